From an optimization exercise on the open Yosys and OpenROAD flow, aimed at small area and few clock cycles per item; shortcuts taken in it are not production practice. At most, simulation tests tie the RTL to the original design; equivalence was not proved. Runs are listed by start time; runs that overlapped did not see each other's results, and the first one shown may already differ from the original design. The series may have gaps, and a smaller design here may also do less where the tests do not look. For run 1, only the layout was checked, not whether the RTL still works. No driver is modelled on the clock port, so clocking that relies on it looks cheaper here than on a real chip. No activity file was given, so power comes from the tool's default toggle rates.

`design/flow/run.sh`:
```
#!/bin/bash
# synth_recipe.tcl (not shown) runs the flow's synth.tcl, then flattens the netlist and writes it again
# the make line also repeats each setting of config.mk as NAME=value (left out here)
make -C /OpenROAD-flow-scripts/flow DESIGN_CONFIG=/design/flow/config.mk WORK_HOME=/design/flow/orfs CLKGATE_MAP_FILE= SYNTH_SCRIPT=/design/flow/synth_recipe.tcl finish
```
`design/flow/config.mk`:
```
export PLATFORM = sky130hd
export DESIGN_NAME = indexed_list_store_top
export DESIGN_NICKNAME = indexed_list_store_top
export VERILOG_FILES = /design/flow/design.v
export SDC_FILE = /design/flow/constraint.sdc
export NUM_CORES = 8
export LEC_CHECK = 0
export CAP_MARGIN = 20
export CORE_MARGIN = 2
export CORE_UTILIZATION = 55
export SLEW_MARGIN = 20
export SYNTH_HIERARCHICAL = 1
export SYNTH_MINIMUM_KEEP_SIZE = 0
```
`design/flow/constraint.sdc`:
```
create_clock -name core_clock -period 5.5 [get_ports {i_clk}]
set_input_delay 1.1000 -clock core_clock [delete_from_list [all_inputs] [get_ports {i_clk}]]
set_output_delay 1.1000 -clock core_clock [all_outputs]
set_load 0.01 [all_outputs]
```
`design/flow/design.v`:
```
`timescale 1ns / 1ps
`default_nettype none
package ils_pkg;
    localparam int CMD_W   = 3;
    localparam int POS_W   = 5;
    localparam int WORD_W  = 32;
    localparam int COUNT_W = 5;
    localparam int STAT_W  = 2;
    localparam int IDX_W   = 5;
    localparam int DEPTH_DEFAULT = 31;
    localparam int IN_TDATA_W  = 40;
    localparam int OUT_TDATA_W = 40;
    localparam logic [CMD_W-1:0] CMD_APPEND  = 3'd0;
    localparam logic [CMD_W-1:0] CMD_READ    = 3'd1;
    localparam logic [CMD_W-1:0] CMD_REPLACE = 3'd2;
    localparam logic [CMD_W-1:0] CMD_REMOVE  = 3'd3;
    localparam logic [CMD_W-1:0] CMD_INSERT  = 3'd4;
    localparam logic [STAT_W-1:0] ST_DONE  = 2'd0;
    localparam logic [STAT_W-1:0] ST_FULL  = 2'd1;
    localparam logic [STAT_W-1:0] ST_RANGE = 2'd2;
endpackage
`default_nettype wire
`timescale 1ns / 1ps
`default_nettype none
module ils_cell #(
    parameter bit LEFT_SAME = 1'b0
) (
    input  wire                          i_clk,
    input  wire                          i_en,
    input  wire                          i_nsv,
    input  wire                          i_nsl,
    input  wire  [ils_pkg::WORD_W-1:0]   i_x,
    input  wire  [ils_pkg::WORD_W-1:0]   i_left,
    output logic [ils_pkg::WORD_W-1:0]   o_q
);
    logic [ils_pkg::WORD_W-1:0] r_q;
    logic [ils_pkg::WORD_W-1:0] w_left;
    logic [ils_pkg::WORD_W-1:0] w_d;
    assign w_left = LEFT_SAME ? i_left : ~i_left;
    assign w_d    = (~i_x & {ils_pkg::WORD_W{~i_nsv}}) | (w_left & {ils_pkg::WORD_W{~i_nsl}});
    always_ff @(posedge i_clk) begin
        if (i_en) begin
            r_q <= w_d;
        end
    end
    assign o_q = r_q;
endmodule
`default_nettype wire
`timescale 1ns / 1ps
`default_nettype none
module ils_chain #(
    parameter int DEPTH = ils_pkg::DEPTH_DEFAULT
) (
    input  wire                          i_clk,
    input  wire  [DEPTH-1:0]             i_en,
    input  wire  [DEPTH-1:0]             i_nsv,
    input  wire  [DEPTH-1:0]             i_nsl,
    input  wire  [ils_pkg::WORD_W-1:0]   i_val,
    input  wire  [DEPTH-1:0]             i_rd_sel,    
    input  wire                          i_rd_odd,    
    output logic [ils_pkg::WORD_W-1:0]   o_rd_data
);
    localparam int W = ils_pkg::WORD_W;
    logic [W-1:0] w_q [DEPTH];
    logic [W-1:0] w_val_n;
    assign w_val_n = ~i_val;
    for (genvar g = 0; g < DEPTH; g++) begin : g_cell
        localparam int LEFT = (g == 0) ? DEPTH - 1 : g - 1;
        ils_cell #(
            .LEFT_SAME ((LEFT % 2) == (g % 2))
        ) u_cell (
            .i_clk  (i_clk),
            .i_en   (i_en[g]),
            .i_nsv  (i_nsv[g]),
            .i_nsl  (i_nsl[g]),
            .i_x    (((g % 2) == 0) ? w_val_n : i_val),
            .i_left (w_q[LEFT]),
            .o_q    (w_q[g])
        );
    end
    localparam int NE = (DEPTH + 1) / 2;         
    localparam int NO = DEPTH / 2;               
    localparam int GE = (NE + 2) / 3;
    localparam int GO = (NO + 2) / 3;
    logic [W-1:0] w_ne [GE];
    logic [W-1:0] w_no [GO];
    for (genvar g = 0; g < GE + GO; g++) begin : g_rd
        localparam int ODD = (g >= GE) ? 1 : 0;
        localparam int K   = (g >= GE) ? g - GE : g;
        localparam int N   = (g >= GE) ? NO : NE;
        localparam int C0  = 2 * (3 * K) + ODD;
        logic [W-1:0] w_n;
        if (3 * K + 3 <= N) begin : g_three
            ils_rd3 u_rd (
                .i_q0 (w_q[C0]),
                .i_s0 (i_rd_sel[C0]),
                .i_q1 (w_q[C0 + 2]),
                .i_s1 (i_rd_sel[C0 + 2]),
                .i_q2 (w_q[C0 + 4]),
                .i_s2 (i_rd_sel[C0 + 4]),
                .o_n  (w_n)
            );
        end else if (3 * K + 2 == N) begin : g_two
            ils_rd2 u_rd (
                .i_q0 (w_q[C0]),
                .i_s0 (i_rd_sel[C0]),
                .i_q1 (w_q[C0 + 2]),
                .i_s1 (i_rd_sel[C0 + 2]),
                .o_n  (w_n)
            );
        end else begin : g_one
            ils_rd1 u_rd (
                .i_q0 (w_q[C0]),
                .i_s0 (i_rd_sel[C0]),
                .o_n  (w_n)
            );
        end
        if (ODD == 1) begin : g_o
            assign w_no[K] = w_n;
        end else begin : g_e
            assign w_ne[K] = w_n;
        end
    end
    always_comb begin
        logic [W-1:0] e_and;
        logic [W-1:0] o_and;
        e_and = '1;
        for (int k = 0; k < GE; k++) e_and = e_and & w_ne[k];
        o_and = {W{i_rd_odd}};
        for (int k = 0; k < GO; k++) o_and = o_and & w_no[k];
        o_rd_data = ~e_and | o_and;
    end
endmodule
module ils_rd3 (
    input  wire  [ils_pkg::WORD_W-1:0] i_q0,
    input  wire                        i_s0,
    input  wire  [ils_pkg::WORD_W-1:0] i_q1,
    input  wire                        i_s1,
    input  wire  [ils_pkg::WORD_W-1:0] i_q2,
    input  wire                        i_s2,
    output logic [ils_pkg::WORD_W-1:0] o_n
);
    assign o_n = ~((i_q0 & {ils_pkg::WORD_W{i_s0}}) |
                   (i_q1 & {ils_pkg::WORD_W{i_s1}}) |
                   (i_q2 & {ils_pkg::WORD_W{i_s2}}));
endmodule
module ils_rd2 (
    input  wire  [ils_pkg::WORD_W-1:0] i_q0,
    input  wire                        i_s0,
    input  wire  [ils_pkg::WORD_W-1:0] i_q1,
    input  wire                        i_s1,
    output logic [ils_pkg::WORD_W-1:0] o_n
);
    assign o_n = ~((i_q0 & {ils_pkg::WORD_W{i_s0}}) |
                   (i_q1 & {ils_pkg::WORD_W{i_s1}}));
endmodule
module ils_rd1 (
    input  wire  [ils_pkg::WORD_W-1:0] i_q0,
    input  wire                        i_s0,
    output logic [ils_pkg::WORD_W-1:0] o_n
);
    assign o_n = ~(i_q0 & {ils_pkg::WORD_W{i_s0}});
endmodule
`default_nettype wire
`timescale 1ns / 1ps
`default_nettype none
module indexed_list_store_top #(
    parameter int DEPTH = ils_pkg::DEPTH_DEFAULT
) (
    input  wire                                 i_clk,
    input  wire                                 i_rst_n,
    input  wire  [ils_pkg::IN_TDATA_W-1:0]      s_axis_tdata,
    input  wire                                 s_axis_tvalid,
    output logic                                s_axis_tready,
    output logic [ils_pkg::OUT_TDATA_W-1:0]     m_axis_tdata,
    output logic                                m_axis_tvalid,
    input  wire                                 m_axis_tready
);
    localparam int IW = ils_pkg::IDX_W;
    localparam logic [IW-1:0] LAST = IW'(DEPTH - 1);
    function automatic logic [IW-1:0] f_add(input logic [IW-1:0] x, input logic [IW-1:0] y);
        logic [IW:0] s;
        logic [IW:0] t;
        s = {1'b0, x} + {1'b0, y};
        t = s - DEPTH;
        f_add = (s >= DEPTH) ? t[IW-1:0] : s[IW-1:0];
    endfunction
    logic [ils_pkg::CMD_W-1:0]  w_cmd;
    logic [ils_pkg::POS_W-1:0]  w_pos;
    logic [ils_pkg::WORD_W-1:0] w_val;
    logic                       w_accept;
    assign w_cmd    = s_axis_tdata[2:0];
    assign w_pos    = s_axis_tdata[7:3];
    assign w_val    = s_axis_tdata[39:8];
    assign w_accept = s_axis_tvalid && s_axis_tready;
    logic [IW-1:0]              r_len;
    logic [IW-1:0]              r_head;
    logic                       r_out_valid;
    logic [ils_pkg::STAT_W-1:0] r_status;
    logic                       r_rd;
    logic [IW-1:0]              r_rd_idx;
    logic w_full, w_pos_lt, w_pos_gt;
    logic w_app, w_rd, w_rep, w_rem, w_ins;
    logic [ils_pkg::STAT_W-1:0] w_status;
    logic [IW-1:0] w_len_n;
    logic [IW-1:0] w_a;      
    logic [IW-1:0] w_b;      
    logic [IW-1:0] w_lo;     
    logic [IW-1:0] w_hi;
    logic [IW-1:0] w_vidx;   
    logic          w_do_val;
    logic          w_do_left;
    assign w_full   = (r_len == IW'(DEPTH));
    assign w_pos_lt = (w_pos < r_len);
    assign w_pos_gt = (w_pos > r_len);
    always_comb begin
        w_app    = 1'b0;
        w_rd     = 1'b0;
        w_rep    = 1'b0;
        w_rem    = 1'b0;
        w_ins    = 1'b0;
        w_status = ils_pkg::ST_DONE;
        case (w_cmd)
            ils_pkg::CMD_APPEND: begin
                if (w_full) w_status = ils_pkg::ST_FULL;
                else        w_app    = 1'b1;
            end
            ils_pkg::CMD_READ: begin
                if (w_pos_lt) w_rd     = 1'b1;
                else          w_status = ils_pkg::ST_RANGE;
            end
            ils_pkg::CMD_REPLACE: begin
                if (w_pos_lt) w_rep    = 1'b1;
                else          w_status = ils_pkg::ST_RANGE;
            end
            ils_pkg::CMD_REMOVE: begin
                if (w_pos_lt) w_rem    = 1'b1;
                else          w_status = ils_pkg::ST_RANGE;
            end
            ils_pkg::CMD_INSERT: begin
                if (w_full)        w_status = ils_pkg::ST_FULL;
                else if (w_pos_gt) w_status = ils_pkg::ST_RANGE;
                else               w_ins    = 1'b1;
            end
            default: ;
        endcase
    end
    assign w_len_n   = (w_app || w_ins) ? r_len + 1'b1 :
                       w_rem            ? r_len - 1'b1 : r_len;
    assign w_a       = f_add(r_head, w_pos);
    assign w_b       = f_add(r_head, r_len);
    assign w_lo      = w_ins ? w_a : r_head;
    assign w_hi      = w_ins ? w_b : w_a;
    assign w_vidx    = w_app ? w_b : w_a;
    assign w_do_val  = w_accept && (w_app || w_rep || w_ins);
    assign w_do_left = w_accept && (w_ins || w_rem);
    logic [DEPTH-1:0] w_en;
    logic [DEPTH-1:0] w_nsv;
    logic [DEPTH-1:0] w_nsl;
    logic             w_wrap;
    assign w_wrap = (w_lo > w_hi);
    for (genvar j = 0; j < DEPTH; j++) begin : g_ctl
        logic gt_lo, le_hi, take_left, take_val;
        assign gt_lo     = (IW'(j) > w_lo);
        assign le_hi     = (IW'(j) <= w_hi);
        assign take_left = w_do_left && (w_wrap ? (gt_lo || le_hi) : (gt_lo && le_hi));
        assign take_val  = w_do_val && (w_vidx == IW'(j));
        assign w_en[j]   = take_left || take_val;
        assign w_nsv[j]  = !take_val;
        assign w_nsl[j]  = !take_left;
    end
    logic [DEPTH-1:0] w_rd_sel;
    for (genvar j = 0; j < DEPTH; j++) begin : g_rd
        assign w_rd_sel[j] = r_rd && (r_rd_idx == IW'(j));
    end
    logic [ils_pkg::WORD_W-1:0] w_rd_data;
    ils_chain #(
        .DEPTH (DEPTH)
    ) u_chain (
        .i_clk     (i_clk),
        .i_en      (w_en),
        .i_nsv     (w_nsv),
        .i_nsl     (w_nsl),
        .i_val     (w_val),
        .i_rd_sel  (w_rd_sel),
        .i_rd_odd  (r_rd && r_rd_idx[0]),
        .o_rd_data (w_rd_data)
    );
    assign s_axis_tready = !r_out_valid || m_axis_tready;
    always_ff @(posedge i_clk) begin
        if (!i_rst_n) begin
            r_len       <= '0;
            r_head      <= '0;
            r_out_valid <= 1'b0;
        end else begin
            if (w_accept) begin
                r_len       <= w_len_n;
                r_out_valid <= 1'b1;
                if (w_rem) r_head <= (r_head == LAST) ? '0 : r_head + 1'b1;
            end else if (m_axis_tready) begin
                r_out_valid <= 1'b0;
            end
        end
    end
    always_ff @(posedge i_clk) begin
        if (w_accept) begin
            r_status <= w_status;
            r_rd     <= w_rd;
            r_rd_idx <= w_a;
        end
    end
    assign m_axis_tvalid = r_out_valid;
    assign m_axis_tdata  = {1'b0, r_status, r_len, w_rd_data};
endmodule
`default_nettype wire
```
==> impl_results.md, run 1 <==
* Worst hold start: r_out_valid
* Routability cong. at about 1
* CP Launch Type: flop
* Grt ovf at 0
* WL met3 at 45.7 mm
* Initial core utilization at 0.556
* Cell Pwr Density at approximately 310 mW/mm²
* Wire per inst at between 40 and 50 µm
* Core Box Area at about 0.085 mm²
* R2R depth at 18
* Sw frac at 0.237
* Syn_area_per_cell at 13.6 µm²
* Unique masters post-synth at 86
* Syn Inst Count at roughly 3500
* Initial DRC count at around 13000
* Delay of the slowest critical-path stage at between 1 and 1.5 ns
* First-pass DRT Iterations at 17
* Setup WS post-layout at -0.109 ns
* Via count at 43800
* Post-route ant nets at 0
* EDFF count, synth at 1000
* Post-DP HPWL at between 100 and 150 mm
* Slew HR at 0.131
* Status: finished with violations
* Setup TNS at -0.184 ns
* Switching pwr at 4190 µW
* Worst path arrival time at 4.51 ns
* DR top layer: met5
* Root Buffer Master: clkbuf_16
* Cells on Worst Hold Path at 2
* Hold path endpoint: r_out_valid
* H-tree Lvls at 3
* Die Ht at slightly below 300 µm
* DRC Markers at 0
* Final Cycle Share at 1.02
* Hold Crit Class: flop to flop
* Total power at 17700 µW
* Sequential-to-total area share from yosys stat at 0.637
* Clock share of power at 0.436
* Post-synthesis register bit count at 1011
* DP Worst Slack at -0.687 ns
* Max VDD drop at between 0.2 and 0.3 mV
* WP data required at about 4.4 ns
* CTS tree: built
* Clk slew on worst S/H paths at about 0.06 ns
* Nets at about 4000
* Fmax at 0.178 GHz
* Routed WL at approximately 230 mm
* Cell Int Power at roughly 13000 µW
* CP Cell Sequence: nand2b_1, nor2_4, a222oi_1, and4_1, o211ai_2, clkdlybuf4s50_1
* Max clock buf depth at 3
* Hold-fix buffers at CTS at 0
* Total CTS buffers at approximately 100
* # IOs at between 80 and 90
* Gr usage total at 0.494
* Setup skew after layout at 0.0449 ns
* Reg2reg end: u_chain.g_cell[17].u_cell.r_q[17]
* Synth Warn # at 15
* Largest net degree at the start of global routing at 33
* Number of antenna violations at the first check in global routing at 3
* Vias per cell at 8.66
* Setup violations, final at 3
* Final Core Density at 0.666
* Fillcell total at between 6000 and 7000
* Max-cap violation count at 0
* Combinational Power Share at 0.077
* Crit path time final at approximately 5.6 ns
* First-pass GRT wire length at a little over 300 mm
* Max Slew Vio Count at 0
* Layout Cells excl Fill at 5059
* Leakage at between 0.015 and 0.02 µW
* Vias in the first global route at 42000
* Unrepaired setup endpoints after global routing: no
* Failed Checks: setup timing
* Top FF cell, synth: edfxtp_1
* Reg2reg start: r_len[1]
* Die W at a little under 300 µm
* Setup slack, reg-to-reg at roughly 0.27 ns
* Asr flop ratio synth at 0
* CTS Sinks at approximately 1000
* DR WL met2 at approximately 90 mm
* Part of the power in registers at 0.487
* Ratio of cells with drive above 1 in the final layout at 0.206
* Measured slew at the worst slew-check pin at ~1.3 ns
* M1 wire length at 73.4 mm
* CP max stage cell: a222oi_1
* Hold Vio Cnt, Final at 0
* Clk latency of the worst-skew pair at about 0.73 ns
* FP Rows at roughly 110
* Setup Crit Path Kind: flop to output port
* IO buf count at 84
* Post-Place Cells at just under 5000
* Full die area at between 0.08 and 0.09 mm²
* Post-Syn Area at about 0.047 mm²
* Crit path capture type: output port
* Largest fanout on the critical path at 14
* Area Overhead vs Synth at 19.9%
[cells by family after synthesis]
| kind of cell | synth area share |
|---|---|
| fa+ha+maj | 0.00999 |
| other cells | 0.0000790 |
| xor+xnor | 0.00324 |
| compound gates | 0.235 |
| flops | 0.637 |
| simple gates | 0.0497 |
| mux | 0.00132 |
| buf+inv | 0.0635 |
[registers in the layout, summed over array words and instances (netlist names)]
signal and cells:
u_chain.g_cell.u_cell.r_q 992, r_head 5, r_len 5, r_rd_idx 5, r_status 2, r_out_valid 1
r_rd 1
[layout by cell type (no fill, tap or decap), types with 30 or more instances in the layout]
master	n
edfxtp_1	1000
o22ai_1	993
a222oi_1	320
buf_4	293
buf_12	158
nand2_1	124
clkbuf_16	109
inv_1	91
clkdlybuf4s50_1	83
nor2_1	51
nand4_1	39
nand2_2	35
a21oi_1	33
and4_1	33
nor2_4	32
and2_0	31
o211ai_2	30
[worst max-delay path, delay by kind of cell (launching register included)]
| kind | cells | cell delay [ns] |
|---|---|---|
| AOI/OAI and AO/OA | 2 | 1.31 |
| buffers and inverters | 1 | 0.51 |
| DFF | 1 | 0.38 |
| and+or+nand+nor | 3 | 1.59 |
[Yosys stat by module, one instance, submodules excluded, excerpt]
module | area, µm² | cells
indexed_list_store_top | 4270 | 652
ils_rd3 | 403 | 41
ils_rd1 | 154 | 35
[Yosys cell counts, types with 30 or more instances]
cell type  number  area (µm²)
and2_0         31         194
edfxtp_1     1000       30000
a21oi_1        46         230
buf_4          32         240
o211ai_2       30         375
nand3_1        33         165
a222oi_1      320        3200
buf_2          97         485
nor2_1         82         308
o22ai_1       993        6210
nand2_1       165         619
nand4_1        39         244
buf_6         162        1820
inv_1          95         357
and4_1         33         289
[area by class of cell]
type	count	area [µm²]	share of cell area
Multi-Input combinational cell	2067	15000	0.263
Antenna cell	8	20.0	0.000352
Clock inverter	69	878	0.0154
Inverter	96	360	0.00633
Clock buffer	126	2750	0.0483
Timing Repair Buffer	538	6270	0.110
Sequential cell	1011	30300	0.531
Tap cell	1144	1430	0.0251
[how the worst max path moves through the flow]
stage / cells past startpoint / endpoint / slack, ns / startpoint
finish: 6 / m_axis_tdata[7] / -0.11 / r_rd_idx[3]
global route: 7 / m_axis_tdata[19] / 0.01 / r_rd_idx[2]
CTS: 22 / u_chain.g_cell[27].u_cell.r_q[3] / 0.02 / s_axis_tdata[3]
detailed placement: 22 / u_chain.g_cell[29].u_cell.r_q[29] / -0.69 / s_axis_tdata[3]
global placement: 22 / u_chain.g_cell[29].u_cell.r_q[29] / -0.63 / s_axis_tdata[3]
floorplan: 21 / u_chain.g_cell[5].u_cell.r_q[0] / -0.79 / s_axis_tdata[3]
[per-stage QoR]
step,area [µm²],hold slack [ns]
4_1_cts,56600,0.565
3_3_place_gp,53000,0.510
2_1_floorplan,47800,0.548
5_1_grt,56900,0.597
3_5_place_dp,53000,0.551
6_report,56900,0.555
[layer usage]
| layer | up-vias | GRT usage |
|---|---|---|
| li1 | 15900 | - |
| met1 | 20800 | 0.619 |
| met2 | 5656 | 0.678 |
| met3 | 1437 | 0.251 |
| met4 | 14 | 0.299 |
| met5 | - | 0.0265 |
[power groups by stage]
| stage | Clock [µW] | Sequential, µW | Combinational, µW |
|---|---|---|---|
| finish | 7700 | 8600 | 1360 |
| global route | 7950 | 8600 | 1360 |
| CTS | 7640 | 8590 | 1270 |
| detailed placement | 0 | 8750 | 1260 |
| global placement | 0 | 8750 | 1250 |
| floorplan | 0 | 8730 | 534 |
[repair_timing]
action | in CTS | in global routing
setup buffers | 0 | 11
gates resized for setup | 0 | 18
setup endpoints to repair | 0 | 1682
==> run 2, diff against run 1 <==
--- a/design/flow/design.v
+++ b/design/flow/design.v
@@ -28,6 +28,6 @@
     input  wire                          i_clk,
     input  wire                          i_en,
+    input  wire                          i_sv,
     input  wire                          i_nsv,
-    input  wire                          i_nsl,
     input  wire  [ils_pkg::WORD_W-1:0]   i_x,
     input  wire  [ils_pkg::WORD_W-1:0]   i_left,
@@ -38,5 +38,5 @@
     logic [ils_pkg::WORD_W-1:0] w_d;
     assign w_left = LEFT_SAME ? i_left : ~i_left;
-    assign w_d    = (~i_x & {ils_pkg::WORD_W{~i_nsv}}) | (w_left & {ils_pkg::WORD_W{~i_nsl}});
+    assign w_d    = (~i_x & {ils_pkg::WORD_W{~i_nsv}}) | (w_left & {ils_pkg::WORD_W{~i_sv}});
     always_ff @(posedge i_clk) begin
         if (i_en) begin
@@ -54,6 +54,6 @@
     input  wire                          i_clk,
     input  wire  [DEPTH-1:0]             i_en,
+    input  wire  [DEPTH-1:0]             i_sv,
     input  wire  [DEPTH-1:0]             i_nsv,
-    input  wire  [DEPTH-1:0]             i_nsl,
     input  wire  [ils_pkg::WORD_W-1:0]   i_val,
     input  wire  [DEPTH-1:0]             i_rd_sel,    
@@ -72,6 +72,6 @@
             .i_clk  (i_clk),
             .i_en   (i_en[g]),
+            .i_sv   (i_sv[g]),
             .i_nsv  (i_nsv[g]),
-            .i_nsl  (i_nsl[g]),
             .i_x    (((g % 2) == 0) ? w_val_n : i_val),
             .i_left (w_q[LEFT]),
@@ -179,10 +179,45 @@
     localparam int IW = ils_pkg::IDX_W;
     localparam logic [IW-1:0] LAST = IW'(DEPTH - 1);
-    function automatic logic [IW-1:0] f_add(input logic [IW-1:0] x, input logic [IW-1:0] y);
-        logic [IW:0] s;
-        logic [IW:0] t;
-        s = {1'b0, x} + {1'b0, y};
-        t = s - DEPTH;
-        f_add = (s >= DEPTH) ? t[IW-1:0] : s[IW-1:0];
+    function automatic logic [5:0] f_add31(input logic [4:0] x, input logic [4:0] y);
+        logic [4:0] g, p, c;
+        logic       cin;
+        g   = x & y;
+        p   = x ^ y;
+        cin = g[4] | (p[4] & g[3]) | (p[4] & p[3] & g[2]) | (p[4] & p[3] & p[2] & g[1]) |
+              (p[4] & p[3] & p[2] & p[1] & g[0]) | (&p);
+        c[0] = cin;
+        c[1] = g[0] | (p[0] & cin);
+        c[2] = g[1] | (p[1] & g[0]) | (p[1] & p[0] & cin);
+        c[3] = g[2] | (p[2] & g[1]) | (p[2] & p[1] & g[0]) | (p[2] & p[1] & p[0] & cin);
+        c[4] = g[3] | (p[3] & g[2]) | (p[3] & p[2] & g[1]) | (p[3] & p[2] & p[1] & g[0]) |
+               (p[3] & p[2] & p[1] & p[0] & cin);
+        f_add31 = {cin, p ^ c};
+    endfunction
+    function automatic logic [31:0] f_ge(input logic [IW-1:0] x, input logic en);
+        logic [7:0] hgt, heq;
+        logic [3:0] lge;
+        for (int k = 0; k < 8; k++) begin
+            hgt[k] = en && (3'(k) > x[4:2]);
+            heq[k] = en && (3'(k) == x[4:2]);
+        end
+        for (int m = 0; m < 4; m++) lge[m] = (2'(m) >= x[1:0]);
+        for (int j = 0; j < 32; j++) f_ge[j] = hgt[j/4] || (heq[j/4] && lge[j%4]);
+    endfunction
+    function automatic logic [31:0] f_le(input logic [IW-1:0] x, input logic en);
+        logic [7:0] hlt, heq;
+        logic [3:0] lle;
+        for (int k = 0; k < 8; k++) begin
+            hlt[k] = en && (3'(k) < x[4:2]);
+            heq[k] = en && (3'(k) == x[4:2]);
+        end
+        for (int m = 0; m < 4; m++) lle[m] = (2'(m) <= x[1:0]);
+        for (int j = 0; j < 32; j++) f_le[j] = hlt[j/4] || (heq[j/4] && lle[j%4]);
+    endfunction
+    function automatic logic [31:0] f_dec(input logic [IW-1:0] x, input logic en);
+        logic [7:0] h;
+        logic [3:0] l;
+        for (int k = 0; k < 8; k++) h[k] = en && (3'(k) == x[4:2]);
+        for (int m = 0; m < 4; m++) l[m] = (2'(m) == x[1:0]);
+        for (int j = 0; j < 32; j++) f_dec[j] = h[j/4] && l[j%4];
     endfunction
     logic [ils_pkg::CMD_W-1:0]  w_cmd;
@@ -204,11 +239,11 @@
     logic [ils_pkg::STAT_W-1:0] w_status;
     logic [IW-1:0] w_len_n;
+    logic [IW-1:0] w_head1;  
     logic [IW-1:0] w_a;      
     logic [IW-1:0] w_b;      
-    logic [IW-1:0] w_lo;     
-    logic [IW-1:0] w_hi;
-    logic [IW-1:0] w_vidx;   
+    logic [IW-1:0] w_p;
+    logic [IW-1:0] w_q;
     logic          w_do_val;
-    logic          w_do_left;
+    logic          w_do_en;
     assign w_full   = (r_len == IW'(DEPTH));
     assign w_pos_lt = (w_pos < r_len);
@@ -246,32 +281,34 @@
         endcase
     end
-    assign w_len_n   = (w_app || w_ins) ? r_len + 1'b1 :
-                       w_rem            ? r_len - 1'b1 : r_len;
-    assign w_a       = f_add(r_head, w_pos);
-    assign w_b       = f_add(r_head, r_len);
-    assign w_lo      = w_ins ? w_a : r_head;
-    assign w_hi      = w_ins ? w_b : w_a;
-    assign w_vidx    = w_app ? w_b : w_a;
-    assign w_do_val  = w_accept && (w_app || w_rep || w_ins);
-    assign w_do_left = w_accept && (w_ins || w_rem);
+    assign w_len_n  = (w_app || w_ins) ? r_len + 1'b1 :
+                      w_rem            ? r_len - 1'b1 : r_len;
+    logic w_a_wrap, w_b_wrap;
+    assign w_head1  = (r_head == LAST) ? '0 : r_head + 1'b1;
+    assign {w_a_wrap, w_a} = f_add31(r_head, w_pos);
+    assign {w_b_wrap, w_b} = f_add31(r_head, r_len);
+    assign w_p      = (w_cmd == ils_pkg::CMD_APPEND) ? w_b :
+                      (w_cmd == ils_pkg::CMD_REMOVE) ? w_head1 : w_a;
+    assign w_q      = (w_cmd == ils_pkg::CMD_APPEND || w_cmd == ils_pkg::CMD_INSERT) ? w_b : w_a;
+    assign w_do_val = w_accept && (w_app || w_rep || w_ins);
+    assign w_do_en  = w_accept && (w_app || w_rep || w_ins || (w_rem && (w_pos != '0)));
+    logic [31:0]      w_ge_p;
+    logic [31:0]      w_le_q;
+    logic [31:0]      w_at_p;
+    logic             w_wrap;
     logic [DEPTH-1:0] w_en;
+    logic [DEPTH-1:0] w_sv;
     logic [DEPTH-1:0] w_nsv;
-    logic [DEPTH-1:0] w_nsl;
-    logic             w_wrap;
-    assign w_wrap = (w_lo > w_hi);
+    assign w_ge_p = f_ge(w_p, w_do_en);
+    assign w_le_q = f_le(w_q, w_do_en);
+    assign w_at_p = f_dec(w_p, w_do_val);
+    assign w_wrap = (w_cmd == ils_pkg::CMD_INSERT) ? (w_b_wrap && !w_a_wrap) :
+                    (w_cmd == ils_pkg::CMD_REMOVE) ? (w_a_wrap && (r_head != LAST)) : 1'b0;
     for (genvar j = 0; j < DEPTH; j++) begin : g_ctl
-        logic gt_lo, le_hi, take_left, take_val;
-        assign gt_lo     = (IW'(j) > w_lo);
-        assign le_hi     = (IW'(j) <= w_hi);
-        assign take_left = w_do_left && (w_wrap ? (gt_lo || le_hi) : (gt_lo && le_hi));
-        assign take_val  = w_do_val && (w_vidx == IW'(j));
-        assign w_en[j]   = take_left || take_val;
-        assign w_nsv[j]  = !take_val;
-        assign w_nsl[j]  = !take_left;
-    end
-    logic [DEPTH-1:0] w_rd_sel;
-    for (genvar j = 0; j < DEPTH; j++) begin : g_rd
-        assign w_rd_sel[j] = r_rd && (r_rd_idx == IW'(j));
+        assign w_en[j]  = (w_ge_p[j] && w_le_q[j]) || (w_wrap && (w_ge_p[j] || w_le_q[j]));
+        assign w_sv[j]  = w_at_p[j];
+        assign w_nsv[j] = !w_at_p[j];
     end
+    logic [31:0] w_rd_sel;
+    assign w_rd_sel = f_dec(r_rd_idx, r_rd);
     logic [ils_pkg::WORD_W-1:0] w_rd_data;
     ils_chain #(
@@ -280,8 +317,8 @@
         .i_clk     (i_clk),
         .i_en      (w_en),
+        .i_sv      (w_sv),
         .i_nsv     (w_nsv),
-        .i_nsl     (w_nsl),
         .i_val     (w_val),
-        .i_rd_sel  (w_rd_sel),
+        .i_rd_sel  (w_rd_sel[DEPTH-1:0]),
         .i_rd_odd  (r_rd && r_rd_idx[0]),
         .o_rd_data (w_rd_data)
@@ -297,5 +334,5 @@
                 r_len       <= w_len_n;
                 r_out_valid <= 1'b1;
-                if (w_rem) r_head <= (r_head == LAST) ? '0 : r_head + 1'b1;
+                if (w_rem) r_head <= w_head1;
             end else if (m_axis_tready) begin
                 r_out_valid <= 1'b0;
==> design/flow/flow/run.sh (new file) <==
#!/bin/bash
# Layout flow: the standard synthesis, then the standard ORFS steps with
# a few settings changed (see the make variables below). Each step's full
# output goes to a log file in the work folder.
set -euo pipefail
W=$(pwd)
F=$W/flow
TARGET=${OWN_TARGET:-finish}

# The standard synthesis, unchanged.
bash standard.sh synth > "$W/log_1_synth.txt" 2>&1

# Floorplan to final layout.
#  REMOVE_ABC_BUFFERS: drop the buffers that synthesis put on high-fanout
#    nets; repair_design buffers them again from the placement.
#  BUFFER_PORTS_ARGS: every port still gets a buffer, a plain buf_2.
#  CTS_ARGS: leaf clusters of up to 30 flip-flops on clkbuf_16, no dummy loads.
bash standard.sh \
  REMOVE_ABC_BUFFERS=1 \
  BUFFER_PORTS_ARGS="-buffer_cell sky130_fd_sc_hd__buf_2" \
  CTS_ARGS="${OWN_CTS_ARGS:--sink_clustering_enable -repair_clock_nets -dont_use_dummy_load -buf_list sky130_fd_sc_hd__clkbuf_8 -sink_clustering_size 20 -sink_clustering_max_diameter 80}" \
  OWN_FLOW_DIR="$F" OWN_CLK_SLEW_PS=100 POST_RESIZE_TCL="$F/post_resize.tcl" POST_CTS_TCL="$F/post_cts.tcl" \
  "$TARGET" > "$W/log_2_layout.txt" 2>&1
==> design/flow/flow/downsize.tcl (new file) <==
# Downsize cells that drive more than they need to: for each combinational
# cell larger than the smallest drive strength, try the smaller drive strengths of the same cell, smallest first, and
# keep one when it adds no max slew or max capacitance violation and leaves
# the worst slack through the cell at least ds_margin (or no worse than it
# was). Only shrinks cells, so the placement stays legal.
proc ds_family_sizes { lib_cell_name } {
  if { ![regexp {^(sky130_fd_sc_hd__[a-z0-9]+)_([0-9]+)$} $lib_cell_name -> base size] } {
    return {}
  }
  set out {}
  foreach cell [get_lib_cells ${base}_*] {
    set n [get_name $cell]
    if { [regexp "^${base}_(\[0-9\]+)\$" $n -> s] && $s < $size && ![ds_dont_use $n] } {
      lappend out [list $s $n]
    }
  }
  return [lsort -integer -index 0 $out]
}

proc ds_dont_use { name } {
  foreach pat $::env(DONT_USE_CELLS) {
    if { [string match $pat $name] } { return 1 }
  }
  return 0
}

proc ds_inst_slack { inst } {
  set worst 1e30
  foreach pin [get_pins -of_objects $inst] {
    if { [catch { set s [get_property $pin slack_max] }] } { continue }
    if { [string is double -strict $s] && $s < $worst } { set worst $s }
  }
  return $worst
}

proc downsize_cells { ds_margin } {
  set nslew [sta::max_slew_violation_count]
  set ncap [sta::max_capacitance_violation_count]
  set changed 0
  set saved 0.0
  foreach inst [get_cells *] {
    if { [catch { set cell [get_property $inst liberty_cell] }] || $cell eq "" || $cell eq "NULL" } { continue }
    set cname [get_name $cell]
    if { [string match "*df*" $cname] || [string match "*clkbuf*" $cname] || [string match "*conb*" $cname] } { continue }
    if { [regexp {_1$} $cname] || [regexp {_0$} $cname] } { continue }
    set fam [ds_family_sizes $cname]
    if { [llength $fam] == 0 } { continue }
    set s0 [ds_inst_slack $inst]
    set need [expr { $s0 < $ds_margin ? $s0 : $ds_margin }]
    set a0 [get_property $cell area]
    foreach c $fam {
      set cand [lindex $c 1]
      replace_cell $inst $cand
      estimate_parasitics -placement
      if { [sta::max_slew_violation_count] <= $nslew && [sta::max_capacitance_violation_count] <= $ncap && [ds_inst_slack $inst] >= $need } {
        incr changed
        set saved [expr { $saved + $a0 - [get_property [get_lib_cells $cand] area] }]
        break
      }
      replace_cell $inst $cname
      estimate_parasitics -placement
    }
  }
  puts "downsize_cells: $changed cells made smaller, [format %.1f $saved] um2 saved"
}
==> design/flow/flow/post_cts.tcl (new file) <==
# After CTS: upsize the clock buffers whose flip-flops see a slow clock edge,
# then legalize, then shrink logic that repair_timing made larger than needed.
source $::env(OWN_FLOW_DIR)/downsize.tcl
estimate_parasitics -placement

proc clk_net_max_slew { inst } {
  set worst 0.0
  foreach pin [get_pins -of_objects $inst -filter "direction==output"] {
    foreach load [get_pins -of_objects [get_nets -of_objects $pin] -filter "direction==input"] {
      foreach a {slew_max_rise slew_max_fall} {
        if { [catch { set s [get_property $load $a] }] } { continue }
        if { [string is double -strict $s] && $s > $worst } { set worst $s }
      }
    }
  }
  return $worst
}

set clk_up {sky130_fd_sc_hd__clkbuf_1 sky130_fd_sc_hd__clkbuf_2 sky130_fd_sc_hd__clkbuf_4 sky130_fd_sc_hd__clkbuf_8 sky130_fd_sc_hd__clkbuf_16}
set limit [expr { $::env(OWN_CLK_SLEW_PS) / 1000.0 }]
for { set pass 0 } { $pass < 3 } { incr pass } {
  set n 0
  foreach inst [get_cells *] {
    if { [catch { set cell [get_name [get_property $inst liberty_cell]] }] } { continue }
    set i [lsearch $clk_up $cell]
    if { $i < 0 || $i == [llength $clk_up] - 1 } { continue }
    if { [clk_net_max_slew $inst] > $limit } {
      replace_cell $inst [lindex $clk_up [expr { $i + 1 }]]
      incr n
    }
  }
  puts "clock buffers upsized in pass $pass: $n"
  if { $n == 0 } { break }
}
detailed_placement
check_placement -verbose
estimate_parasitics -placement
downsize_cells 0.3
==> design/flow/flow/post_resize.tcl (new file) <==
# After repair_design: shrink oversized buffers and gates.
source $::env(OWN_FLOW_DIR)/downsize.tcl
estimate_parasitics -placement
downsize_cells 0.3
==> design/flow/standard.sh (new file) <==
#!/bin/bash
# synth_recipe.tcl (not shown) runs the flow's synth.tcl, then flattens the netlist and writes it again
# the make line also repeats each setting of config.mk as NAME=value (left out here)
make -C /OpenROAD-flow-scripts/flow DESIGN_CONFIG=/design/flow/config.mk WORK_HOME=/design/flow/orfs CLKGATE_MAP_FILE= SYNTH_SCRIPT=/design/flow/synth_recipe.tcl "${@:-finish}"
--- a/design/flow/config.mk
+++ b/design/flow/config.mk
@@ -6,8 +6,10 @@
 export NUM_CORES = 8
 export LEC_CHECK = 0
-export CAP_MARGIN = 20
+export CAP_MARGIN = 0
 export CORE_MARGIN = 2
 export CORE_UTILIZATION = 55
-export SLEW_MARGIN = 20
+export GPL_TIMING_DRIVEN = 0
+export SETUP_SLACK_MARGIN = 0.15
+export SLEW_MARGIN = 0
 export SYNTH_HIERARCHICAL = 1
 export SYNTH_MINIMUM_KEEP_SIZE = 0
removed: design/flow/run.sh
==> impl_results.md, run 2 <==
* Number of antenna violations at the first check in global routing at 10 (was 3)
* Asr flop ratio synth at 0 (unchanged)
* Unrepaired setup endpoints after global routing: yes (was no)
* Nets at 3436 (was 3890)
* Syn_area_per_cell at 13.8 µm² (was 13.6 µm²)
* Commonest cells post-synth: 1002 x o22ai_1, 1000 x edfxtp_1, 320 x a222oi_1, 162 x buf_6, 136 x nand2_1 (was 1000 x edfxtp_1, 993 x o22ai_1, 320 x a222oi_1, 165 x nand2_1, 162 x buf_6)
* CP Launch Type: flop (unchanged)
* R2R depth at 12 (was 18)
* CTS Sinks at 1011 (unchanged)
* WP data required at 4.40 ns (about the same)
* Clock share of power at 0.316 (was 0.436)
* Cell Pwr Density at 278 mW/mm² (was 310 mW/mm²)
* Reg with most FFs: u_chain.g_cell.u_cell.r_q (unchanged)
* Max-cap violation count at 1 (was 0)
* Setup slack, reg-to-reg at 0.16 ns (was 0.27 ns)
* Yosys top cell by area: edfxtp_1 (unchanged)
* Hold Crit Class: flop to flop (unchanged)
* Hold Vio Cnt, Final at 0 (unchanged)
* Wire per inst at 47.5 µm (was 45.1 µm)
* Reg2reg start: r_head[0] (was r_len[1])
* Final instance area at 0.0489 mm² (was 0.0569 mm²)
* Setup skew after layout at 0.0562 ns (was 0.0449 ns)
* # IOs at 86 (unchanged)
* Hold slack at 0.549 ns (was 0.555 ns)
* CTS tree: built (unchanged)
* Leakage at 0.0146 µW (was 0.0192 µW)
* Top FF cell, synth: edfxtp_1 (unchanged)
* Post-route ant nets at 0 (unchanged)
* Clk latency of the worst-skew pair at 0.68 ns (was 0.73 ns)
* Cells on Worst Hold Path at 2 (unchanged)
* Slew HR at -0.0401 (was 0.131)
* Setup violations, final at 3 (unchanged)
* Cell Int Power at 10400 µW (was 13500 µW)
* Gr usage total at 0.475 (was 0.494)
* Area of the multi-input gates at 0.0140 mm² (was 0.0150 mm²)
* Final Core Density at 0.577 (was 0.666)
* FP Rows at 107 (unchanged)
* First-pass DRT Iterations at 15 (was 17)
* Switching pwr at 3260 µW (was 4190 µW)
* Initial core utilization at 0.553 (was 0.556)
* Max VDD drop at 0.258 mV (was 0.292 mV)
* Max Slew Vio Count at 35 (was 0)
* First-pass GRT wire length at 291 mm (was 312 mm)
* Count leader, synth: o22ai_1 (was edfxtp_1)
* Grt ovf at 0 (unchanged)
* Post-DP HPWL at 143 mm (about the same)
* Fmax at 0.178 GHz (about the same)
* Ratio of cells with drive above 1 in the final layout at 0.100 (was 0.206)
* Core Box Area at 0.0849 mm² (was 0.0854 mm²)
* Vias per cell at 8.95 (was 8.66)
* Sequential-to-total area share from yosys stat at 0.644 (was 0.637)
* Ranking of synthesized cells by area: edfxtp_1 64%, o22ai_1 13%, a222oi_1 6.8%, buf_6 3.9%, buf_2 1.1% (was edfxtp_1 63%, o22ai_1 13%, a222oi_1 6.7%, buf_6 3.8%, nand2_1 1.3%)
* Commonest non-fill, non-tap cell in the layout: o22ai_1 (was edfxtp_1)
* Worst path arrival time at 4.52 ns (was 4.51 ns)
* Largest fanout on the critical path at 20 (was 14)
* Clk slew on worst S/H paths at 0.09 ns (was 0.06 ns)
* DP Area at 0.0481 mm² (was 0.0530 mm²)
* Post-Syn Area at 0.0470 mm² (was 0.0475 mm²)
* Routability cong. at 0.981 (was 0.996)
* Crit path capture type: output port (unchanged)
* Syn Inst Count at 3395 (was 3493)
* DP Worst Slack at -1.33 ns (was -0.687 ns)
* Worst hold start: r_out_valid (unchanged)
* Area Overhead vs Synth at 4.21% (was 19.9%)
* Reg area at 0.0302 mm² (was 0.0303 mm²)
* Die Ht at 296 µm (was 298 µm)
* Initial DRC count at 11400 (was 12800)
* Combinational Power Share at 0.065 (was 0.077)
* Vias in the first global route at 37600 (was 42000)
* Fillcell total at 6951 (was 6276)
* Failed Checks: capacitance limit, slew limit, setup timing (was setup timing)
* Most frequent cells in the layout: 1001 x o22ai_1, 1000 x edfxtp_1, 320 x a222oi_1 (was 1000 x edfxtp_1, 993 x o22ai_1, 320 x a222oi_1)
* Yosys top cell area share at 0.639 (was 0.632)
* Max reg flops at 992 (unchanged)
* Final Cycle Share at 1.02 (about the same)
* Via count at 40500 (was 43800)
* Post-synthesis register bit count at 1011 (unchanged)
* Synth Warn # at 15 (unchanged)
* Setup WS post-layout at -0.116 ns (was -0.109 ns)
* Reg2reg end: u_chain.g_cell[17].u_cell.r_q[22] (was u_chain.g_cell[17].u_cell.r_q[17])
* EDFF count, synth at 1000 (unchanged)
* Routed WL at 215 mm (was 228 mm)
* Part of the power in registers at 0.618 (was 0.487)
* Die W at 296 µm (was 298 µm)
* Hold path endpoint: r_out_valid (unchanged)
* Sw frac at 0.240 (was 0.237)
* Status: finished with violations (unchanged)
* Crit path time final at 5.62 ns (was 5.61 ns)
* Setup Crit Path Kind: flop to output port (unchanged)
* Largest net degree at the start of global routing at 33 (unchanged)
* Full die area at 0.0878 mm² (was 0.0887 mm²)
* DRC Markers at 0 (unchanged)
* Measured slew at the worst slew-check pin at 1.56 ns (was 1.30 ns)
* IO buf count at 84 (unchanged)
* Unique masters post-synth at 88 (was 86)
run 2: final cells by class:
class                           count  share of cell area
Sequential cell                  1011               0.618
Antenna cell                       11            0.000562
Clock buffer                       58              0.0285
Inverter                           88             0.00700
Tap cell                         1144              0.0292
Timing Repair Buffer              224              0.0303
Multi-Input combinational cell   1986               0.286
run 2: Yosys stat by module (local to each module, per instance), a selection:
| module | copies in the design | cells inside | flip-flops and latches |
|---|---|---|---|
| ils_rd3 | 10 | 41 | 0 |
| indexed_list_store_top | 1 | 554 | 19 |
| ils_rd1 | 1 | 35 | 0 |
run 2: worst max path at each step:
stage,from,end,slack [ns],cells past startpoint
after floorplan,s_axis_tdata[7],u_chain.g_cell[1].u_cell.r_q[0],-0.69,8
after global placement,s_axis_tdata[0],u_chain.g_cell[1].u_cell.r_q[19],-5.55,7
after detailed placement,s_axis_tdata[4],u_chain.g_cell[8].u_cell.r_q[29],-1.33,14
after global routing,s_axis_tdata[6],u_chain.g_cell[17].u_cell.r_q[18],0.03,13
final,r_rd_idx[2],m_axis_tdata[9],-0.12,8
run 2: logic make-up (layout without fill, tap and decap cells):
kind of cell    Yosys count  after routing  synth area share
other cells               1             12         0.0000798
buf+inv                 399            370            0.0631
xor+xnor                  7              7           0.00131
compound gates         1493           1493             0.231
simple gates            437            438            0.0476
flops                  1011           1011             0.644
fa+ha+maj                40             40            0.0104
mux                       7              7           0.00202
run 2: through the flow:
| step | TNS [ns] | cells | total power [µW] |
|---|---|---|---|
| global route | 0 | 4513 | 13800 |
| floorplan | -65.26 | 3084 | 8980 |
| detailed placement | -621.38 | 4432 | 9420 |
| global placement | -4177.72 | 4312 | 9400 |
| finish | -0.156 | 4522 | 13600 |
run 2: worst max-delay path: stages (launching register included):
cell,delay [ns]
edfxtp_1,0.45
nor2b_1,0.18
nand3_1,0.35
nor2_4,0.23
buf_2,0.37
a222oi_1,1.32
and4_1,0.61
o211ai_1,0.19
buf_1,0.17
run 2: power groups by stage:
stage	sequential (µW)	combinational, µW	clock (µW)
global placement	8600	796	0
finish	8420	890	4310
global route	8430	889	4520
detailed placement	8600	827	0
floorplan	8590	395	0
run 2: routing by layer:
layer | GRT usage | part of all wire | vias to the layer above
met4 | 0.230 | 0.062 | 20
met1 | 0.604 | 0.33 | 19700
met3 | 0.255 | 0.20 | 1060
met5 | 0.0460 | 0.0030 | -
li1 | - | - | 14700
met2 | 0.656 | 0.41 | 5009
Testbench counts for the RTL of run 2, summed over its fixed seeds: cycles 24,008, items 24,000.
==> run 3, diff against run 2 <==
--- a/design/flow/design.v
+++ b/design/flow/design.v
@@ -23,26 +23,24 @@
 `timescale 1ns / 1ps
 `default_nettype none
-module ils_cell #(
-    parameter bit LEFT_SAME = 1'b0
-) (
+module ils_cell (
     input  wire                          i_clk,
-    input  wire                          i_en,
+    input  wire                          i_hold,
     input  wire                          i_sv,
-    input  wire                          i_nsv,
-    input  wire  [ils_pkg::WORD_W-1:0]   i_x,
-    input  wire  [ils_pkg::WORD_W-1:0]   i_left,
-    output logic [ils_pkg::WORD_W-1:0]   o_q
+    input  wire                          i_sl,
+    input  wire  [ils_pkg::WORD_W-1:0]   i_val,
+    input  wire  [ils_pkg::WORD_W-1:0]   i_left_s,
+    input  wire                          i_left_p,
+    output logic [ils_pkg::WORD_W-1:0]   o_s,
+    output logic                         o_p
 );
-    logic [ils_pkg::WORD_W-1:0] r_q;
-    logic [ils_pkg::WORD_W-1:0] w_left;
-    logic [ils_pkg::WORD_W-1:0] w_d;
-    assign w_left = LEFT_SAME ? i_left : ~i_left;
-    assign w_d    = (~i_x & {ils_pkg::WORD_W{~i_nsv}}) | (w_left & {ils_pkg::WORD_W{~i_sv}});
+    localparam int W = ils_pkg::WORD_W;
+    logic [W-1:0] r_s;
+    logic         r_p;
     always_ff @(posedge i_clk) begin
-        if (i_en) begin
-            r_q <= w_d;
-        end
+        r_s <= ~((r_s & {W{i_hold}}) | (i_val & {W{i_sv}}) | (i_left_s & {W{i_sl}}));
+        r_p <= ~((r_p & i_hold) | (i_left_p & i_sl));
     end
-    assign o_q = r_q;
+    assign o_s = r_s;
+    assign o_p = r_p;
 endmodule
 `default_nettype wire
@@ -53,59 +51,49 @@
 ) (
     input  wire                          i_clk,
-    input  wire  [DEPTH-1:0]             i_en,
+    input  wire  [DEPTH-1:0]             i_hold,
     input  wire  [DEPTH-1:0]             i_sv,
-    input  wire  [DEPTH-1:0]             i_nsv,
+    input  wire  [DEPTH-1:0]             i_sl,
     input  wire  [ils_pkg::WORD_W-1:0]   i_val,
     input  wire  [DEPTH-1:0]             i_rd_sel,    
-    input  wire                          i_rd_odd,    
     output logic [ils_pkg::WORD_W-1:0]   o_rd_data
 );
     localparam int W = ils_pkg::WORD_W;
-    logic [W-1:0] w_q [DEPTH];
-    logic [W-1:0] w_val_n;
-    assign w_val_n = ~i_val;
+    logic [W-1:0]     w_q [DEPTH];
+    logic [DEPTH-1:0] w_p;
     for (genvar g = 0; g < DEPTH; g++) begin : g_cell
         localparam int LEFT = (g == 0) ? DEPTH - 1 : g - 1;
-        ils_cell #(
-            .LEFT_SAME ((LEFT % 2) == (g % 2))
-        ) u_cell (
-            .i_clk  (i_clk),
-            .i_en   (i_en[g]),
-            .i_sv   (i_sv[g]),
-            .i_nsv  (i_nsv[g]),
-            .i_x    (((g % 2) == 0) ? w_val_n : i_val),
-            .i_left (w_q[LEFT]),
-            .o_q    (w_q[g])
+        ils_cell u_cell (
+            .i_clk    (i_clk),
+            .i_hold   (i_hold[g]),
+            .i_sv     (i_sv[g]),
+            .i_sl     (i_sl[g]),
+            .i_val    (i_val),
+            .i_left_s (w_q[LEFT]),
+            .i_left_p (w_p[LEFT]),
+            .o_s      (w_q[g]),
+            .o_p      (w_p[g])
         );
     end
-    localparam int NE = (DEPTH + 1) / 2;         
-    localparam int NO = DEPTH / 2;               
-    localparam int GE = (NE + 2) / 3;
-    localparam int GO = (NO + 2) / 3;
-    logic [W-1:0] w_ne [GE];
-    logic [W-1:0] w_no [GO];
-    for (genvar g = 0; g < GE + GO; g++) begin : g_rd
-        localparam int ODD = (g >= GE) ? 1 : 0;
-        localparam int K   = (g >= GE) ? g - GE : g;
-        localparam int N   = (g >= GE) ? NO : NE;
-        localparam int C0  = 2 * (3 * K) + ODD;
-        logic [W-1:0] w_n;
-        if (3 * K + 3 <= N) begin : g_three
+    localparam int G = (DEPTH + 2) / 3;
+    logic [W-1:0] w_n [G];
+    for (genvar g = 0; g < G; g++) begin : g_rd
+        localparam int C0 = 3 * g;
+        if (C0 + 3 <= DEPTH) begin : g_three
             ils_rd3 u_rd (
                 .i_q0 (w_q[C0]),
                 .i_s0 (i_rd_sel[C0]),
-                .i_q1 (w_q[C0 + 2]),
-                .i_s1 (i_rd_sel[C0 + 2]),
-                .i_q2 (w_q[C0 + 4]),
-                .i_s2 (i_rd_sel[C0 + 4]),
-                .o_n  (w_n)
+                .i_q1 (w_q[C0 + 1]),
+                .i_s1 (i_rd_sel[C0 + 1]),
+                .i_q2 (w_q[C0 + 2]),
+                .i_s2 (i_rd_sel[C0 + 2]),
+                .o_n  (w_n[g])
             );
-        end else if (3 * K + 2 == N) begin : g_two
+        end else if (C0 + 2 == DEPTH) begin : g_two
             ils_rd2 u_rd (
                 .i_q0 (w_q[C0]),
                 .i_s0 (i_rd_sel[C0]),
-                .i_q1 (w_q[C0 + 2]),
-                .i_s1 (i_rd_sel[C0 + 2]),
-                .o_n  (w_n)
+                .i_q1 (w_q[C0 + 1]),
+                .i_s1 (i_rd_sel[C0 + 1]),
+                .o_n  (w_n[g])
             );
         end else begin : g_one
@@ -113,21 +101,15 @@
                 .i_q0 (w_q[C0]),
                 .i_s0 (i_rd_sel[C0]),
-                .o_n  (w_n)
+                .o_n  (w_n[g])
             );
         end
-        if (ODD == 1) begin : g_o
-            assign w_no[K] = w_n;
-        end else begin : g_e
-            assign w_ne[K] = w_n;
-        end
     end
+    logic w_rd_p;
+    assign w_rd_p = |(w_p & i_rd_sel);
     always_comb begin
-        logic [W-1:0] e_and;
-        logic [W-1:0] o_and;
-        e_and = '1;
-        for (int k = 0; k < GE; k++) e_and = e_and & w_ne[k];
-        o_and = {W{i_rd_odd}};
-        for (int k = 0; k < GO; k++) o_and = o_and & w_no[k];
-        o_rd_data = ~e_and | o_and;
+        logic [W-1:0] all_n;
+        all_n = '1;
+        for (int k = 0; k < G; k++) all_n = all_n & w_n[k];
+        o_rd_data = ~all_n ^ {W{w_rd_p}};
     end
 endmodule
@@ -194,39 +176,14 @@
         f_add31 = {cin, p ^ c};
     endfunction
-    function automatic logic [31:0] f_ge(input logic [IW-1:0] x, input logic en);
-        logic [7:0] hgt, heq;
-        logic [3:0] lge;
-        for (int k = 0; k < 8; k++) begin
-            hgt[k] = en && (3'(k) > x[4:2]);
-            heq[k] = en && (3'(k) == x[4:2]);
-        end
-        for (int m = 0; m < 4; m++) lge[m] = (2'(m) >= x[1:0]);
-        for (int j = 0; j < 32; j++) f_ge[j] = hgt[j/4] || (heq[j/4] && lge[j%4]);
-    endfunction
-    function automatic logic [31:0] f_le(input logic [IW-1:0] x, input logic en);
-        logic [7:0] hlt, heq;
-        logic [3:0] lle;
-        for (int k = 0; k < 8; k++) begin
-            hlt[k] = en && (3'(k) < x[4:2]);
-            heq[k] = en && (3'(k) == x[4:2]);
-        end
-        for (int m = 0; m < 4; m++) lle[m] = (2'(m) <= x[1:0]);
-        for (int j = 0; j < 32; j++) f_le[j] = hlt[j/4] || (heq[j/4] && lle[j%4]);
-    endfunction
-    function automatic logic [31:0] f_dec(input logic [IW-1:0] x, input logic en);
-        logic [7:0] h;
-        logic [3:0] l;
-        for (int k = 0; k < 8; k++) h[k] = en && (3'(k) == x[4:2]);
-        for (int m = 0; m < 4; m++) l[m] = (2'(m) == x[1:0]);
-        for (int j = 0; j < 32; j++) f_dec[j] = h[j/4] && l[j%4];
-    endfunction
     logic [ils_pkg::CMD_W-1:0]  w_cmd;
     logic [ils_pkg::POS_W-1:0]  w_pos;
     logic [ils_pkg::WORD_W-1:0] w_val;
-    logic                       w_accept;
-    assign w_cmd    = s_axis_tdata[2:0];
-    assign w_pos    = s_axis_tdata[7:3];
-    assign w_val    = s_axis_tdata[39:8];
-    assign w_accept = s_axis_tvalid && s_axis_tready;
+    logic                       w_exec;      
+    logic                       r_c_valid;
+    logic [ils_pkg::IN_TDATA_W-1:0] r_c_data;
+    assign w_exec   = r_c_valid && (!r_out_valid || m_axis_tready);
+    assign w_cmd    = r_c_data[2:0];
+    assign w_pos    = r_c_data[7:3];
+    assign w_val    = r_c_data[39:8];
     logic [IW-1:0]              r_len;
     logic [IW-1:0]              r_head;
@@ -290,25 +247,33 @@
                       (w_cmd == ils_pkg::CMD_REMOVE) ? w_head1 : w_a;
     assign w_q      = (w_cmd == ils_pkg::CMD_APPEND || w_cmd == ils_pkg::CMD_INSERT) ? w_b : w_a;
-    assign w_do_val = w_accept && (w_app || w_rep || w_ins);
-    assign w_do_en  = w_accept && (w_app || w_rep || w_ins || (w_rem && (w_pos != '0)));
-    logic [31:0]      w_ge_p;
-    logic [31:0]      w_le_q;
-    logic [31:0]      w_at_p;
-    logic             w_wrap;
-    logic [DEPTH-1:0] w_en;
+    assign w_do_val = r_c_valid && (w_app || w_rep || w_ins);
+    assign w_do_en  = r_c_valid && (w_app || w_rep || w_ins || (w_rem && (w_pos != '0)));
+    logic [DEPTH-1:0] w_lt_p;
+    logic [DEPTH-1:0] w_gt_q;
+    logic [DEPTH-1:0] w_hold;
     logic [DEPTH-1:0] w_sv;
-    logic [DEPTH-1:0] w_nsv;
-    assign w_ge_p = f_ge(w_p, w_do_en);
-    assign w_le_q = f_le(w_q, w_do_en);
-    assign w_at_p = f_dec(w_p, w_do_val);
-    assign w_wrap = (w_cmd == ils_pkg::CMD_INSERT) ? (w_b_wrap && !w_a_wrap) :
-                    (w_cmd == ils_pkg::CMD_REMOVE) ? (w_a_wrap && (r_head != LAST)) : 1'b0;
+    logic [DEPTH-1:0] w_sl;
+    logic             w_nwrap;
+    logic             w_e_en;
+    logic             w_e_val;
+    assign w_e_en  = w_exec && w_do_en;
+    assign w_e_val = w_exec && w_do_val;
+    assign w_nwrap = !((w_cmd == ils_pkg::CMD_INSERT) ? (w_b_wrap && !w_a_wrap) :
+                       (w_cmd == ils_pkg::CMD_REMOVE) ? (w_a_wrap && (r_head != LAST)) : 1'b0);
+    ils_therm #(.DEPTH (DEPTH), .GE (1'b1)) u_lt_p (.i_x (w_p), .i_en (w_e_en), .o_n (w_lt_p));
+    ils_therm #(.DEPTH (DEPTH), .GE (1'b0)) u_gt_q (.i_x (w_q), .i_en (w_e_en), .o_n (w_gt_q));
+    ils_dec   #(.DEPTH (DEPTH))             u_at_p (.i_x (w_p), .i_en (w_e_val), .o_sel (w_sv));
     for (genvar j = 0; j < DEPTH; j++) begin : g_ctl
-        assign w_en[j]  = (w_ge_p[j] && w_le_q[j]) || (w_wrap && (w_ge_p[j] || w_le_q[j]));
-        assign w_sv[j]  = w_at_p[j];
-        assign w_nsv[j] = !w_at_p[j];
+        ils_ctl u_ctl (
+            .i_lt   (w_lt_p[j]),
+            .i_gt   (w_gt_q[j]),
+            .i_nw   (w_nwrap),
+            .i_sv   (w_sv[j]),
+            .o_hold (w_hold[j]),
+            .o_sl   (w_sl[j])
+        );
     end
-    logic [31:0] w_rd_sel;
-    assign w_rd_sel = f_dec(r_rd_idx, r_rd);
+    logic [DEPTH-1:0] w_rd_sel;
+    ils_dec #(.DEPTH (DEPTH)) u_rd_sel (.i_x (r_rd_idx), .i_en (r_rd), .o_sel (w_rd_sel));
     logic [ils_pkg::WORD_W-1:0] w_rd_data;
     ils_chain #(
@@ -316,13 +281,24 @@
     ) u_chain (
         .i_clk     (i_clk),
-        .i_en      (w_en),
+        .i_hold    (w_hold),
         .i_sv      (w_sv),
-        .i_nsv     (w_nsv),
+        .i_sl      (w_sl),
         .i_val     (w_val),
-        .i_rd_sel  (w_rd_sel[DEPTH-1:0]),
-        .i_rd_odd  (r_rd && r_rd_idx[0]),
+        .i_rd_sel  (w_rd_sel),
         .o_rd_data (w_rd_data)
     );
-    assign s_axis_tready = !r_out_valid || m_axis_tready;
+    assign s_axis_tready = !r_c_valid || w_exec;
+    always_ff @(posedge i_clk) begin
+        if (!i_rst_n) begin
+            r_c_valid <= 1'b0;
+        end else if (s_axis_tready) begin
+            r_c_valid <= s_axis_tvalid;
+        end
+    end
+    always_ff @(posedge i_clk) begin
+        if (s_axis_tready) begin
+            r_c_data <= s_axis_tdata;
+        end
+    end
     always_ff @(posedge i_clk) begin
         if (!i_rst_n) begin
@@ -331,5 +307,5 @@
             r_out_valid <= 1'b0;
         end else begin
-            if (w_accept) begin
+            if (w_exec) begin
                 r_len       <= w_len_n;
                 r_out_valid <= 1'b1;
@@ -341,5 +317,5 @@
     end
     always_ff @(posedge i_clk) begin
-        if (w_accept) begin
+        if (w_exec) begin
             r_status <= w_status;
             r_rd     <= w_rd;
@@ -350,3 +326,41 @@
     assign m_axis_tdata  = {1'b0, r_status, r_len, w_rd_data};
 endmodule
+module ils_therm #(
+    parameter int DEPTH = ils_pkg::DEPTH_DEFAULT,
+    parameter bit GE    = 1'b1
+) (
+    input  wire  [ils_pkg::IDX_W-1:0] i_x,
+    input  wire                       i_en,
+    output logic [DEPTH-1:0]          o_n
+);
+    for (genvar j = 0; j < DEPTH; j++) begin : g_bit
+        if (GE) begin : g_ge
+            assign o_n[j] = !(i_en && (ils_pkg::IDX_W'(j) >= i_x));
+        end else begin : g_le
+            assign o_n[j] = !(i_en && (ils_pkg::IDX_W'(j) <= i_x));
+        end
+    end
+endmodule
+module ils_dec #(
+    parameter int DEPTH = ils_pkg::DEPTH_DEFAULT
+) (
+    input  wire  [ils_pkg::IDX_W-1:0] i_x,
+    input  wire                       i_en,
+    output logic [DEPTH-1:0]          o_sel
+);
+    for (genvar j = 0; j < DEPTH; j++) begin : g_bit
+        assign o_sel[j] = i_en && (i_x == ils_pkg::IDX_W'(j));
+    end
+endmodule
+module ils_ctl (
+    input  wire  i_lt,
+    input  wire  i_gt,
+    input  wire  i_nw,
+    input  wire  i_sv,
+    output logic o_hold,
+    output logic o_sl
+);
+    assign o_hold = (i_lt && i_gt) || (i_nw && (i_lt || i_gt));
+    assign o_sl   = !(o_hold || i_sv);
+endmodule
 `default_nettype wire
--- a/design/flow/flow/downsize.tcl
+++ b/design/flow/flow/downsize.tcl
@@ -35,4 +35,5 @@
 
 proc downsize_cells { ds_margin } {
+  set_max_transition [expr { 1.5 * (100 - $::env(SLEW_MARGIN)) / 100.0 }] [current_design]
   set nslew [sta::max_slew_violation_count]
   set ncap [sta::max_capacitance_violation_count]
@@ -62,4 +63,5 @@
     }
   }
+  set_max_transition 1.5 [current_design]
   puts "downsize_cells: $changed cells made smaller, [format %.1f $saved] um2 saved"
 }
--- a/design/flow/config.mk
+++ b/design/flow/config.mk
@@ -6,10 +6,10 @@
 export NUM_CORES = 8
 export LEC_CHECK = 0
-export CAP_MARGIN = 0
+export CAP_MARGIN = 20
 export CORE_MARGIN = 2
 export CORE_UTILIZATION = 55
 export GPL_TIMING_DRIVEN = 0
-export SETUP_SLACK_MARGIN = 0.15
-export SLEW_MARGIN = 0
+export SETUP_SLACK_MARGIN = 0.25
+export SLEW_MARGIN = 20
 export SYNTH_HIERARCHICAL = 1
 export SYNTH_MINIMUM_KEEP_SIZE = 0
==> impl_results.md, run 3 <==
* Final Cycle Share at 0.961 (was 1.02)
* Syn Inst Count at 3554 (was 3395)
* Commonest non-fill, non-tap cell in the layout: a222oi_1 (was o22ai_1)
* FP Rows at 102 (was 107)
* Clk slew on worst S/H paths at 0.09 ns (about the same)
* Ratio of cells with drive above 1 in the final layout at 0.113 (was 0.100)
* Die Ht at 283 µm (was 296 µm)
* Most frequent cells in the layout: 1313 x a222oi_1, 1032 x dfxtp_1, 109 x buf_1 (was 1001 x o22ai_1, 1000 x edfxtp_1, 320 x a222oi_1)
* Full die area at 0.0802 mm² (was 0.0878 mm²)
* Max Slew Vio Count at 0 (was 35)
* Largest net degree at the start of global routing at 37 (was 33)
* Vias in the first global route at 38300 (was 37600)
* First-pass GRT wire length at 266 mm (was 291 mm)
* Sequential-to-total area share from yosys stat at 0.517 (was 0.644)
* Cell Int Power at 10900 µW (was 10400 µW)
* Post-Syn Area at 0.0429 mm² (was 0.0470 mm²)
* Sw frac at 0.250 (was 0.240)
* Post-DP HPWL at 119 mm (was 143 mm)
* Slew HR at 0.0509 (was -0.0401)
* Status: timing/DRC/antenna clean (was finished with violations)
* Synth Warn # at 11 (was 15)
* Switching pwr at 3620 µW (was 3260 µW)
* CP Launch Type: flop (unchanged)
* Cell Pwr Density at 319 mW/mm² (was 278 mW/mm²)
* Reg2reg end: u_chain.g_cell[13].u_cell.r_s[18] (was u_chain.g_cell[17].u_cell.r_q[22])
* Crit path time final at 5.29 ns (was 5.62 ns)
* Clk latency of the worst-skew pair at 0.67 ns (was 0.68 ns)
* Unrepaired setup endpoints after global routing: yes (unchanged)
* Max-cap violation count at 0 (was 1)
* Post-synthesis register bit count at 1083 (was 1011)
* Fillcell total at 6417 (was 6951)
* Top FF cell, synth: dfxtp_1 (was edfxtp_1)
* R2R depth at 10 (was 12)
* Yosys top cell by area: dfxtp_1 (was edfxtp_1)
* Commonest cells post-synth: 1313 x a222oi_1, 1035 x dfxtp_1, 224 x buf_2, 133 x clkbuf_1, 98 x buf_6 (was 1002 x o22ai_1, 1000 x edfxtp_1, 320 x a222oi_1, 162 x buf_6, 136 x nand2_1)
* Largest fanout on the critical path at 18 (was 20)
* Vias per cell at 9.24 (was 8.95)
* DP Area at 0.0431 mm² (was 0.0481 mm²)
* Biggest regs: u_chain.g_cell.u_cell.r_s x992, r_c_data x40, u_chain.g_cell.u_cell.r_p x31
* Count leader, synth: a222oi_1 (was o22ai_1)
* Routability cong. at 0.937 (was 0.981)
* Asr flop ratio synth at 0 (unchanged)
* Setup Crit Path Kind: flop to output port (unchanged)
* Fmax at 0.189 GHz (was 0.178 GHz)
* Hold path endpoint: u_chain.g_cell[29].u_cell.r_s[14] (was r_out_valid)
* Yosys top cell area share at 0.483 (was 0.639)
* DRC Markers at 0 (unchanged)
* Combinational Power Share at 0.067 (was 0.065)
* Reg with most FFs: u_chain.g_cell.u_cell.r_s (was u_chain.g_cell.u_cell.r_q)
* Hold Vio Cnt, Final at 0 (unchanged)
* DP Worst Slack at -0.282 ns (was -1.33 ns)
* Leakage at 0.0149 µW (was 0.0146 µW)
* Setup skew after layout at 0.0627 ns (was 0.0562 ns)
* IO buf count at 84 (unchanged)
* Cells on Worst Hold Path at 1 (was 2)
* Crit path capture type: output port (unchanged)
* Worst path arrival time at 4.19 ns (was 4.52 ns)
* Wire per inst at 42.6 µm (was 47.5 µm)
* Initial DRC count at 15500 (was 11400)
* EDFF count, synth at 48 (was 1000)
* Via count at 41600 (was 40500)
* Reg2reg start: r_c_data[4] (was r_head[0])
* Measured slew at the worst slew-check pin at 1.41 ns (was 1.56 ns)
* Post-route ant nets at 0 (unchanged)
* Max VDD drop at 0.275 mV (was 0.258 mV)
* # IOs at 86 (unchanged)
* Setup WS post-layout at 0.212 ns (was -0.116 ns)
* Nets at 3523 (was 3436)
* WP data required at 4.40 ns (about the same)
* Area Overhead vs Synth at 5.82% (was 4.21%)
* Gr usage total at 0.439 (was 0.475)
* CTS Sinks at 1083 (was 1011)
* Worst hold start: u_chain.g_cell[28].u_cell.r_s[14] (was r_out_valid)
* Setup TNS at 0 ns (was -0.156 ns)
* Layout Cells excl Fill at 4495 (was 4522)
* CTS tree: built (unchanged)
* Post-Place Cells at 4335 (was 4432)
* Max reg flops at 992 (unchanged)
* First-pass DRT Iterations at 23 (was 15)
* Hold Crit Class: flop to flop (unchanged)
* Syn_area_per_cell at 12.1 µm² (was 13.8 µm²)
* Die W at 283 µm (was 296 µm)
* Initial core utilization at 0.554 (was 0.553)
* Routed WL at 191 mm (was 215 mm)
* Final instance area at 0.0453 mm² (was 0.0489 mm²)
* Setup violations, final at 0 (was 3)
* Grt ovf at 0 (unchanged)
* Core Box Area at 0.0773 mm² (was 0.0849 mm²)
* Ranking of synthesized cells by area: dfxtp_1 48%, a222oi_1 31%, edfxtp_1 3.4%, buf_2 2.6%, buf_6 2.6% (was edfxtp_1 64%, o22ai_1 13%, a222oi_1 6.8%, buf_6 3.9%, buf_2 1.1%)
* Setup slack, reg-to-reg at 0.35 ns (was 0.16 ns)
* Part of the power in registers at 0.621 (was 0.618)
* Clock share of power at 0.312 (was 0.316)
* Number of antenna violations at the first check in global routing at 6 (was 10)
* Unique masters post-synth at 79 (was 88)
* Critical Path Start: r_rd_idx[2] (unchanged)
-- run 3: cell types whose count changed after synthesis, moves of 33 or more --
cell | previous run | this run
inv_1 | 87 | 18
a22oi_1 | 2 | 41
edfxtp_1 | 1000 | 48
dfxtp_1 | 11 | 1035
buf_2 | 103 | 224
clkbuf_1 | 12 | 133
o22ai_1 | 1002 | 4
and4_1 | 34 | 1
a222oi_1 | 320 | 1313
nand4_1 | 35 | 69
buf_6 | 162 | 98
nand2_1 | 136 | 78
-- run 3: cell families (layout without fill, tap and decap cells) --
family / after synthesis / after routing / synth area share
xor gates and xnor gates: 37 / 37 / 0.0128
DFF: 1083 / 1083 / 0.517
and+or+nand+nor: 407 / 407 / 0.0511
AOI/OAI and AO/OA: 1479 / 1479 / 0.333
buffers and inverters: 482 / 378 / 0.0674
muxes: 11 / 11 / 0.00257
adders and majority gates: 54 / 58 / 0.0154
other: 1 / 2 / 0.0000875
-- run 3: Yosys stat by module, one instance, submodules excluded, a selection --
module | flip-flops and latches | cells inside | cell area (µm²) | times used
indexed_list_store_top | 60 | 272 | 3170 | 1
ils_cell | 33 | 77 | 1040 | 31
ils_rd3 | 0 | 41 | 403 | 10
ils_rd1 | 0 | 35 | 154 | 1
ils_ctl | 0 | 2 | 17.5 | 31
-- run 3: how the worst max path moves through the flow --
stage	to	slack, ns	depth (start not counted)
3_3_place_gp	u_chain.g_cell[6].u_cell.r_s[29]	-4.16	9
2_1_floorplan	m_axis_tdata[0]	-0.37	7
5_1_grt	u_chain.g_cell[6].u_cell.r_s[26]	0.20	12
3_5_place_dp	u_chain.g_cell[25].u_cell.r_s[30]	-0.28	13
6_report	m_axis_tdata[10]	0.21	9
-- run 3: layer usage --
| metal | vias to the layer above | part of all wire | global-route usage | wire length, µm |
|---|---|---|---|---|
| li1 | 16000 | - | - | - |
| met1 | 20200 | 0.35 | 0.571 | 66800 |
| met2 | 4467 | 0.41 | 0.622 | 78400 |
| met3 | 833 | 0.18 | 0.189 | 35200 |
| met4 | 10 | 0.057 | 0.212 | 10900 |
| met5 | - | 0.00059 | 0 | 113 |
-- run 3: power groups by stage --
stage | Combinational, µW | Sequential [µW] | Clock [µW]
2_1_floorplan | 652 | 8970 | 0
3_3_place_gp | 772 | 9160 | 0
3_5_place_dp | 836 | 9170 | 0
5_1_grt | 1030 | 9030 | 4770
6_report | 970 | 9000 | 4510
-- run 3: final cells by class --
cell class / instances / area, µm² / share of cell area
tap: 1040 / 1300 / 0.0287
inverter: 20 / 75.1 / 0.00166
multi-input combinational: 1993 / 18200 / 0.400
timing repair buffer: 297 / 2150 / 0.0475
antenna: 1 / 2.50 / 0.0000552
clock buffer: 61 / 1490 / 0.0329
sequential: 1083 / 22200 / 0.489
-- run 3: through the flow --
stage / util / hold WS, ns / total power [µW]
6_report: 0.586 / 0.458 / 14500
5_1_grt: 0.586 / 0.482 / 14800
2_1_floorplan: - / 0.438 / 9620
3_5_place_dp: 0.558 / 0.453 / 10000
3_3_place_gp: 0.540 / 0.444 / 9930
-- run 3: critical path, stage by stage (launching register included) --
cell,delay [ns]
edfxtp_1,0.52
nand4bb_1,0.53
nor2_4,0.62
buf_4,0.42
a221oi_1,0.14
nand4_1,0.11
or3_4,0.36
buf_6,0.36
xnor2_1,0.25
buf_1,0.20
Testbench counts for the RTL of run 3, summed over its fixed seeds: cycles 24,016, items 24,000.
==> run 4, diff against run 3 <==
--- a/design/flow/design.v
+++ b/design/flow/design.v
@@ -180,10 +180,8 @@
     logic [ils_pkg::WORD_W-1:0] w_val;
     logic                       w_exec;      
-    logic                       r_c_valid;
-    logic [ils_pkg::IN_TDATA_W-1:0] r_c_data;
-    assign w_exec   = r_c_valid && (!r_out_valid || m_axis_tready);
-    assign w_cmd    = r_c_data[2:0];
-    assign w_pos    = r_c_data[7:3];
-    assign w_val    = r_c_data[39:8];
+    assign w_exec   = s_axis_tvalid && s_axis_tready;
+    assign w_cmd    = s_axis_tdata[2:0];
+    assign w_pos    = s_axis_tdata[7:3];
+    assign w_val    = s_axis_tdata[39:8];
     logic [IW-1:0]              r_len;
     logic [IW-1:0]              r_head;
@@ -247,6 +245,6 @@
                       (w_cmd == ils_pkg::CMD_REMOVE) ? w_head1 : w_a;
     assign w_q      = (w_cmd == ils_pkg::CMD_APPEND || w_cmd == ils_pkg::CMD_INSERT) ? w_b : w_a;
-    assign w_do_val = r_c_valid && (w_app || w_rep || w_ins);
-    assign w_do_en  = r_c_valid && (w_app || w_rep || w_ins || (w_rem && (w_pos != '0)));
+    assign w_do_val = w_app || w_rep || w_ins;
+    assign w_do_en  = w_app || w_rep || w_ins || (w_rem && (w_pos != '0));
     logic [DEPTH-1:0] w_lt_p;
     logic [DEPTH-1:0] w_gt_q;
@@ -288,17 +286,5 @@
         .o_rd_data (w_rd_data)
     );
-    assign s_axis_tready = !r_c_valid || w_exec;
-    always_ff @(posedge i_clk) begin
-        if (!i_rst_n) begin
-            r_c_valid <= 1'b0;
-        end else if (s_axis_tready) begin
-            r_c_valid <= s_axis_tvalid;
-        end
-    end
-    always_ff @(posedge i_clk) begin
-        if (s_axis_tready) begin
-            r_c_data <= s_axis_tdata;
-        end
-    end
+    assign s_axis_tready = !r_out_valid || m_axis_tready;
     always_ff @(posedge i_clk) begin
         if (!i_rst_n) begin
==> impl_results.md, run 4 <==
* Status: timing/DRC/antenna clean (unchanged)
* Asr flop ratio synth at 0 (unchanged)
* Ranking of synthesized cells by area: dfxtp_1 50%, a222oi_1 32%, buf_2 2.7%, buf_6 2.6%, clkbuf_1 1.2% (was dfxtp_1 48%, a222oi_1 31%, edfxtp_1 3.4%, buf_2 2.6%, buf_6 2.6%)
* Largest net degree at the start of global routing at 36 (was 37)
* First-pass GRT wire length at 260 mm (was 266 mm)
* Biggest regs: u_chain.g_cell.u_cell.r_s x992, u_chain.g_cell.u_cell.r_p x31 (was u_chain.g_cell.u_cell.r_s x992, r_c_data x40, u_chain.g_cell.u_cell.r_p x31)
* Count leader, synth: a222oi_1 (unchanged)
* Wire per inst at 43.0 µm (was 42.6 µm)
* DP Area at 0.0422 mm² (was 0.0431 mm²)
* Final Cycle Share at 0.979 (was 0.961)
* Commonest non-fill, non-tap cell in the layout: a222oi_1 (unchanged)
* CTS tree: built (unchanged)
* # IOs at 86 (unchanged)
* Part of the power in registers at 0.615 (was 0.621)
* Via count at 41100 (was 41600)
* Core Box Area at 0.0746 mm² (was 0.0773 mm²)
* Clk slew on worst S/H paths at 0.09 ns (about the same)
* Clock share of power at 0.277 (was 0.312)
* Unique masters post-synth at 77 (was 79)
* FP Rows at 100 (was 102)
* Initial core utilization at 0.557 (was 0.554)
* Hold Vio Cnt, Final at 0 (unchanged)
* Number of antenna violations at the first check in global routing at 6 (unchanged)
* Measured slew at the worst slew-check pin at 1.26 ns (was 1.41 ns)
* Max Slew Vio Count at 0 (unchanged)
* Max VDD drop at 0.317 mV (was 0.275 mV)
* EDFF count, synth at 8 (was 48)
* Largest fanout on the critical path at 14 (was 18)
* Routed WL at 187 mm (was 191 mm)
* Leakage at 0.0144 µW (was 0.0149 µW)
* Most frequent cells in the layout: 1313 x a222oi_1, 1033 x dfxtp_1, 83 x buf_4 (was 1313 x a222oi_1, 1032 x dfxtp_1, 109 x buf_1)
* Die Ht at 279 µm (was 283 µm)
* Clk latency of the worst-skew pair at 0.68 ns (was 0.67 ns)
* CTS Sinks at 1042 (was 1083)
* Crit path capture type: output port (unchanged)
* First-pass DRT Iterations at 20 (was 23)
* Total power at 15800 µW (was 14500 µW)
* Yosys top cell by area: dfxtp_1 (unchanged)
* Post-DP HPWL at 116 mm (was 119 mm)
* Fmax at 0.186 GHz (was 0.189 GHz)
* Setup violations, final at 0 (unchanged)
* Fillcell total at 6205 (was 6417)
* Die W at 279 µm (was 283 µm)
* Vias in the first global route at 37500 (was 38300)
* Reg with most FFs: u_chain.g_cell.u_cell.r_s (unchanged)
* Post-route ant nets at 0 (unchanged)
* Sequential-to-total area share from yosys stat at 0.504 (was 0.517)
* Initial DRC count at 14400 (was 15500)
* Syn_area_per_cell at 11.9 µm² (was 12.1 µm²)
* Unrepaired setup endpoints after global routing: yes (unchanged)
* Final instance area at 0.0437 mm² (was 0.0453 mm²)
* Gr usage total at 0.445 (was 0.439)
* Switching pwr at 4290 µW (was 3620 µW)
* Ratio of cells with drive above 1 in the final layout at 0.121 (was 0.113)
* Post-Syn Area at 0.0416 mm² (was 0.0429 mm²)
* Slew HR at 0.158 (was 0.0509)
* Full die area at 0.0778 mm² (was 0.0802 mm²)
* Yosys top cell area share at 0.498 (was 0.483)
* Sw frac at 0.272 (was 0.250)
* Synth Warn # at 11 (unchanged)
* Post-synthesis register bit count at 1042 (was 1083)
* Max-cap violation count at 0 (unchanged)
* Max reg flops at 992 (unchanged)
* Setup skew after layout at 0.0986 ns (was 0.0627 ns)
* Worst path arrival time at 4.28 ns (was 4.19 ns)
* Combinational Power Share at 0.108 (was 0.067)
* Nets at 3449 (was 3523)
* Hold Crit Class: flop to flop (unchanged)
* Top FF cell, synth: dfxtp_1 (unchanged)
* Crit path time final at 5.38 ns (was 5.29 ns)
* WP data required at 4.40 ns (about the same)
* Commonest cells post-synth: 1313 x a222oi_1, 1034 x dfxtp_1, 224 x buf_2, 133 x clkbuf_1, 97 x buf_6 (was 1313 x a222oi_1, 1035 x dfxtp_1, 224 x buf_2, 133 x clkbuf_1, 98 x buf_6)
* Area Overhead vs Synth at 5.09% (was 5.82%)
* Syn Inst Count at 3503 (was 3554)
* Cell Int Power at 11500 µW (was 10900 µW)
* Vias per cell at 9.44 (was 9.24)
* Setup Crit Path Kind: flop to output port (unchanged)
* DRC Markers at 0 (unchanged)
* Grt ovf at 0 (unchanged)
* CP Launch Type: flop (unchanged)
* Cell Pwr Density at 361 mW/mm² (was 319 mW/mm²)
* Routability cong. at 0.929 (was 0.937)
* IO buf count at 84 (unchanged)
==> run 4: cell count changes in the layout (fill, tap and decap cells not counted), moves of 6 or more <==
cell / previous run / this run
buf_4: 72 / 83
buf_12: 10 / 4
buf_2: 37 / 73
o21ai_1: 18 / 10
buf_8: 28 / 12
nor2_4: 69 / 63
o21ai_0: 34 / 40
nor2_2: 8 / 14
buf_1: 109 / 69
edfxtp_1: 48 / 8
==> run 4: kinds of logic after synthesis <==
| kind of cell | share of synthesized area |
|---|---|
| AOI/OAI and AO/OA | 0.344 |
| DFF | 0.504 |
| buffers and inverters | 0.0695 |
| and+or+nand+nor | 0.0509 |
| adders and majority gates | 0.0159 |
| xor gates and xnor gates | 0.0134 |
| muxes | 0.00274 |
| other | 0.0000902 |
==> run 4: final cells by class <==
cell class                      instances  area (µm²)  area share
Inverter                               19        71.3     0.00163
Timing Repair Buffer                  277        1880      0.0431
Multi-Input combinational cell       1983       18100       0.415
Antenna cell                            2        5.00    0.000115
Clock buffer                           59        1440      0.0330
Tap cell                              969        1210      0.0278
Sequential cell                      1042       20900       0.480
==> run 4: worst paths after layout <==
path	from	slack, ns	end	depth (start not counted)
max	r_rd_idx[2]	0.12	m_axis_tdata[4]	8
min	u_chain.g_cell[26].u_cell.r_s[2]	0.43	u_chain.g_cell[27].u_cell.r_s[2]	1
max reg2reg	r_len[0]	0.30	u_chain.g_cell[1].u_cell.r_s[18]	11
min reg2reg	u_chain.g_cell[26].u_cell.r_s[2]	0.43	u_chain.g_cell[27].u_cell.r_s[2]	1
==> run 4: metal layers <==
metal | routed length [µm] | global-route usage
met1 | 66100 | 0.593
met2 | 76200 | 0.633
met3 | 34200 | 0.168
met4 | 10300 | 0.213
met5 | 143 | 0.00500
==> run 4: worst max-delay path: stages (launching register included) <==
cell	delay (ns)
edfxtp_1	0.52
nand4bb_2	0.44
nor2_1	0.43
buf_1	0.96
a222oi_1	0.21
nand4_1	0.53
nor3_1	0.17
xnor2_1	0.20
buf_1	0.18
==> run 4: per-module statistics from Yosys (local to each module, per instance), a selection <==
module	cell area, µm²	copies in the design	flops+latches
ils_cell	1040	31	33
ils_ctl	17.5	31	0
ils_rd1	154	1	0
ils_rd3	403	10	0
indexed_list_store_top	1910	1	19
==> run 4: through the flow <==
| stage | util | hold WS, ns | std cells | setup slack [ns] | TNS (ns) |
|---|---|---|---|---|---|
| floorplan | - | 0.438 | 3040 | -0.373 | -58.44 |
| global route | 0.586 | 0.457 | 4349 | 0.116 | 0 |
| global placement | 0.541 | 0.444 | 4093 | -4.89 | -3918.60 |
| finish | 0.586 | 0.428 | 4351 | 0.118 | 0 |
| detailed placement | 0.566 | 0.453 | 4208 | -0.926 | -514.92 |
==> run 4: power by group through the flow <==
stage,Combinational (µW),Sequential (µW),Clock [µW]
final,1710,9700,4360
after detailed placement,1640,9730,0
after floorplan,1240,9390,0
after global placement,1560,9680,0
after global routing,1810,9760,4590
Testbench counts for the RTL of run 4, summed over its fixed seeds: cycles 24,008, items 24,000.
==> run 5, diff against run 4 <==
--- a/design/flow/design.v
+++ b/design/flow/design.v
@@ -28,19 +28,14 @@
     input  wire                          i_sv,
     input  wire                          i_sl,
-    input  wire  [ils_pkg::WORD_W-1:0]   i_val,
-    input  wire  [ils_pkg::WORD_W-1:0]   i_left_s,
-    input  wire                          i_left_p,
-    output logic [ils_pkg::WORD_W-1:0]   o_s,
-    output logic                         o_p
+    input  wire  [ils_pkg::WORD_W-1:0]   i_x,
+    input  wire  [ils_pkg::WORD_W-1:0]   i_left,
+    output logic [ils_pkg::WORD_W-1:0]   o_s
 );
     localparam int W = ils_pkg::WORD_W;
     logic [W-1:0] r_s;
-    logic         r_p;
     always_ff @(posedge i_clk) begin
-        r_s <= ~((r_s & {W{i_hold}}) | (i_val & {W{i_sv}}) | (i_left_s & {W{i_sl}}));
-        r_p <= ~((r_p & i_hold) | (i_left_p & i_sl));
+        r_s <= ~((r_s & {W{i_hold}}) | (i_x & {W{i_sv}}) | (i_left & {W{i_sl}}));
     end
     assign o_s = r_s;
-    assign o_p = r_p;
 endmodule
 `default_nettype wire
@@ -55,10 +50,13 @@
     input  wire  [DEPTH-1:0]             i_sl,
     input  wire  [ils_pkg::WORD_W-1:0]   i_val,
+    input  wire                          i_phase,     
+    input  wire                          i_rd_inv,    
     input  wire  [DEPTH-1:0]             i_rd_sel,    
     output logic [ils_pkg::WORD_W-1:0]   o_rd_data
 );
     localparam int W = ils_pkg::WORD_W;
-    logic [W-1:0]     w_q [DEPTH];
-    logic [DEPTH-1:0] w_p;
+    logic [W-1:0] w_q [DEPTH];
+    logic [W-1:0] w_x;
+    assign w_x = i_val ^ {W{i_phase}};
     for (genvar g = 0; g < DEPTH; g++) begin : g_cell
         localparam int LEFT = (g == 0) ? DEPTH - 1 : g - 1;
@@ -68,9 +66,7 @@
             .i_sv     (i_sv[g]),
             .i_sl     (i_sl[g]),
-            .i_val    (i_val),
-            .i_left_s (w_q[LEFT]),
-            .i_left_p (w_p[LEFT]),
-            .o_s      (w_q[g]),
-            .o_p      (w_p[g])
+            .i_x      (w_x),
+            .i_left   (w_q[LEFT]),
+            .o_s      (w_q[g])
         );
     end
@@ -105,11 +101,9 @@
         end
     end
-    logic w_rd_p;
-    assign w_rd_p = |(w_p & i_rd_sel);
     always_comb begin
         logic [W-1:0] all_n;
         all_n = '1;
         for (int k = 0; k < G; k++) all_n = all_n & w_n[k];
-        o_rd_data = ~all_n ^ {W{w_rd_p}};
+        o_rd_data = ~all_n ^ {W{i_rd_inv}};
     end
 endmodule
@@ -275,4 +269,9 @@
     ils_dec #(.DEPTH (DEPTH)) u_rd_sel (.i_x (r_rd_idx), .i_en (r_rd), .o_sel (w_rd_sel));
     logic [ils_pkg::WORD_W-1:0] w_rd_data;
+    logic r_phase;
+    always_ff @(posedge i_clk) begin
+        if (!i_rst_n) r_phase <= 1'b0;
+        else          r_phase <= !r_phase;
+    end
     ils_chain #(
         .DEPTH (DEPTH)
@@ -283,4 +282,6 @@
         .i_sl      (w_sl),
         .i_val     (w_val),
+        .i_phase   (r_phase),
+        .i_rd_inv  (r_phase && r_rd),
         .i_rd_sel  (w_rd_sel),
         .o_rd_data (w_rd_data)
==> impl_results.md, run 5 <==
* Setup skew after layout at 0.0645 ns (was 0.0986 ns)
* Crit path capture type: output port (unchanged)
* Asr flop ratio synth at 0 (unchanged)
* Max-cap violation count at 0 (unchanged)
* Unique masters post-synth at 77 (unchanged)
* Syn Inst Count at 3407 (was 3503)
* Ratio of cells with drive above 1 in the final layout at 0.109 (was 0.121)
* Combinational Power Share at 0.124 (was 0.108)
* Yosys top cell by area: dfxtp_1 (unchanged)
* DP Area at 0.0413 mm² (was 0.0422 mm²)
* Yosys top cell area share at 0.482 (was 0.498)
* CTS tree: built (unchanged)
* Area of the multi-input gates at 0.0180 mm² (was 0.0181 mm²)
* Post-Syn Area at 0.0417 mm² (was 0.0416 mm²)
* Post-DP HPWL at 109 mm (was 116 mm)
* Synth Warn # at 11 (unchanged)
* Syn_area_per_cell at 12.2 µm² (was 11.9 µm²)
* Fillcell total at 6350 (was 6205)
* First-pass GRT wire length at 237 mm (was 260 mm)
* Post-synthesis register bit count at 1012 (was 1042)
* Largest fanout on the critical path at 21 (was 14)
* Status: timing/DRC/antenna clean (unchanged)
* Cell Pwr Density at 365 mW/mm² (was 361 mW/mm²)
* Max Slew Vio Count at 0 (unchanged)
* Hold Vio Cnt, Final at 0 (unchanged)
* Reg with most FFs: u_chain.g_cell.u_cell.r_s (unchanged)
* Gr usage total at 0.397 (was 0.445)
* Area Overhead vs Synth at 2.47% (was 5.09%)
* Fmax at 0.186 GHz (about the same)
* WP data required at 4.40 ns (about the same)
* Top FF cell, synth: dfxtp_1 (unchanged)
* Nets at 3394 (was 3449)
* Setup WS post-layout at 0.113 ns (was 0.118 ns)
* Clk latency of the worst-skew pair at 0.64 ns (was 0.68 ns)
* WL met3 at 25.7 mm (was 34.2 mm)
* Vias in the first global route at 35400 (was 37500)
* Grt ovf at 0 (unchanged)
* Leakage at 0.0141 µW (was 0.0144 µW)
* DR WL met2 at 71.0 mm (was 76.2 mm)
* Sequential-to-total area share from yosys stat at 0.488 (was 0.504)
* FP Rows at 100 (unchanged)
* Cells on Worst Hold Path at 1 (unchanged)
* Routed WL at 166 mm (was 187 mm)
* # IOs at 86 (unchanged)
* Core Box Area at 0.0748 mm² (was 0.0746 mm²)
* Largest net degree at the start of global routing at 37 (was 36)
* CP Launch Type: flop (unchanged)
* Switching pwr at 4350 µW (was 4290 µW)
* Initial core utilization at 0.557 (about the same)
* Vias per cell at 9.02 (was 9.44)
* Ranking of synthesized cells by area: dfxtp_1 48%, a222oi_1 31%, buf_6 6.9%, buf_2 1.6%, nand4_1 0.99% (was dfxtp_1 50%, a222oi_1 32%, buf_2 2.7%, buf_6 2.6%, clkbuf_1 1.2%)
* Clk slew on worst S/H paths at 0.10 ns (was 0.09 ns)
* Hold Crit Class: flop to flop (unchanged)
* IO buf count at 84 (unchanged)
* EDFF count, synth at 8 (unchanged)
* Full die area at 0.0781 mm² (was 0.0778 mm²)
* Measured slew at the worst slew-check pin at 1.17 ns (was 1.26 ns)
* Via count at 38700 (was 41100)
* Cell Int Power at 11300 µW (was 11500 µW)
* Die W at 279 µm (about the same)
* DRC Markers at 0 (unchanged)
* Most frequent cells in the layout: 1312 x a222oi_1, 1000 x dfxtp_1, 92 x buf_1 (was 1313 x a222oi_1, 1033 x dfxtp_1, 83 x buf_4)
* Setup Crit Path Kind: flop to output port (unchanged)
* First-pass DRT Iterations at 22 (was 20)
* Final Cycle Share at 0.979 (about the same)
* R2R depth at 14 (was 11)
* Crit path time final at 5.39 ns (was 5.38 ns)
* DR top layer: met5 (unchanged)
* Number of antenna violations at the first check in global routing at 4 (was 6)
* Die Ht at 279 µm (about the same)
* DP Worst Slack at -0.710 ns (was -0.926 ns)
* Final Core Density at 0.571 (was 0.586)
* Part of the power in registers at 0.606 (was 0.615)
* Max reg flops at 992 (unchanged)
* Setup violations, final at 0 (unchanged)
* Post-route ant nets at 0 (unchanged)
* Commonest cells post-synth: 1312 x a222oi_1, 1004 x dfxtp_1, 257 x buf_6, 131 x buf_2 (was 1313 x a222oi_1, 1034 x dfxtp_1, 224 x buf_2, 133 x clkbuf_1, 97 x buf_6)
* Clock share of power at 0.270 (was 0.277)
* M1 wire length at 62.6 mm (was 66.1 mm)
* Sw frac at 0.279 (was 0.272)
* Max VDD drop at 0.261 mV (was 0.317 mV)
* Reg area at 0.0203 mm² (was 0.0209 mm²)
* CTS Sinks at 1012 (was 1042)
* Wire per inst at 38.6 µm (was 43.0 µm)
* Total power at 15600 µW (was 15800 µW)
* Final instance area at 0.0427 mm² (was 0.0437 mm²)
* Initial DRC count at 13100 (was 14400)
* Routability cong. at 0.905 (was 0.929)
* Setup TNS at 0 ns (unchanged)
* Commonest non-fill, non-tap cell in the layout: a222oi_1 (unchanged)
* Unrepaired setup endpoints after global routing: yes (unchanged)
* Slew HR at 0.222 (was 0.158)
* Worst path arrival time at 4.29 ns (was 4.28 ns)
* Count leader, synth: a222oi_1 (unchanged)
## run 5: changes by cell type in the layout (fill, tap and decap cells not counted), sizes merged, moves of 6 or more
cell / delta
a22oi: -38
nand4: -6
clkdlybuf4s15: +6
buf: -32
dfxtp: -30
nor2: +10
xor2: +32
## run 5: cells by family (layout without fill, tap and decap cells)
group | count (synthesis) | in the layout | share of synthesized area
simple gates | 403 | 408 | 0.0558
xor+xnor | 69 | 69 | 0.0145
other cells | 1 | 2 | 0.0000899
buf+inv | 425 | 337 | 0.0900
mux | 11 | 11 | 0.00264
compound gates | 1432 | 1433 | 0.334
flops | 1012 | 1012 | 0.488
fa+ha+maj | 54 | 54 | 0.0158
## run 5: area by class of cell
cell class,count,area share
repair buffers,258,0.0401
flip-flops and latches,1012,0.476
inverters,21,0.00184
multi-input cells,1976,0.421
well taps,969,0.0284
clock buffers,58,0.0329
diodes,1,0.0000585
## run 5: metrics by stage
stage | hold slack (ns) | cells
finish | 0.425 | 4295
floorplan | 0.439 | 3003
global placement | 0.445 | 4056
detailed placement | 0.452 | 4183
global route | 0.428 | 4294
## run 5: per-layer routing
metal  GRT usage  vias up
met5      0.0125        -
met1       0.534    19300
met2       0.589     3349
met3       0.131      493
li1            -    15600
met4       0.152        6
## run 5: power groups by stage
stage | Sequential (µW) | Combinational (µW) | Clock (µW)
after global routing | 9540 | 2050 | 4480
final | 9460 | 1930 | 4220
after detailed placement | 9510 | 1870 | 0
after floorplan | 9190 | 1430 | 0
after global placement | 9480 | 1750 | 0
## run 5: per-module statistics from Yosys, one instance, submodules excluded, excerpt
module	cells	area (µm²)	flip-flops and latches	copies in the design
indexed_list_store_top	232	1960	20	1
ils_cell	73	1040	32	31
ils_rd3	41	403	0	10
ils_rd1	35	154	0	1
ils_ctl	2	17.5	0	31
## run 5: critical path, cell delays in order, from the launching register on
cell and delay (ns):
edfxtp_1 0.58, nand4bb_2 0.45, nor2_2 0.77, buf_2 0.66, a222oi_1 0.22, nand4_1 0.37, nor3_1 0.20, xnor2_1 0.21
buf_1 0.17
## run 5: worst paths after layout
check	startpoint	to	slack (ns)
max	r_rd_idx[3]	m_axis_tdata[3]	0.11
min	u_chain.g_cell[4].u_cell.r_s[9]	u_chain.g_cell[5].u_cell.r_s[9]	0.43
min reg2reg	u_chain.g_cell[4].u_cell.r_s[9]	u_chain.g_cell[5].u_cell.r_s[9]	0.43
max reg2reg	r_head[1]	u_chain.g_cell[20].u_cell.r_s[27]	0.52
Testbench counts for the RTL of run 5, summed over its fixed seeds: cycles 24,008, items 24,000.
==> run 6, diff against run 5 <==
--- a/design/flow/flow/run.sh
+++ b/design/flow/flow/run.sh
@@ -15,9 +15,9 @@
 #    nets; repair_design buffers them again from the placement.
 #  BUFFER_PORTS_ARGS: every port still gets a buffer, a plain buf_2.
-#  CTS_ARGS: leaf clusters of up to 30 flip-flops on clkbuf_16, no dummy loads.
+#  CTS_ARGS: leaf clusters of up to 25 flip-flops on clkbuf_16, no dummy loads.
 bash standard.sh \
   REMOVE_ABC_BUFFERS=1 \
   BUFFER_PORTS_ARGS="-buffer_cell sky130_fd_sc_hd__buf_2" \
-  CTS_ARGS="${OWN_CTS_ARGS:--sink_clustering_enable -repair_clock_nets -dont_use_dummy_load -buf_list sky130_fd_sc_hd__clkbuf_8 -sink_clustering_size 20 -sink_clustering_max_diameter 80}" \
+  CTS_ARGS="${OWN_CTS_ARGS:--sink_clustering_enable -repair_clock_nets -dont_use_dummy_load -buf_list sky130_fd_sc_hd__clkbuf_16 -sink_clustering_size 25 -sink_clustering_max_diameter 90}" \
   OWN_FLOW_DIR="$F" OWN_CLK_SLEW_PS=100 POST_RESIZE_TCL="$F/post_resize.tcl" POST_CTS_TCL="$F/post_cts.tcl" \
   "$TARGET" > "$W/log_2_layout.txt" 2>&1
==> impl_results.md, run 6 <==
* Status: timing/DRC/antenna clean (unchanged)
* Unrepaired setup endpoints after global routing: yes (unchanged)
* Post-Syn Area at 0.0417 mm² (unchanged)
* CTS tree: built (unchanged)
* Setup skew after layout at 0.0404 ns (was 0.0645 ns)
* Via count at 38800 (was 38700)
* R2R depth at 13 (was 14)
* Max-cap violation count at 0 (unchanged)
* Setup Crit Path Kind: flop to output port (unchanged)
* # IOs at 86 (unchanged)
* CTS Sinks at 1012 (unchanged)
* Total power at 15300 µW (was 15600 µW)
* Syn Inst Count at 3407 (unchanged)
* First-pass DRT Iterations at 20 (was 22)
* CP Cell Sequence: nand2b_2, nor2_1, buf_2, a222oi_1, nand4_1, nor3_1, xnor2_1, buf_1 (was nand4bb_2, nor2_2, buf_2, a222oi_1, nand4_1, nor3_1, xnor2_1, buf_1)
* Wire per inst at 38.6 µm (about the same)
* First-pass GRT wire length at 237 mm (about the same)
* Post-synthesis register bit count at 1012 (unchanged)
* Crit path capture type: output port (unchanged)
* Cell Pwr Density at 358 mW/mm² (was 365 mW/mm²)
* Leakage at 0.0140 µW (was 0.0141 µW)
* Synth Warn # at 11 (unchanged)
* Vias in the first global route at 35200 (was 35400)
* Commonest non-fill, non-tap cell in the layout: a222oi_1 (unchanged)
* Reg with most FFs: u_chain.g_cell.u_cell.r_s (unchanged)
* EDFF count, synth at 8 (unchanged)
* Routed WL at 166 mm (about the same)
* Setup violations, final at 0 (unchanged)
* Routability cong. at 0.905 (unchanged)
* Initial DRC count at 12900 (was 13100)
* Measured slew at the worst slew-check pin at 1.21 ns (was 1.17 ns)
* Commonest cells post-synth: 1312 x a222oi_1, 1004 x dfxtp_1, 257 x buf_6, 131 x buf_2 (unchanged)
* Die W at 279 µm (unchanged)
* Clk slew on worst S/H paths at 0.10 ns (about the same)
* Fmax at 0.187 GHz (was 0.186 GHz)
* Number of antenna violations at the first check in global routing at 6 (was 4)
* Area of the multi-input gates at 0.0180 mm² (about the same)
* Grt ovf at 0 (unchanged)
* Max Slew Vio Count at 0 (unchanged)
* CP max stage cell: a222oi_1 (was nor2_2)
* Crit path time final at 5.35 ns (was 5.39 ns)
* Max VDD drop at 0.260 mV (was 0.261 mV)
* Unique masters post-synth at 77 (unchanged)
* Vias per cell at 9.03 (was 9.02)
* Post-route ant nets at 0 (unchanged)
* Initial core utilization at 0.557 (unchanged)
* Yosys top cell by area: dfxtp_1 (unchanged)
* Hold Vio Cnt, Final at 0 (unchanged)
* Final Cycle Share at 0.972 (was 0.979)
* Max reg flops at 992 (unchanged)
* Count leader, synth: a222oi_1 (unchanged)
* Reg area at 0.0203 mm² (about the same)
* Delay of the slowest critical-path stage at 0.72 ns (was 0.77 ns)
* Nets at 3391 (was 3394)
* Ranking of synthesized cells by area: dfxtp_1 48%, a222oi_1 31%, buf_6 6.9%, buf_2 1.6%, nand4_1 0.99% (unchanged)
* DRC Markers at 0 (unchanged)
* Yosys top cell area share at 0.482 (unchanged)
* Largest fanout on the critical path at 30 (was 21)
* Largest net degree at the start of global routing at 37 (unchanged)
* Top FF cell, synth: dfxtp_1 (unchanged)
* Area Overhead vs Synth at 2.30% (was 2.47%)
* Cells on Worst Hold Path at 1 (unchanged)
* FP Rows at 100 (unchanged)
* Asr flop ratio synth at 0 (unchanged)
* Core Box Area at 0.0748 mm² (unchanged)
* Critical Path Stages at 8 (unchanged)
* Slew HR at 0.196 (was 0.222)
* Hold slack at 0.453 ns (was 0.425 ns)
* WP data required at 4.40 ns (about the same)
* Gr usage total at 0.396 (was 0.397)
* Worst path arrival time at 4.25 ns (was 4.29 ns)
* IO buf count at 84 (unchanged)
* Syn_area_per_cell at 12.2 µm² (unchanged)
* CP Launch Type: flop (unchanged)
* Ratio of cells with drive above 1 in the final layout at 0.110 (was 0.109)
* Fillcell total at 6322 (was 6350)
* Post-DP HPWL at 109 mm (unchanged)
* Full die area at 0.0781 mm² (unchanged)
* WP buf/inv at 2 (unchanged)
* Sequential-to-total area share from yosys stat at 0.488 (unchanged)
* Hold Crit Class: flop to flop (unchanged)
* Family with the most delay on the worst path: simple AND/OR/NAND/NOR gates (unchanged)
* Die Ht at 279 µm (unchanged)
* Clk latency of the worst-skew pair at 0.64 ns (about the same)
* Most frequent cells in the layout: 1312 x a222oi_1, 1002 x dfxtp_1, 89 x buf_1 (was 1312 x a222oi_1, 1000 x dfxtp_1, 92 x buf_1)
==> run 6: cell counts after synthesis <==
No cell type changed its count.
==> run 6: cells by family (layout without fill, tap and decap cells) <==
| kind of cell | count (synthesis) | count (layout) | share of synthesized area |
|---|---|---|---|
| xor gates and xnor gates | 69 | 69 | 0.0145 |
| adders and majority gates | 54 | 54 | 0.0158 |
| other | 1 | 3 | 0.0000899 |
| DFF | 1012 | 1012 | 0.488 |
| and+or+nand+nor | 403 | 411 | 0.0558 |
| muxes | 11 | 11 | 0.00264 |
| buffers and inverters | 425 | 332 | 0.0900 |
| AOI/OAI and AO/OA | 1432 | 1432 | 0.334 |
==> run 6: routing by layer <==
| metal | global-route usage | vias to the layer above | routed length (µm) |
|---|---|---|---|
| li1 | - | 15600 | - |
| met1 | 0.534 | 19300 | 61900 |
| met2 | 0.591 | 3448 | 71500 |
| met3 | 0.130 | 485 | 26300 |
| met4 | 0.147 | 6 | 6010 |
| met5 | 0.0125 | - | 136 |
==> run 6: cell type report <==
class | instances | share of cell area
Antenna cell | 2 | 0.000117
Sequential cell | 1012 | 0.477
Tap cell | 969 | 0.0284
Clock buffer | 47 | 0.0276
Multi-Input combinational cell | 1978 | 0.423
Timing Repair Buffer | 264 | 0.0424
Inverter | 21 | 0.00185
==> run 6: power by group <==
group / switching [µW] / internal, µW
Combinational: 915 / 1030
Clock: 2340 / 1530
Sequential: 1020 / 8430
Total: 4270 / 11000
==> run 6: Yosys stat by module, one instance, submodules excluded, excerpt <==
module | copies in the design | cell area [µm²] | cells | flops+latches
ils_ctl | 31 | 17.5 | 2 | 0
ils_cell | 31 | 1040 | 73 | 32
ils_rd1 | 1 | 154 | 35 | 0
ils_rd3 | 10 | 403 | 41 | 0
indexed_list_store_top | 1 | 1960 | 232 | 20
==> run 6: worst register-to-register path, delay by kind of cell (launching register included) <==
kind	cells	cell delay [ns]
buffers and inverters	2	0.36
DFF	1	0.46
and+or+nand+nor	5	2.00
adders and majority gates	2	0.88
AOI/OAI and AO/OA	4	1.22
==> run 6: worst paths after layout <==
kind,startpoint,end,slack [ns]
max,r_rd_idx[0],m_axis_tdata[22],0.15
max reg2reg,r_len[3],u_chain.g_cell[1].u_cell.r_s[18],0.41
min,u_chain.g_cell[18].u_cell.r_s[10],u_chain.g_cell[19].u_cell.r_s[10],0.45
min reg2reg,u_chain.g_cell[18].u_cell.r_s[10],u_chain.g_cell[19].u_cell.r_s[10],0.45
==> run 6: metrics by stage <==
step	instance area, µm²	util	std cells	setup slack (ns)	TNS [ns]
final	42700	0.570	4293	0.154	0
after global routing	42700	0.570	4291	0.218	0
after global placement	39700	0.530	4056	-4.52	-3452.88
after floorplan	38000	-	3003	-0.665	-310.17
after detailed placement	41300	0.552	4183	-0.710	-351.22
==> run 7, diff against run 6 <==
--- a/design/flow/flow/run.sh
+++ b/design/flow/flow/run.sh
@@ -16,4 +16,8 @@
 #  BUFFER_PORTS_ARGS: every port still gets a buffer, a plain buf_2.
 #  CTS_ARGS: leaf clusters of up to 25 flip-flops on clkbuf_16, no dummy loads.
+#  POST_RESIZE_TCL (post_resize.tcl): after repair_design, shrink buffers and
+#    gates that are larger than their loads and timing need (downsize.tcl).
+#  POST_CTS_TCL (post_cts.tcl): upsize clock buffers whose flip-flops see a
+#    clock slew above OWN_CLK_SLEW_PS, then shrink logic again.
 bash standard.sh \
   REMOVE_ABC_BUFFERS=1 \
--- a/design/flow/config.mk
+++ b/design/flow/config.mk
@@ -9,5 +9,5 @@
 export CORE_MARGIN = 2
 export CORE_UTILIZATION = 55
-export GPL_TIMING_DRIVEN = 0
+export GPL_TIMING_DRIVEN = 1
 export SETUP_SLACK_MARGIN = 0.25
 export SLEW_MARGIN = 20
==> impl_results.md, run 7 <==
* Status: timing/DRC/antenna clean (unchanged)
* EDFF count, synth at 8 (unchanged)
* WP data required at 4.40 ns (about the same)
* DP Worst Slack at 0.176 ns (was -0.710 ns)
* Routed WL at 152 mm (was 166 mm)
* CP Launch Type: flop (unchanged)
* IO buf count at 84 (unchanged)
* Max-cap violation count at 0 (unchanged)
* Ratio of cells with drive above 1 in the final layout at 0.0682 (was 0.110)
* Part of the power in registers at 0.621 (was 0.619)
* Vias per cell at 8.82 (was 9.03)
* DRC Markers at 0 (unchanged)
* Post-synthesis register bit count at 1012 (unchanged)
* Die W at 279 µm (unchanged)
* Max VDD drop at 0.318 mV (was 0.260 mV)
* Layout Cells excl Fill at 4253 (was 4293)
* Wire per inst at 35.9 µm (was 38.6 µm)
* Switching pwr at 4250 µW (was 4270 µW)
* Routability cong. at 0.952 (was 0.905)
* Nets at 3353 (was 3391)
* Count leader, synth: a222oi_1 (unchanged)
* First-pass DRT Iterations at 19 (was 20)
* Worst hold start: u_chain.g_cell[4].u_cell.r_s[21] (was u_chain.g_cell[18].u_cell.r_s[10])
* Reg2reg end: u_chain.g_cell[24].u_cell.r_s[29] (was u_chain.g_cell[1].u_cell.r_s[18])
* Family with the most delay on the worst path: simple AND/OR/NAND/NOR gates (unchanged)
* Sequential-to-total area share from yosys stat at 0.488 (unchanged)
* Setup Crit Path Kind: flop to output port (unchanged)
* Slew HR at 0.204 (was 0.196)
* Most frequent cells in the layout: 1312 x a222oi_1, 1003 x dfxtp_1, 107 x buf_2 (was 1312 x a222oi_1, 1002 x dfxtp_1, 89 x buf_1)
* Cells on Worst Hold Path at 1 (unchanged)
* Post-route ant nets at 0 (unchanged)
* Hold path endpoint: u_chain.g_cell[5].u_cell.r_s[21] (was u_chain.g_cell[19].u_cell.r_s[10])
* Area Overhead vs Synth at 0.135% (was 2.30%)
* Unique masters post-synth at 77 (unchanged)
* Ranking of synthesized cells by area: dfxtp_1 48%, a222oi_1 31%, buf_6 6.9%, buf_2 1.6%, nand4_1 0.99% (unchanged)
* Delay of the slowest critical-path stage at 0.76 ns (was 0.72 ns)
* Setup WS post-layout at 0.253 ns (was 0.154 ns)
* Top FF cell, synth: dfxtp_1 (unchanged)
* Largest fanout on the critical path at 32 (was 30)
* Crit path capture type: output port (unchanged)
* Post-Place Cells at 4204 (was 4183)
* Asr flop ratio synth at 0 (unchanged)
* Max Slew Vio Count at 0 (unchanged)
* Post-Syn Area at 0.0417 mm² (unchanged)
* Full die area at 0.0781 mm² (unchanged)
* First-pass GRT wire length at 227 mm (was 237 mm)
* Clock share of power at 0.253 (was 0.254)
* Core Box Area at 0.0748 mm² (unchanged)
* Leakage at 0.0137 µW (was 0.0140 µW)
* Final Cycle Share at 0.954 (was 0.972)
* Number of antenna violations at the first check in global routing at 3 (was 6)
* # IOs at 86 (unchanged)
* Setup violations, final at 0 (unchanged)
* Combinational Power Share at 0.126 (was 0.127)
* Fmax at 0.191 GHz (was 0.187 GHz)
* Cell Int Power at 11000 µW (about the same)
* Sw frac at 0.279 (was 0.280)
* Initial core utilization at 0.557 (unchanged)
* Measured slew at the worst slew-check pin at 1.19 ns (was 1.21 ns)
* # diodes at 0 (was 2)
* Cell Pwr Density at 365 mW/mm² (was 358 mW/mm²)
* Commonest cells post-synth: 1312 x a222oi_1, 1004 x dfxtp_1, 257 x buf_6, 131 x buf_2 (unchanged)
* Yosys top cell by area: dfxtp_1 (unchanged)
* Worst path arrival time at 4.15 ns (was 4.25 ns)
* Hold Crit Class: flop to flop (unchanged)
* CTS Sinks at 1012 (unchanged)
* R2R depth at 13 (unchanged)
* Unrepaired setup endpoints after global routing: no (was yes)
* Die Ht at 279 µm (unchanged)
* Post-DP HPWL at 102 mm (was 109 mm)
* Reg2reg start: r_head[1] (was r_len[3])
* Synth Warn # at 11 (unchanged)
* Via count at 37500 (was 38800)
* WP buf/inv at 2 (unchanged)
* Setup skew after layout at 0.0662 ns (was 0.0404 ns)
* Vias in the first global route at 33400 (was 35200)
* Initial DRC count at 13500 (was 12900)
* Yosys top cell area share at 0.482 (unchanged)
* Syn_area_per_cell at 12.2 µm² (unchanged)
* Grt ovf at 0 (unchanged)
* Max reg flops at 992 (unchanged)
* CP max stage cell: a222oi_1 (unchanged)
* Clk latency of the worst-skew pair at 0.64 ns (about the same)
* Final Core Density at 0.558 (was 0.570)
* Crit path time final at 5.25 ns (was 5.35 ns)
* Setup slack, reg-to-reg at 0.41 ns (about the same)
* Syn Inst Count at 3407 (unchanged)
* FP Rows at 100 (unchanged)
* Reg with most FFs: u_chain.g_cell.u_cell.r_s (unchanged)
* Largest net degree at the start of global routing at 33 (was 37)
* Gr usage total at 0.370 (was 0.396)
* CTS tree: built (unchanged)
* Hold Vio Cnt, Final at 0 (unchanged)
* CP Cell Sequence: nand2_1, nor2_1, buf_2, a222oi_1, nand4_1, nor3_1, xnor2_1, buf_1 (was nand2b_2, nor2_1, buf_2, a222oi_1, nand4_1, nor3_1, xnor2_1, buf_1)
* Clk slew on worst S/H paths at 0.10 ns (about the same)
* Commonest non-fill, non-tap cell in the layout: a222oi_1 (unchanged)
run 7: kinds of logic (layout without fill, tap and decap cells):
group                    after synthesis  count (layout)  share of synthesized area
buffers and inverters                425             302                     0.0900
multiplexers                          11              11                    0.00264
flip-flops                          1012            1012                      0.488
AO/OA/AOI/OAI                       1432            1432                      0.334
XOR/XNOR                              69              69                     0.0145
other                                  1               1                  0.0000899
AND/OR/NAND/NOR                      403             403                     0.0558
adder cells (fa/ha/maj)               54              54                     0.0158
run 7: routing by layer:
metal / up-vias / global-route usage / part of all wire / wire length, µm
met5: - / 0 / 0.00015 / 23
met4: 4 / 0.0531 / 0.016 / 2390
met3: 205 / 0.0952 / 0.16 / 23700
met2: 3248 / 0.543 / 0.42 / 64200
met1: 18700 / 0.556 / 0.41 / 62200
li1: 15400 / - / - / -
run 7: worst reg2reg max path, cell delays in order (launching register included):
cell and delay, ns:
dfxtp_1 0.52, ha_1 0.39, a21o_1 0.24, a2111oi_1 0.55, o21bai_1 0.25, fa_1 0.43, xnor2_1 0.38, mux2i_1 0.15
buf_2 0.25, nor3_1 0.41, o21ai_1 0.14, maj3_1 0.43, buf_2 0.42, a222oi_1 0.48
run 7: how the worst max path moves through the flow:
| stage | start | cells after the start | slack, ns | end |
|---|---|---|---|---|
| global placement | s_axis_tdata[6] | 12 | 0.29 | u_chain.g_cell[3].u_cell.r_s[8] |
| global route | r_head[1] | 13 | 0.25 | u_chain.g_cell[24].u_cell.r_s[22] |
| detailed placement | s_axis_tdata[3] | 13 | 0.18 | u_chain.g_cell[1].u_cell.r_s[5] |
| finish | r_rd_idx[0] | 8 | 0.25 | m_axis_tdata[19] |
| floorplan | s_axis_tdata[4] | 9 | -0.66 | u_chain.g_cell[20].u_cell.r_s[30] |
run 7: stage by stage:
step / power (µW) / instance area [µm²] / setup TNS [ns] / hold slack, ns
6_report: 15200 / 41800 / 0 / 0.444
5_1_grt: 15700 / 41800 / 0 / 0.464
3_5_place_dp: 11400 / 40600 / 0 / 0.456
3_3_place_gp: 11300 / 41600 / 0 / 0.446
2_1_floorplan: 10600 / 38000 / -310.17 / 0.439
run 7: per-module statistics from Yosys, one instance, submodules excluded, excerpt:
module / cells / flip-flops and latches
indexed_list_store_top: 232 / 20
ils_cell: 73 / 32
ils_ctl: 2 / 0
ils_rd3: 41 / 0
ils_rd1: 35 / 0
run 7: cell type report:
class	instances	area (µm²)
fill	6429	33100
sequential	1012	20300
multi-input combinational	1970	17900
tap	969	1210
clock buffer	47	1180
timing repair buffer	234	1090
inverter	21	78.8
run 7: power by group through the flow:
stage	combinational (µW)	sequential (µW)	clock, µW
detailed placement	1870	9530	0
finish	1920	9460	3850
floorplan	1430	9190	0
global placement	1850	9490	0
global route	2050	9550	4110
==> run 8, diff against run 7 <==
--- a/design/flow/design.v
+++ b/design/flow/design.v
@@ -183,5 +183,6 @@
     logic [ils_pkg::STAT_W-1:0] r_status;
     logic                       r_rd;
-    logic [IW-1:0]              r_rd_idx;
+    logic [7:0]                 r_rd_hi;     
+    logic [3:0]                 r_rd_lo;     
     logic w_full, w_pos_lt, w_pos_gt;
     logic w_app, w_rd, w_rep, w_rem, w_ins;
@@ -267,5 +268,7 @@
     end
     logic [DEPTH-1:0] w_rd_sel;
-    ils_dec #(.DEPTH (DEPTH)) u_rd_sel (.i_x (r_rd_idx), .i_en (r_rd), .o_sel (w_rd_sel));
+    for (genvar j = 0; j < DEPTH; j++) begin : g_rd_sel
+        assign w_rd_sel[j] = r_rd_hi[j / 4] && r_rd_lo[j % 4];
+    end
     logic [ils_pkg::WORD_W-1:0] w_rd_data;
     logic r_phase;
@@ -307,5 +310,6 @@
             r_status <= w_status;
             r_rd     <= w_rd;
-            r_rd_idx <= w_a;
+            for (int k = 0; k < 8; k++) r_rd_hi[k] <= w_rd && (w_a[4:2] == 3'(k));
+            for (int m = 0; m < 4; m++) r_rd_lo[m] <= (w_a[1:0] == 2'(m));
         end
     end
--- a/design/flow/flow/run.sh
+++ b/design/flow/flow/run.sh
@@ -15,5 +15,5 @@
 #    nets; repair_design buffers them again from the placement.
 #  BUFFER_PORTS_ARGS: every port still gets a buffer, a plain buf_2.
-#  CTS_ARGS: leaf clusters of up to 25 flip-flops on clkbuf_16, no dummy loads.
+#  CTS_ARGS: leaf clusters of up to 28 flip-flops on clkbuf_16, no dummy loads.
 #  POST_RESIZE_TCL (post_resize.tcl): after repair_design, shrink buffers and
 #    gates that are larger than their loads and timing need (downsize.tcl).
@@ -23,5 +23,5 @@
   REMOVE_ABC_BUFFERS=1 \
   BUFFER_PORTS_ARGS="-buffer_cell sky130_fd_sc_hd__buf_2" \
-  CTS_ARGS="${OWN_CTS_ARGS:--sink_clustering_enable -repair_clock_nets -dont_use_dummy_load -buf_list sky130_fd_sc_hd__clkbuf_16 -sink_clustering_size 25 -sink_clustering_max_diameter 90}" \
+  CTS_ARGS="${OWN_CTS_ARGS:--sink_clustering_enable -repair_clock_nets -dont_use_dummy_load -buf_list sky130_fd_sc_hd__clkbuf_16 -sink_clustering_size 28 -sink_clustering_max_diameter 100}" \
   OWN_FLOW_DIR="$F" OWN_CLK_SLEW_PS=100 POST_RESIZE_TCL="$F/post_resize.tcl" POST_CTS_TCL="$F/post_cts.tcl" \
   "$TARGET" > "$W/log_2_layout.txt" 2>&1
==> impl_results.md, run 8 <==
* Largest net degree at the start of global routing at 35 (was 33)
* Post-Syn Area at 0.0419 mm² (was 0.0417 mm²)
* IO buf count at 84 (unchanged)
* Reg with most FFs: u_chain.g_cell.u_cell.r_s (unchanged)
* Ranking of synthesized cells by area: dfxtp_1 48%, a222oi_1 31%, buf_6 6.9%, buf_2 1.6%, edfxtp_1 1.1% (was dfxtp_1 48%, a222oi_1 31%, buf_6 6.9%, buf_2 1.6%, nand4_1 0.99%)
* Slew HR at 0.196 (was 0.204)
* Max Slew Vio Count at 0 (unchanged)
* Setup skew after layout at 0.0723 ns (was 0.0662 ns)
* Total power at 15900 µW (was 15200 µW)
* Die W at 280 µm (was 279 µm)
* Max reg flops at 992 (unchanged)
* Most frequent cells in the layout: 1312 x a222oi_1, 1002 x dfxtp_1, 121 x buf_1 (was 1312 x a222oi_1, 1003 x dfxtp_1, 107 x buf_2)
* Syn Inst Count at 3418 (was 3407)
* Final Cycle Share at 0.938 (was 0.954)
* Combinational Power Share at 0.171 (was 0.126)
* Wire per inst at 36.0 µm (was 35.9 µm)
* Die Ht at 280 µm (was 279 µm)
* Routed WL at 155 mm (was 152 mm)
* Syn_area_per_cell at 12.3 µm² (was 12.2 µm²)
* Clk slew on worst S/H paths at 0.11 ns (was 0.10 ns)
* Via count at 37900 (was 37500)
* Unrepaired setup endpoints after global routing: no (unchanged)
* Crit path capture type: output port (unchanged)
* First-pass DRT Iterations at 20 (was 19)
* Nets at 3396 (was 3353)
* Leakage at 0.0138 µW (was 0.0137 µW)
* Count leader, synth: a222oi_1 (unchanged)
* Area Overhead vs Synth at -0.839% (was 0.135%)
* Max-cap violation count at 0 (unchanged)
* FP Rows at 101 (was 100)
* Grt ovf at 0 (unchanged)
* Status: timing/DRC/antenna clean (unchanged)
* Cell Int Power at 11100 µW (was 11000 µW)
* Crit path time final at 5.16 ns (was 5.25 ns)
* Full die area at 0.0784 mm² (was 0.0781 mm²)
* Cell Pwr Density at 382 mW/mm² (was 365 mW/mm²)
* Final Core Density at 0.549 (was 0.558)
* R2R depth at 13 (unchanged)
* Part of the power in registers at 0.595 (was 0.621)
* WP data required at 4.40 ns (about the same)
* Gr usage total at 0.373 (was 0.370)
* # IOs at 86 (unchanged)
* Clk latency of the worst-skew pair at 0.65 ns (was 0.64 ns)
* Commonest non-fill, non-tap cell in the layout: a222oi_1 (unchanged)
* Yosys top cell by area: dfxtp_1 (unchanged)
* Initial DRC count at 13300 (was 13500)
* Hold Crit Class: flop to flop (unchanged)
* Number of antenna violations at the first check in global routing at 0 (was 3)
* CTS tree: built (unchanged)
* Ratio of cells with drive above 1 in the final layout at 0.0661 (was 0.0682)
* Hold Vio Cnt, Final at 0 (unchanged)
* Post-route ant nets at 0 (unchanged)
* CP Launch Type: flop (unchanged)
* Measured slew at the worst slew-check pin at 1.21 ns (was 1.19 ns)
* Cells on Worst Hold Path at 1 (unchanged)
* Yosys top cell area share at 0.480 (was 0.482)
* Vias in the first global route at 33400 (about the same)
* Switching pwr at 4780 µW (was 4250 µW)
* Post-Place Cells at 4261 (was 4204)
* DRC Markers at 0 (unchanged)
* Biggest regs: u_chain.g_cell.u_cell.r_s x992, r_rd_hi x8
* Largest fanout on the critical path at 23 (was 32)
* Synth Warn # at 11 (unchanged)
* Setup Crit Path Kind: flop to output port (unchanged)
* Commonest cells post-synth: 1312 x a222oi_1, 1004 x dfxtp_1, 257 x buf_6, 131 x buf_2, 75 x nand2_1 (was 1312 x a222oi_1, 1004 x dfxtp_1, 257 x buf_6, 131 x buf_2)
* First-pass GRT wire length at 227 mm (about the same)
* Asr flop ratio synth at 0 (unchanged)
* Top FF cell, synth: dfxtp_1 (unchanged)
* EDFF count, synth at 15 (was 8)
* Layout Cells excl Fill at 4305 (was 4253)
* # diodes at 0 (unchanged)
* DP Area at 0.0406 mm² (about the same)
* Final instance area at 0.0416 mm² (was 0.0418 mm²)
* Clock share of power at 0.234 (was 0.253)
* Post-DP HPWL at 104 mm (was 102 mm)
* Sequential-to-total area share from yosys stat at 0.490 (was 0.488)
* Routability cong. at 0.936 (was 0.952)
* Fmax at 0.194 GHz (was 0.191 GHz)
* Setup TNS at 0 ns (unchanged)
* Worst path arrival time at 4.06 ns (was 4.15 ns)
* Sw frac at 0.301 (was 0.279)
* Initial core utilization at 0.554 (was 0.557)
* Max VDD drop at 0.294 mV (was 0.318 mV)
* Vias per cell at 8.80 (was 8.82)
* Fillcell total at 6569 (was 6429)
* Setup violations, final at 0 (unchanged)
* Core Box Area at 0.0757 mm² (was 0.0748 mm²)
* Post-synthesis register bit count at 1019 (was 1012)
* CTS Sinks at 1019 (was 1012)
* Unique masters post-synth at 71 (was 77)
run 8: power by group through the flow:
stage | Clock (µW) | Sequential [µW] | Combinational [µW]
after floorplan | 0 | 9170 | 1860
after global placement | 0 | 9470 | 2710
after detailed placement | 0 | 9510 | 2630
after global routing | 3960 | 9520 | 2860
final | 3720 | 9440 | 2710
run 8: path summary, 6_finish.rpt:
check,endpoint,slack [ns],from
setup / recovery,m_axis_tdata[30],0.34,r_rd_lo[0]
hold / removal,u_chain.g_cell[17].u_cell.r_s[13],0.45,u_chain.g_cell[16].u_cell.r_s[13]
setup reg to reg,u_chain.g_cell[23].u_cell.r_s[29],0.46,r_head[2]
hold reg to reg,u_chain.g_cell[17].u_cell.r_s[13],0.45,u_chain.g_cell[16].u_cell.r_s[13]
run 8: final cells by class:
type                            count  area, µm²  area share
Inverter                           24       90.1     0.00217
Timing Repair Buffer              270       1260      0.0302
Clock buffer                       43       1080      0.0259
Tap cell                          978       1220      0.0294
Multi-Input combinational cell   1971      17400       0.418
Sequential cell                  1019      20600       0.495
run 8: routing by layer:
metal | global-route usage | routed length, µm
met1 | 0.567 | 64700
met2 | 0.547 | 65000
met3 | 0.0799 | 22500
met4 | 0.0570 | 2730
met5 | 0 | 0
run 8: through the flow:
stage	setup slack [ns]	hold slack [ns]
6_report	0.340	0.451
5_1_grt	0.264	0.462
3_5_place_dp	0.188	0.453
3_3_place_gp	-0.0287	0.445
2_1_floorplan	-0.708	0.439
run 8: logic make-up (layout without fill, tap and decap cells):
family                   after synthesis  after routing  synth area share
AO/OA/AOI/OAI                       1426           1426             0.330
XOR/XNOR                              72             72            0.0150
adder cells (fa/ha/maj)               54             54            0.0157
buffers and inverters                428            337            0.0899
flip-flops                          1019           1019             0.490
multiplexers                          14             14           0.00340
other                                  1              1         0.0000895
AND/OR/NAND/NOR                      404            404            0.0551
run 8: Yosys stat by module, one instance, submodules excluded, excerpt:
module / area (µm²) / copies in the design / flops+latches / cells
ils_ctl: 17.5 / 31 / 0 / 2
ils_rd1: 154 / 1 / 0 / 35
indexed_list_store_top: 2440 / 1 / 27 / 290
ils_rd3: 403 / 10 / 0 / 41
ils_cell: 1040 / 31 / 32 / 73
run 8: critical path, cell delays in order (launching register included):
cell,delay [ns]
edfxtp_1,0.75
and2_1,0.46
buf_1,0.86
a222oi_1,0.36
nand4_1,0.27
nor3_1,0.09
xnor2_1,0.43
buf_1,0.21
Testbench counts for the RTL of run 8, summed over its fixed seeds: cycles 24,008, items 24,000.
==> run 9, diff against run 8 <==
--- a/design/flow/flow/run.sh
+++ b/design/flow/flow/run.sh
@@ -15,5 +15,5 @@
 #    nets; repair_design buffers them again from the placement.
 #  BUFFER_PORTS_ARGS: every port still gets a buffer, a plain buf_2.
-#  CTS_ARGS: leaf clusters of up to 28 flip-flops on clkbuf_16, no dummy loads.
+#  CTS_ARGS: leaf clusters of up to 30 flip-flops on clkbuf_16, no dummy loads.
 #  POST_RESIZE_TCL (post_resize.tcl): after repair_design, shrink buffers and
 #    gates that are larger than their loads and timing need (downsize.tcl).
@@ -23,5 +23,5 @@
   REMOVE_ABC_BUFFERS=1 \
   BUFFER_PORTS_ARGS="-buffer_cell sky130_fd_sc_hd__buf_2" \
-  CTS_ARGS="${OWN_CTS_ARGS:--sink_clustering_enable -repair_clock_nets -dont_use_dummy_load -buf_list sky130_fd_sc_hd__clkbuf_16 -sink_clustering_size 28 -sink_clustering_max_diameter 100}" \
+  CTS_ARGS="${OWN_CTS_ARGS:--sink_clustering_enable -repair_clock_nets -dont_use_dummy_load -buf_list sky130_fd_sc_hd__clkbuf_16 -sink_clustering_size 30 -sink_clustering_max_diameter 100}" \
   OWN_FLOW_DIR="$F" OWN_CLK_SLEW_PS=100 POST_RESIZE_TCL="$F/post_resize.tcl" POST_CTS_TCL="$F/post_cts.tcl" \
   "$TARGET" > "$W/log_2_layout.txt" 2>&1
==> impl_results.md, run 9 <==
* Syn_area_per_cell at 12.3 µm² (unchanged)
* Setup WS post-layout at 0.323 ns (was 0.340 ns)
* Area Overhead vs Synth at -0.970% (was -0.839%)
* Post-synthesis simple-gate area fraction at 0.0551 (unchanged)
* Setup Crit Path Kind: flop to output port (unchanged)
* Die W at 280 µm (unchanged)
* Post-synthesis xor/xnor area fraction at 0.0150 (unchanged)
* Top FF cell, synth: dfxtp_1 (unchanged)
* Post-Syn Area at 0.0419 mm² (unchanged)
* Wire per inst at 36.0 µm (about the same)
* Reg2reg start: r_head[2] (unchanged)
* Vias in the first global route at 33500 (was 33400)
* Status: timing/DRC/antenna clean (unchanged)
* Yosys top cell area share at 0.480 (unchanged)
* Post-synthesis register bit count at 1019 (unchanged)
* Max-cap violation count at 0 (unchanged)
* Adder-Cell Fraction of Synth Area at 0.0157 (unchanged)
* Leakage at 0.0138 µW (about the same)
* Via count at 37900 (about the same)
* Post-route ant nets at 0 (unchanged)
* CP Launch Type: flop (unchanged)
* Number of antenna violations at the first check in global routing at 1 (was 0)
* CTS Sinks at 1019 (unchanged)
* Commonest cells post-synth: 1312 x a222oi_1, 1004 x dfxtp_1, 257 x buf_6, 131 x buf_2, 75 x nand2_1 (unchanged)
* Yosys top cell by area: dfxtp_1 (unchanged)
* R2R depth at 13 (unchanged)
* Synth Warn # at 11 (unchanged)
* DRC Markers at 0 (unchanged)
* Syn Inst Count at 3418 (unchanged)
* Sequential-to-total area share from yosys stat at 0.490 (unchanged)
* Ratio of cells with drive above 1 in the final layout at 0.0656 (was 0.0661)
* Vias per cell at 8.80 (about the same)
* Reg2reg end: u_chain.g_cell[23].u_cell.r_s[23] (was u_chain.g_cell[23].u_cell.r_s[29])
* Most frequent cells in the layout: 1312 x a222oi_1, 1002 x dfxtp_1, 121 x buf_2 (was 1312 x a222oi_1, 1002 x dfxtp_1, 121 x buf_1)
* Grt ovf at 0 (unchanged)
* Setup violations, final at 0 (unchanged)
* Worst hold start: u_chain.g_cell[19].u_cell.r_s[18] (was u_chain.g_cell[16].u_cell.r_s[13])
* Gr usage total at 0.373 (about the same)
* IO buf count at 84 (unchanged)
* Cells on Worst Hold Path at 1 (unchanged)
* Max Slew Vio Count at 0 (unchanged)
* Commonest non-fill, non-tap cell in the layout: a222oi_1 (unchanged)
* Post-DP HPWL at 104 mm (unchanged)
* Slew HR at 0.265 (was 0.196)
* Final instance area at 0.0415 mm² (was 0.0416 mm²)
* Measured slew at the worst slew-check pin at 1.10 ns (was 1.21 ns)
* Fillcell total at 6563 (was 6569)
* Max reg flops at 992 (unchanged)
* Final Cycle Share at 0.941 (was 0.938)
* EDFF count, synth at 15 (unchanged)
* Reg with most FFs: u_chain.g_cell.u_cell.r_s (unchanged)
* First-pass DRT Iterations at 16 (was 20)
* Crit path time final at 5.18 ns (was 5.16 ns)
* Crit path capture type: output port (unchanged)
* Asr flop ratio synth at 0 (unchanged)
* Count leader, synth: a222oi_1 (unchanged)
* Hold Crit Class: flop to flop (unchanged)
* Setup skew after layout at 0.0656 ns (was 0.0723 ns)
* Routability cong. at 0.936 (unchanged)
* CTS tree: built (unchanged)
* Clk slew on worst S/H paths at 0.11 ns (about the same)
* # IOs at 86 (unchanged)
* Setup TNS at 0 ns (unchanged)
* Routed WL at 155 mm (about the same)
* Nets at 3393 (was 3396)
* Unique masters post-synth at 71 (unchanged)
* First-pass GRT wire length at 227 mm (about the same)
* Unrepaired setup endpoints after global routing: no (unchanged)
* Core Box Area at 0.0757 mm² (unchanged)
* Max VDD drop at 0.306 mV (was 0.294 mV)
* Initial DRC count at 13500 (was 13300)
* Die Ht at 280 µm (unchanged)
* Post-synthesis mux area share at 0.00340 (unchanged)
* Full die area at 0.0784 mm² (unchanged)
* FP Rows at 101 (unchanged)
* Hold Vio Cnt, Final at 0 (unchanged)
* Largest family of logic cells by synthesized area: compound AO/OA/AOI/OAI gates (unchanged)
* DP Area at 0.0406 mm² (unchanged)
* Worst path arrival time at 4.08 ns (was 4.06 ns)
* DP Worst Slack at 0.188 ns (unchanged)
* Clk latency of the worst-skew pair at 0.61 ns (was 0.65 ns)
* Largest net degree at the start of global routing at 35 (unchanged)
* Biggest regs: u_chain.g_cell.u_cell.r_s x992, r_rd_hi x8 (unchanged)
* Largest fanout on the critical path at 23 (unchanged)
* Hold path endpoint: u_chain.g_cell[20].u_cell.r_s[18] (was u_chain.g_cell[17].u_cell.r_s[13])
* Post-synthesis compound-gate area fraction at 0.330 (unchanged)
* WP data required at 4.40 ns (about the same)
* Fmax at 0.193 GHz (was 0.194 GHz)
* Setup slack, reg-to-reg at 0.39 ns (was 0.46 ns)
* Cell Pwr Density at 380 mW/mm² (was 382 mW/mm²)
* Initial core utilization at 0.554 (unchanged)
* Ranking of synthesized cells by area: dfxtp_1 48%, a222oi_1 31%, buf_6 6.9%, buf_2 1.6%, edfxtp_1 1.1% (unchanged)
* Final Core Density at 0.548 (was 0.549)
## run 9: cell count changes in the layout (fill, tap and decap cells not counted), sizes merged
| cell | previous run | this run |
|---|---|---|
| diode | 0 | 3 |
| buf | 250 | 249 |
| clkbuf | 63 | 61 |
## run 9: worst max path at each step
stage / slack (ns) / from / end
6_report: 0.32 / r_rd_lo[0] / m_axis_tdata[30]
5_1_grt: 0.26 / r_head[2] / u_chain.g_cell[20].u_cell.r_s[8]
3_5_place_dp: 0.19 / s_axis_tdata[6] / u_chain.g_cell[3].u_cell.r_s[24]
3_3_place_gp: -0.03 / s_axis_tdata[6] / u_chain.g_cell[2].u_cell.r_s[30]
2_1_floorplan: -0.71 / s_axis_tdata[4] / u_chain.g_cell[6].u_cell.r_s[30]
## run 9: cell families (layout without fill, tap and decap cells)
group | after synthesis | in the layout
and+or+nand+nor | 404 | 404
adders and majority gates | 54 | 54
buffers and inverters | 428 | 334
AOI/OAI and AO/OA | 1426 | 1426
DFF | 1019 | 1019
xor gates and xnor gates | 72 | 72
muxes | 14 | 14
other | 1 | 4
## run 9: cell type report
class	instances	area, µm²	share of cell area
well taps	978	1220	0.0295
repair buffers	269	1240	0.0300
multi-input cells	1971	17400	0.418
diodes	3	7.51	0.000181
clock buffers	41	1030	0.0247
inverters	24	90.1	0.00217
flip-flops and latches	1019	20600	0.495
## run 9: per-module statistics from Yosys (local to each module, per instance), excerpt
module	area [µm²]	times used
ils_cell	1040	31
ils_ctl	17.5	31
ils_rd1	154	1
ils_rd3	403	10
indexed_list_store_top	2440	1
## run 9: power by group
group	leakage (µW)	switching, µW	internal, µW
combinational	0.00411	1470	1240
sequential	0.00919	1010	8440
clock	0.000505	2280	1350
total	0.0138	4750	11000
## run 9: per-layer routing
metal | part of all wire | routed length [µm] | GRT usage
met2 | 0.42 | 65300 | 0.545
met1 | 0.41 | 64200 | 0.564
met5 | 0 | 0 | 0
met4 | 0.019 | 3020 | 0.0599
met3 | 0.15 | 22500 | 0.0869
## run 9: metrics by stage
step                      instances  hold slack [ns]  total power, µW
final                          4305            0.444            15800
after detailed placement       4261            0.453            12100
after floorplan                3014            0.439            11000
after global placement         4261            0.445            12200
after global routing           4302            0.463            16300
## run 9: critical path, stage by stage (launching register included)
cell and delay [ns]:
edfxtp_1 0.74, and2_1 0.47, buf_1 0.86, a222oi_1 0.35, nand4_1 0.26, nor3_1 0.09
xnor2_1 0.46, buf_1 0.22

afterwards: timing with drivers on the ports:
How much do the figures lean on ideal ports? The routed layouts below were timed once more, with nothing changed but the port constraints. Step 1, drivers: a clkbuf_16 drives i_clk and a buf_2 each remaining input, both assumed. Step 2 adds t to the input delays and takes it off the output delays; t is the mean of the earliest and latest rising clock arrival at the registers after step 1. Input paths then give back, and output paths get back, about the clock's delay inside the block. Three values: no drivers, after step 1, after step 2; two values: the first two.
run	t, ns	slack for setup (ns)	hold WS [ns]
run 1	0.781	-0.109 / -0.183 / -0.515	0.555 / 0.555 / 0.555
run 2	0.715	-0.116 / -0.184 / -0.601	0.549 / 0.549 / 0.549
run 3	0.720	0.212 / 0.136 / 0.346	0.458 / 0.458 / 0.458
run 4	0.708	0.118 / 0.044 / -0.407	0.428 / 0.428 / 0.428
run 5	0.697	0.113 / 0.041 / -0.232	0.425 / 0.425 / 0.425
run 6	0.691	0.154 / 0.079 / -0.323	0.453 / 0.453 / 0.453
run 7	0.672	0.253 / 0.186 / 0.001	0.444 / 0.444 / 0.444
run 8	0.665	0.340 / 0.269 / -0.199	0.451 / 0.451 / 0.451
run 9	0.665	0.323 / 0.252 / -0.247	0.444 / 0.444 / 0.444
Met with ideal ports but missed after step 2: setup timing in 5 of these runs. For run 9, which loses most, drivers alone change the setup slack by -0.071 ns; drivers and shift together by -0.570 ns.
